Context: an optimization exercise on an open-source flow, tuned for small area, a short achievable clock period and few clock cycles per item. The choices shown serve that exercise and are no tape-out recipe.
The RTL was checked by simulation tests, not by an equivalence proof against the original design.
The runs stand in the order in which they began. Some may have run side by side, so a run need not build on the results above it, and the first need not be the original design.
Not every run is shown, and edits may drop behaviour that the tests do not exercise.
No activity file was given, so power comes from the tool's default toggle rates.

$ cat flow/run.sh
#!/bin/bash
# synth_recipe.tcl (not shown) runs the flow's synth.tcl, then flattens the netlist and writes it again
# the make line also repeats each setting of config.mk as NAME=value (left out here)
make -C /OpenROAD-flow-scripts/flow DESIGN_CONFIG=/design/flow/config.mk WORK_HOME=/design/flow/orfs CLKGATE_MAP_FILE= SYNTH_SCRIPT=/design/flow/synth_recipe.tcl finish
$ cat flow/config.mk
export PLATFORM = sky130hd
export DESIGN_NAME = page_frame_allocator_lru
export DESIGN_NICKNAME = page_frame_allocator_lru
export VERILOG_FILES = /design/flow/design.v
export SDC_FILE = /design/flow/constraint.sdc
export NUM_CORES = 4
export LEC_CHECK = 0
export CAP_MARGIN = 20
export CORE_MARGIN = 2
export CORE_UTILIZATION = 40
export SLEW_MARGIN = 20
$ cat flow/constraint.sdc
create_clock -name core_clock -period 5.0 [get_ports {aclk}]
set_input_delay 1.0000 -clock core_clock [delete_from_list [all_inputs] [get_ports {aclk}]]
set_output_delay 1.0000 -clock core_clock [all_outputs]
set_load 0.01 [all_outputs]
$ cat flow/design.v
`timescale 1ns / 1ps
`default_nettype none
package pfa_pkg;
    localparam int FRAMES   = 32;
    localparam int IDX_W    = $clog2(FRAMES);
    localparam int FUNC_W   = 3;
    localparam int PAGE_W   = 5;
    localparam int OWNER_W  = 8;
    localparam int TIME_W   = 32;
    localparam int FRAME_W  = 5;
    localparam int S_DATA_W = 48;
    localparam int M_DATA_W = 16;
    localparam logic [OWNER_W-1:0] NO_OWNER = '1;
    localparam logic [FUNC_W-1:0] FN_ALLOC     = 3'd0;
    localparam logic [FUNC_W-1:0] FN_ALLOC_OWN = 3'd1;
    localparam logic [FUNC_W-1:0] FN_FREE      = 3'd2;
    localparam logic [FUNC_W-1:0] FN_TEST      = 3'd3;
    localparam logic [FUNC_W-1:0] FN_VICTIM    = 3'd4;
    localparam logic [FUNC_W-1:0] FN_SET_OWNER = 3'd5;
    localparam logic [FUNC_W-1:0] FN_GET_OWNER = 3'd6;
    localparam logic [FUNC_W-1:0] FN_ACCESS    = 3'd7;
    typedef struct packed {
        logic load_req;
        logic step;
        logic commit;
    } pfa_cmd_t;
    typedef struct packed {
        logic need_scan;
        logic scan_last;
    } pfa_stat_t;
endpackage
`default_nettype wire
`timescale 1ns / 1ps
`default_nettype none
import pfa_pkg::*;
module pfa_dpath (
    input  wire logic                aclk,
    input  wire logic                aresetn,
    input  wire logic [pfa_pkg::S_DATA_W-1:0] s_tdata,
    input  wire pfa_pkg::pfa_cmd_t            cmd,
    output pfa_pkg::pfa_stat_t                stat,
    output logic [pfa_pkg::M_DATA_W-1:0]      m_tdata
);
    logic [FRAMES-1:0]  used_reg;
    logic [OWNER_W-1:0] owner_reg [FRAMES];
    logic [TIME_W-1:0]  time_reg  [FRAMES];
    logic [FUNC_W-1:0]  func_reg;
    logic [PAGE_W-1:0]  page_reg;
    logic [OWNER_W-1:0] own_in_reg;
    logic [TIME_W-1:0]  t_in_reg;
    logic [IDX_W-1:0]   cnt_reg;
    logic               hit_reg;
    logic [IDX_W-1:0]   hit_idx_reg;
    logic [IDX_W-1:0]   best_idx_reg;
    logic [TIME_W-1:0]  best_t_reg;
    logic [M_DATA_W-1:0] out_reg;
    logic [FUNC_W-1:0]  in_func;
    logic               page_ok;
    logic [IDX_W-1:0]   page_idx;
    logic [FRAME_W-1:0] r_frame;
    logic               r_found;
    logic               r_used;
    logic [OWNER_W-1:0] r_owner;
    assign in_func  = s_tdata[FUNC_W-1:0];
    assign page_ok  = 32'(page_reg) < 32'(FRAMES);
    assign page_idx = IDX_W'(page_reg);
    assign stat.need_scan = (in_func == FN_ALLOC) || (in_func == FN_ALLOC_OWN)
                            || (in_func == FN_VICTIM);
    assign stat.scan_last = (32'(cnt_reg) == 32'(FRAMES - 1));
    always_ff @(posedge aclk) begin
        if (cmd.load_req) begin
            func_reg   <= s_tdata[2:0];
            page_reg   <= s_tdata[7:3];
            own_in_reg <= s_tdata[15:8];
            t_in_reg   <= s_tdata[47:16];
        end
    end
    always_ff @(posedge aclk) begin
        if (!aresetn) begin
            cnt_reg <= '0;
            hit_reg <= 1'b0;
        end else if (cmd.load_req) begin
            cnt_reg <= '0;
            hit_reg <= 1'b0;
        end else if (cmd.step) begin
            cnt_reg <= cnt_reg + 1'b1;
            if (!used_reg[cnt_reg] && !hit_reg) begin
                hit_reg <= 1'b1;
            end
        end
    end
    always_ff @(posedge aclk) begin
        if (cmd.step) begin
            if (!used_reg[cnt_reg] && !hit_reg) begin
                hit_idx_reg <= cnt_reg;
            end
            if ((cnt_reg == '0) || (time_reg[cnt_reg] < best_t_reg)) begin
                best_idx_reg <= cnt_reg;
                best_t_reg   <= time_reg[cnt_reg];
            end
        end
    end
    always_ff @(posedge aclk) begin
        if (!aresetn) begin
            used_reg <= '0;
            for (int i = 0; i < FRAMES; i++) begin
                owner_reg[i] <= NO_OWNER;
                time_reg[i]  <= '0;
            end
        end else if (cmd.commit) begin
            case (func_reg)
                FN_ALLOC: begin
                    if (hit_reg) begin
                        used_reg[hit_idx_reg] <= 1'b1;
                    end
                end
                FN_ALLOC_OWN: begin
                    if (hit_reg) begin
                        used_reg[hit_idx_reg]  <= 1'b1;
                        owner_reg[hit_idx_reg] <= own_in_reg;
                        time_reg[hit_idx_reg]  <= t_in_reg;
                    end
                end
                FN_FREE: begin
                    if (page_ok) begin
                        used_reg[page_idx] <= 1'b0;
                    end
                end
                FN_SET_OWNER: begin
                    if (page_ok) begin
                        owner_reg[page_idx] <= own_in_reg;
                    end
                end
                FN_ACCESS: begin
                    if (page_ok) begin
                        time_reg[page_idx] <= t_in_reg;
                    end
                end
                default: begin
                end
            endcase
        end
    end
    always_comb begin
        r_frame = '0;
        r_found = 1'b0;
        r_used  = 1'b0;
        r_owner = '0;
        case (func_reg)
            FN_ALLOC, FN_ALLOC_OWN: begin
                if (hit_reg) begin
                    r_frame = FRAME_W'(hit_idx_reg);
                    r_found = 1'b1;
                end
            end
            FN_TEST: begin
                r_used = page_ok & used_reg[page_idx];
            end
            FN_VICTIM: begin
                r_frame = FRAME_W'(best_idx_reg);
                r_found = 1'b1;
            end
            FN_GET_OWNER: begin
                r_owner = page_ok ? owner_reg[page_idx] : NO_OWNER;
            end
            default: begin
            end
        endcase
    end
    always_ff @(posedge aclk) begin
        if (cmd.commit) begin
            out_reg <= {1'b0, r_owner, r_used, r_found, r_frame};
        end
    end
    assign m_tdata = out_reg;
endmodule
`default_nettype wire
`timescale 1ns / 1ps
`default_nettype none
import pfa_pkg::*;
module pfa_ctrl (
    input  wire logic      aclk,
    input  wire logic      aresetn,
    input  wire logic      s_tvalid,
    output logic           s_tready,
    output logic           m_tvalid,
    input  wire logic      m_tready,
    input  wire pfa_pkg::pfa_stat_t stat,
    output pfa_pkg::pfa_cmd_t       cmd
);
    localparam logic [1:0] ST_IDLE = 2'd0;
    localparam logic [1:0] ST_SCAN = 2'd1;
    localparam logic [1:0] ST_OUT  = 2'd2;
    logic [1:0] state_reg, state_next;
    logic       m_valid_reg, m_valid_next;
    logic       accept;
    logic       slot_free;
    assign s_tready  = (state_reg == ST_IDLE);
    assign accept    = s_tvalid && s_tready;
    assign slot_free = !m_valid_reg || m_tready;
    assign m_tvalid  = m_valid_reg;
    always_comb begin
        state_next   = state_reg;
        m_valid_next = m_valid_reg && !m_tready;
        cmd          = '0;
        case (state_reg)
            ST_IDLE: begin
                if (accept) begin
                    cmd.load_req = 1'b1;
                    state_next   = stat.need_scan ? ST_SCAN : ST_OUT;
                end
            end
            ST_SCAN: begin
                cmd.step = 1'b1;
                if (stat.scan_last) begin
                    state_next = ST_OUT;
                end
            end
            ST_OUT: begin
                if (slot_free) begin
                    cmd.commit   = 1'b1;
                    m_valid_next = 1'b1;
                    state_next   = ST_IDLE;
                end
            end
            default: begin
                state_next = ST_IDLE;
            end
        endcase
    end
    always_ff @(posedge aclk) begin
        if (!aresetn) begin
            state_reg   <= ST_IDLE;
            m_valid_reg <= 1'b0;
        end else begin
            state_reg   <= state_next;
            m_valid_reg <= m_valid_next;
        end
    end
endmodule
`default_nettype wire
`timescale 1ns / 1ps
`default_nettype none
import pfa_pkg::*;
module page_frame_allocator_lru (
    input  wire logic                aclk,
    input  wire logic                aresetn,
    input  wire logic                s_tvalid,
    output logic                     s_tready,
    input  wire logic [pfa_pkg::S_DATA_W-1:0] s_tdata,    
    output logic                     m_tvalid,
    input  wire logic                m_tready,
    output logic [pfa_pkg::M_DATA_W-1:0]      m_tdata     
);
    pfa_pkg::pfa_cmd_t  cmd;
    pfa_pkg::pfa_stat_t stat;
    pfa_ctrl u_ctrl (
        .aclk     (aclk),
        .aresetn  (aresetn),
        .s_tvalid (s_tvalid),
        .s_tready (s_tready),
        .m_tvalid (m_tvalid),
        .m_tready (m_tready),
        .stat     (stat),
        .cmd      (cmd)
    );
    pfa_dpath u_dpath (
        .aclk    (aclk),
        .aresetn (aresetn),
        .s_tdata (s_tdata),
        .cmd     (cmd),
        .stat    (stat),
        .m_tdata (m_tdata)
    );
endmodule
`default_nettype wire
==> results of run 1 <==
-- area by class of cell --
type / count / area [um^2]
Inverter: 44 / 165
Timing Repair Buffer: 231 / 2540
Multi-Input combinational cell: 2363 / 22100
Clock inverter: 63 / 614
Clock buffer: 206 / 4110
Antenna cell: 8 / 20.0
Tap cell: 2189 / 2740
Sequential cell: 1431 / 42500
Fill cell: 14100 / 89600
-- report_power, final --
group,switching (mW),internal [mW]
combinational,0.908,0.568
clock,4.75,6.19
sequential,0.262,13.5
-- layer usage --
layer  track usage  share of wire  vias up
li1              -              -    15600
met1         0.303           0.42    18900
met2         0.358           0.49     1388
met3        0.0356          0.071      245
met4        0.0593          0.024        2
met5             0       0.000071        -
-- worst paths after layout --
| path | from | to | depth (start not counted) |
|---|---|---|---|
| setup / recovery | flip-flop | u_dpath.best_idx_reg[2] | 13 |
| hold / removal | u_dpath.used_reg[28] | u_dpath.used_reg[28] | 2 |
| setup reg to reg | flip-flop | u_dpath.best_idx_reg[2] | 13 |
| hold reg to reg | u_dpath.used_reg[28] | u_dpath.used_reg[28] | 2 |
-- through the flow --
stage | instance area (um^2) | setup slack [ns] | setup TNS, ns | cells | hold slack [ns]
final | 74800 | 0.319 | 0 | 6535 | 0.492
after CTS | 74600 | 0.194 | 0 | 6510 | 0.497
after global placement | 69800 | 0.254 | 0 | 6238 | 0.485
after global routing | 74800 | 0.119 | 0 | 6528 | 0.527
after floorplan | 66000 | -0.0315 | -4.03 | 4198 | 0.452
after detailed placement | 69900 | 0.222 | 0 | 6241 | 0.489
-- logic make-up after synthesis --
logic type | count (synthesis) | synth area share
XOR/XNOR | 8 | 0.00106
flip-flops | 1431 | 0.644
multiplexers | 469 | 0.144
AO/OA/AOI/OAI | 220 | 0.0224
other | 1 | 0.0000568
adder cells (fa/ha/maj) | 41 | 0.00777
buffers and inverters | 404 | 0.0287
AND/OR/NAND/NOR | 1624 | 0.152
-- synth_stat cells (4+ instances only) --
| library cell | number | share of area |
|---|---|---|
| and2_4 | 15 | 0.0020 |
| nor3_4 | 12 | 0.0030 |
| nor3b_1 | 7 | 0.00080 |
| mux2i_1 | 53 | 0.0080 |
| clkbuf_2 | 45 | 0.0034 |
| a21oi_1 | 42 | 0.0032 |
| o21ai_0 | 67 | 0.0051 |
| nor2_4 | 9 | 0.0015 |
| a21oi_2 | 4 | 0.00053 |
| nor2_2 | 10 | 0.00095 |
| ha_1 | 41 | 0.0078 |
| clkbuf_1 | 215 | 0.012 |
| inv_1 | 43 | 0.0024 |
| o22ai_1 | 12 | 0.0011 |
| mux2_2 | 34 | 0.0058 |
| o221ai_1 | 18 | 0.0024 |
| nand3_1 | 14 | 0.0011 |
| or2_1 | 37 | 0.0035 |
| nand2b_1 | 152 | 0.014 |
| nand2_1 | 101 | 0.0057 |
| a22oi_1 | 13 | 0.0015 |
| and4_1 | 7 | 0.00093 |
| buf_1 | 15 | 0.00085 |
| buf_6 | 28 | 0.0048 |
| o211ai_1 | 4 | 0.00045 |
| edfxtp_1 | 1385 | 0.63 |
| nor2b_1 | 13 | 0.0012 |
| a211oi_1 | 7 | 0.00080 |
| nor3_2 | 7 | 0.0011 |
| nor2_1 | 64 | 0.0036 |
| and3_1 | 10 | 0.00095 |
| and2_1 | 1019 | 0.097 |
| nand4_1 | 8 | 0.00076 |
| or2_2 | 94 | 0.0089 |
| xnor2_1 | 7 | 0.00093 |
| buf_2 | 41 | 0.0031 |
| a21boi_0 | 26 | 0.0030 |
| dfxtp_1 | 46 | 0.014 |
| o31a_1 | 4 | 0.00053 |
| nor3_1 | 25 | 0.0019 |
| mux4_2 | 382 | 0.13 |
| buf_4 | 16 | 0.0018 |
-- tightest hold or removal path, stage by stage, from the launching register on --
cell      delay [ns]
dfxtp_1         0.31
o21ai_0         0.06
a21boi_0        0.07
==> summary.md, run 1 <==
| Metric | Value |
|---|---|
| Leakage | `24.7 nW` |
| Die H | `410 um` |
| Max cap viols | `0` |
| Clock Sinks | `1431` |
| H-tree depth | `4` |
| Peak Freq | `214 MHz` |
| Vias in the first global route | `37000` |
| CP arrival | `5.13 ns` |
| Mapped Area | `0.0660 mm^2` |
| DRC viols | `0` |
| Ys Warns | `2` |
| Synthesized instance count | `4198` |
| Fin crit period | `4.68 ns` |
| Initial antenna violation count | `6` |
| Cell repeated most along the worst path | `buf_12` |
| Fin. max-slew vios | `0` |
| Clock buffer depth | `3` |
| Placeable Area | `0.164 mm^2` |
| Main synth FF type | `edfxtp_1` |
| Layout cell share with drive strength beyond 1 | `0.230` |
| Worst slew pin tran | `1.10 ns` |
| Post-CTS Hold Fix Bufs | `0` |
| Status | `no timing/DRC/antenna violations` |
| Area grow syn2layout | `13.4%` |
| Root buffer cell | `clkbuf_16` |
| Initial Util | `0.401` |
| Max IR drop VDD | `0.000287 V` |
| CP Max Fanout | `24` |
| RSZ-0062 raised after global routing | `false` |
| Final core occ | `0.455` |
| Routed wire per std cell | `28.0 um` |
| Worst Path Buf+Inv | `4` |
| Syn Nets | `4291` |
| Ports | `70` |
| Worst-path cell chain | `buf_12 -> buf_12 -> mux4_2 -> mux4_2 -> mux2_2 -> ha_1 -> and4_1 -> and4_1 -> nor3_1 -> buf_4 -> nand4_1 -> o21ai_4 -> buf_12` |
| Die Wd | `410 um` |
| Critical Path Max Stage Delay | `0.56 ns` |
| EDFF count, synth | `1385` |
| Num rows | `149` |
| Critical setup path kind | `flip-flop to flip-flop` |
| Kind of end point of the critical path | `flip-flop` |
| Final period util | `0.936` |
| Total CTS buffers | `153` |
| Total gr overflow | `0` |
| Most frequent cells in the layout | `edfxtp_1 (1385), and2_1 (1018), mux4_2 (382)` |
| Hold crit path type | `flip-flop to flip-flop` |
| Most common cell after layout, fill and taps aside | `edfxtp_1` |
| Worst skew pair latency | `0.80 ns` |
| Antenna Violating Nets Remaining | `0` |
| Ys async rst share | `0` |
| DPL Wire Length | `101000 um` |
| DR iter-0 viols | `4269` |
| Die ar. | `0.168 mm^2` |
| I/O Buffers | `68` |
| Postcts setup bufs | `0` |
| Count of cell types in the netlist | `68` |
| Critical path startpoint category | `flip-flop` |
| Fin. Hold Viols | `0` |
| Reg2reg setup slack | `0.32 ns` |
| Routability congestion estimate from global placement | `0.846` |
| Resize count post-CTS | `0` |
| CTS tree | `built` |
| Flops & latches, synth | `1431` |
| Tot GR Track Use | `0.219` |
| Pwr Density | `349 mW/mm^2` |
| Avg Vias per Cell | `5.52` |
| Slew headroom | `0.267` |
| Skew final | `0.0522 ns` |
| Nets | `4317` |
| Post-synthesis sequential area ratio | `0.644` |
| Clock-pin slew on the worst setup and hold paths | `0.06 ns` |
| Max reg flops | `1024` |
| Total power | `26.2 mW` |
| Largest net degree at the start of global routing | `108` |
| Critical path data required time | `5.45 ns` |
| Slowest-stage cell, CP | `dfxtp_4` |
| Mean Syn Cell Area | `15.7 um^2` |
| Final WL | `183000 um` |
| Via count | `36100` |
| Critical path's top delay family | `multiplexers` |
| First-pass GRT wire length | `265000 um` |
| Initial DRT Pass Iterations | `5` |
| Final setup viols | `0` |
Testbench counts, summed over its fixed seeds: cycles 69,608, items 4,800.
==> inputs of run 2 (changes only) <==
==> flow/design.v (replaced) <==
`timescale 1ns / 1ps
`default_nettype none
package pfa_pkg;
    localparam int FRAMES   = 32;
    localparam int IDX_W    = $clog2(FRAMES);
    localparam int FUNC_W   = 3;
    localparam int PAGE_W   = 5;
    localparam int OWNER_W  = 8;
    localparam int TIME_W   = 32;
    localparam int FRAME_W  = 5;
    localparam int S_DATA_W = 48;
    localparam int M_DATA_W = 16;
    localparam logic [OWNER_W-1:0] NO_OWNER = '1;
    localparam logic [FUNC_W-1:0] FN_ALLOC     = 3'd0;
    localparam logic [FUNC_W-1:0] FN_ALLOC_OWN = 3'd1;
    localparam logic [FUNC_W-1:0] FN_FREE      = 3'd2;
    localparam logic [FUNC_W-1:0] FN_TEST      = 3'd3;
    localparam logic [FUNC_W-1:0] FN_VICTIM    = 3'd4;
    localparam logic [FUNC_W-1:0] FN_SET_OWNER = 3'd5;
    localparam logic [FUNC_W-1:0] FN_GET_OWNER = 3'd6;
    localparam logic [FUNC_W-1:0] FN_ACCESS    = 3'd7;
endpackage
`default_nettype wire
`timescale 1ns / 1ps
`default_nettype none
import pfa_pkg::*;
module pfa_dpath (
    input  wire logic                aclk,
    input  wire logic                aresetn,
    input  wire logic [pfa_pkg::S_DATA_W-1:0] s_tdata,
    input  wire logic                take,
    input  wire logic                out_free,
    output logic                     min_busy,
    output logic [pfa_pkg::M_DATA_W-1:0]      m_tdata
);
    logic [FRAMES-1:0]  used_reg;
    logic [OWNER_W-1:0] owner_reg [FRAMES];
    logic [TIME_W-1:0]  time_reg  [FRAMES];
    logic [FUNC_W-1:0]  in_func;
    logic [PAGE_W-1:0]  in_page;
    logic [OWNER_W-1:0] in_owner;
    logic [TIME_W-1:0]  in_time;
    assign in_func  = s_tdata[2:0];
    assign in_page  = s_tdata[7:3];
    assign in_owner = s_tdata[15:8];
    assign in_time  = s_tdata[47:16];
    logic [FRAMES-1:0]  free_1h;
    logic               free_any;
    logic [IDX_W-1:0]   free_idx;
    assign free_1h  = ~used_reg & (used_reg + 1'b1);
    assign free_any = ~&used_reg;
    always_comb begin
        free_idx = '0;
        for (int i = 0; i < FRAMES; i++) begin
            if (free_1h[i]) free_idx = free_idx | IDX_W'(i);
        end
    end
    logic               is_alloc, is_alloc_own, is_free, is_set_own, is_access;
    logic [FRAMES-1:0]  page_1h;
    assign is_alloc     = take && ((in_func == FN_ALLOC) || (in_func == FN_ALLOC_OWN));
    assign is_alloc_own = take && (in_func == FN_ALLOC_OWN);
    assign is_free      = take && (in_func == FN_FREE);
    assign is_set_own   = take && (in_func == FN_SET_OWNER);
    assign is_access    = take && (in_func == FN_ACCESS);
    always_comb begin
        for (int i = 0; i < FRAMES; i++) page_1h[i] = (in_page == PAGE_W'(i));
    end
    logic [OWNER_W-1:0] own_wdata;
    logic [TIME_W-1:0]  time_wdata;
    logic [FRAMES-1:0]  own_we, time_we;
    assign own_wdata  = aresetn ? in_owner : NO_OWNER;
    assign time_wdata = aresetn ? in_time  : '0;
    always_comb begin
        for (int i = 0; i < FRAMES; i++) begin
            own_we[i]  = !aresetn || (is_alloc_own && free_1h[i]) || (is_set_own && page_1h[i]);
            time_we[i] = !aresetn || (is_alloc_own && free_1h[i]) || (is_access  && page_1h[i]);
        end
    end
    always_ff @(posedge aclk) begin
        for (int i = 0; i < FRAMES; i++) begin
            if (own_we[i])  owner_reg[i] <= own_wdata;
            if (time_we[i]) time_reg[i]  <= time_wdata;
        end
    end
    always_ff @(posedge aclk) begin
        if (!aresetn) begin
            used_reg <= '0;
        end else begin
            for (int i = 0; i < FRAMES; i++) begin
                if (is_alloc && free_1h[i])     used_reg[i] <= 1'b1;
                else if (is_free && page_1h[i]) used_reg[i] <= 1'b0;
            end
        end
    end
    localparam int CNT_W = IDX_W - 1;
    logic [TIME_W-1:0] min_t;
    logic [IDX_W-1:0]  min_i;
    logic              scan;
    logic [CNT_W-1:0]  min_cnt;
    logic              wr;
    logic [IDX_W-1:0]  wr_i;
    assign wr   = is_access || (is_alloc_own && free_any);
    assign wr_i = is_access ? in_page : free_idx;
    logic [TIME_W-1:0] a_t, b_t;
    assign a_t = time_reg[{min_cnt, 1'b0}];
    assign b_t = time_reg[{min_cnt, 1'b1}];
    logic w_lt_m, w_eq_m, b_lt_a, a_lt_m, b_lt_m, a_lt_w, b_lt_w;
    assign w_lt_m = in_time < min_t;
    assign w_eq_m = in_time == min_t;
    assign b_lt_a = b_t < a_t;
    assign a_lt_m = a_t < min_t;
    assign b_lt_m = b_t < min_t;
    assign a_lt_w = a_t < in_time;
    assign b_lt_w = b_t < in_time;
    logic w_own;        
    logic w_beats;      
    logic w_raise;      
    assign w_own   = (wr_i == min_i);
    assign w_beats = w_lt_m || (w_eq_m && (wr_i <= min_i));
    assign w_raise = w_own && !w_lt_m && !w_eq_m;
    logic w_walked, w_here;
    assign w_walked = wr && (wr_i[IDX_W-1:1] < min_cnt);
    assign w_here   = wr && (wr_i[IDX_W-1:1] == min_cnt);
    assign min_busy = scan;
    always_ff @(posedge aclk) begin
        if (!aresetn) begin
            min_t   <= '0;
            min_i   <= '0;
            scan    <= 1'b0;
            min_cnt <= '0;
        end else if (!scan) begin
            if (wr) begin
                if (w_raise) begin
                    scan    <= 1'b1;
                    min_cnt <= '0;
                end else if (w_beats) begin
                    min_t <= in_time;
                    min_i <= wr_i;
                end
            end
        end else begin
            if (w_walked && w_raise) begin
                min_cnt <= '0;
            end else if (!w_here) begin
                min_cnt <= min_cnt + 1'b1;
                if (min_cnt == '1) scan <= 1'b0;
                if (w_walked && w_beats) begin
                    if (b_lt_a ? b_lt_w : a_lt_w) begin
                        min_t <= b_lt_a ? b_t : a_t;
                        min_i <= {min_cnt, b_lt_a};
                    end else begin
                        min_t <= in_time;
                        min_i <= wr_i;
                    end
                end else begin
                    if ((min_cnt == '0) || (b_lt_a ? b_lt_m : a_lt_m)) begin
                        min_t <= b_lt_a ? b_t : a_t;
                        min_i <= {min_cnt, b_lt_a};
                    end
                end
            end
        end
    end
    logic [M_DATA_W-2:0] r_res;
    always_comb begin
        r_res = '0;
        case (in_func)
            FN_ALLOC, FN_ALLOC_OWN: begin
                r_res[FRAME_W-1:0] = free_idx;
                r_res[5]           = free_any;
            end
            FN_TEST:      r_res[6]    = used_reg[in_page];
            FN_VICTIM: begin
                r_res[FRAME_W-1:0] = min_i;
                r_res[5]           = 1'b1;
            end
            FN_GET_OWNER: r_res[14:7] = owner_reg[in_page];
            default: ;
        endcase
    end
    logic [M_DATA_W-2:0] out_reg;
    always_ff @(posedge aclk) begin
        if (out_free) begin
            out_reg <= r_res;
        end
    end
    assign m_tdata = {1'b0, out_reg};
endmodule
`default_nettype wire
`timescale 1ns / 1ps
`default_nettype none
import pfa_pkg::*;
module pfa_ctrl (
    input  wire logic              aclk,
    input  wire logic              aresetn,
    input  wire logic              s_tvalid,
    output logic                   s_tready,
    input  wire logic [FUNC_W-1:0] s_func,
    output logic                   m_tvalid,
    input  wire logic              m_tready,
    input  wire logic              min_busy,
    output logic                   take,
    output logic                   out_free
);
    logic vo;
    assign out_free = !vo || m_tready;
    assign s_tready = out_free && !(min_busy && (s_func == FN_VICTIM));
    assign take     = s_tvalid && s_tready;
    assign m_tvalid = vo;
    always_ff @(posedge aclk) begin
        if (!aresetn) begin
            vo <= 1'b0;
        end else if (out_free) begin
            vo <= take;
        end
    end
endmodule
`default_nettype wire
`timescale 1ns / 1ps
`default_nettype none
import pfa_pkg::*;
module page_frame_allocator_lru (
    input  wire logic                aclk,
    input  wire logic                aresetn,
    input  wire logic                s_tvalid,
    output logic                     s_tready,
    input  wire logic [pfa_pkg::S_DATA_W-1:0] s_tdata,    
    output logic                     m_tvalid,
    input  wire logic                m_tready,
    output logic [pfa_pkg::M_DATA_W-1:0]      m_tdata     
);
    logic take;
    logic out_free;
    logic min_busy;
    pfa_ctrl u_ctrl (
        .aclk     (aclk),
        .aresetn  (aresetn),
        .s_tvalid (s_tvalid),
        .s_tready (s_tready),
        .s_func   (s_tdata[pfa_pkg::FUNC_W-1:0]),
        .m_tvalid (m_tvalid),
        .m_tready (m_tready),
        .min_busy (min_busy),
        .take     (take),
        .out_free (out_free)
    );
    pfa_dpath u_dpath (
        .aclk     (aclk),
        .aresetn  (aresetn),
        .s_tdata  (s_tdata),
        .take     (take),
        .out_free (out_free),
        .min_busy (min_busy),
        .m_tdata  (m_tdata)
    );
endmodule
`default_nettype wire
==> run 2 against run 1 <==
Net effect: largest power group unchanged; worst setup slack worse by 0.37 ns; synthesized cell count down 9.4%; count of clock-buffer cells in the layout shrank 42; first-iteration DRC count rose by 49%; sequential share of layout area shrank 0.66 points; the layout now fails its checks (negative setup slack).
==> summary.md, run 2 <==
| Metric | Value |
|---|---|
| Status | `complete, but fails checks` |
| Failing Checks | `negative setup slack` |
| Root buffer cell | `clkbuf_16` |
| Post-route cell area | `0.0719 mm^2 (-3.9%)` |
| DPL Wire Length | `130000 um (+29%)` |
| Mean Syn Cell Area | `15.0 um^2 (-4.4%)` |
| Fin. max-slew vios | `0 (unchanged)` |
| Reg2reg setup slack | `-0.05 ns (-0.37 ns)` |
| Avg Vias per Cell | `6.32 (+14%)` |
| Mapped Area | `0.0571 mm^2 (-13%)` |
| Ys async rst share | `0 (unchanged)` |
| Min setup slack post-route | `-0.0460 ns (-0.365 ns)` |
| Sw Pwr | `6.27 mW (+5.9%)` |
| Critical path startpoint category | `flip-flop` |
| Tot GR Track Use | `0.272 (+0.0529)` |
| CTS tree | `built` |
| Final setup viols | `17 (+17)` |
| Total CTS buffers | `141 (-7.8%)` |
| Clock buffer depth | `3 (unchanged)` |
| Total power | `26.2 mW (about the same)` |
| CP Max Fanout | `7 (-71%)` |
| Post-synthesis sequential area ratio | `0.707 (+0.0628)` |
| Die Wd | `382 um (-6.9%)` |
| Peak Freq | `198 MHz (-7.2%)` |
| Kind of end point of the critical path | `flip-flop` |
| Internal Power | `19.9 mW (-1.7%)` |
| H-tree depth | `4 (unchanged)` |
| Skew final | `0.0688 ns (+0.0167 ns)` |
| Num rows | `138 (-7.4%)` |
| Hold_ws | `0.494 ns (+0.00211 ns)` |
| Grt peak-use layer | `met2` |
| Final period util | `1.01 (+0.0730)` |
| Reg2reg end | `u_dpath.min_t[7]` |
| Area grow syn2layout | `25.9%` |
| Max cap viols | `0 (unchanged)` |
| Clock-pin slew on the worst setup and hold paths | `0.06 ns (about the same)` |
| Largest net degree at the start of global routing | `80 (-26%)` |
| Cell repeated most along the worst path | `buf_4` |
| Antenna Violating Nets Remaining | `0 (unchanged)` |
| Count of cell types in the netlist | `90 (+32%)` |
| Synth top area cells | `edfxtp_1 (68%), ha_1 (4.4%), a22oi_1 (4.4%)` |
| Ports | `70 (unchanged)` |
| Nets | `4728 (+9.5%)` |
| RSZ-0062 raised after global routing | `true` |
| Fin crit period | `5.05 ns (+0.365 ns)` |
| R2R Path Start | `u_dpath.min_cnt[1]` |
| Worst-path cell chain | `buf_6 -> ha_4 -> and3_4 -> buf_4 -> buf_4 -> buf_4 -> a22o_1 -> a221oi_2 -> nand4_1 -> buf_6 -> buf_4 -> ha_1 -> a21oi_1 -> o21ai_0 -> a2111oi_1 -> o211ai_1 -> a211o_1 -> buf_4 -> o22a_4 -> buf_12 -> a221oi_2 -> o41ai_2` |
| Initial Util | `0.404 (+0.00214)` |
| Pwr Density | `364 mW/mm^2 (+4.0%)` |
| Post-CTS Hold Fix Bufs | `0 (unchanged)` |
| Initial DRT Pass Iterations | `6 (+1)` |
| Yosys top cell area share | `0.681 (+0.0505)` |
| Layout cell share with drive strength beyond 1 | `0.260 (+0.0301)` |
| Area after DPL | `0.0651 mm^2 (-6.9%)` |
| Max IR drop VDD | `0.000384 V (+34%)` |
| Most common cell after layout, fill and taps aside | `edfxtp_1` |
| First-pass GRT wire length | `285000 um (+7.3%)` |
| Final WL | `205000 um (+12%)` |
| Ys Warns | `4 (+2)` |
| Count leader, synth | `edfxtp_1` |
| Met2 Use GR | `0.410 (+0.0520)` |
| Hold crit path type | `flip-flop to flip-flop` |
| Initial antenna violation count | `1 (-5)` |
| Met1 GRT Util | `0.394 (+0.0915)` |
| Vias in the first global route | `38400 (+3.9%)` |
| Leakage | `25.3 nW (+2.8%)` |
| Slowest-stage cell, CP | `a211o_1` |
| Sequential share of power | `0.518 (-0.007)` |
| Clock Sinks | `1370 (-4.3%)` |
| Combinational share of power | `0.082 (+0.026)` |
| Post-synth top cells | `edfxtp_1 (1295), a22oi_1 (332), ha_1 (200)` |
| CP arrival | `5.70 ns (+0.57 ns)` |
| Worst slew pin tran | `1.18 ns (+0.0760 ns)` |
| Hold depth | `2 (unchanged)` |
| Syn Nets | `4055 (-5.5%)` |
| Worst skew pair latency | `0.81 ns (about the same)` |
| Min-delay src | `u_dpath.used_reg[21]` |
| Met3 Usage GRT | `0.0569 (+0.0213)` |
| Via count | `40900 (+13%)` |
| Synthesized instance count | `3803 (-9.4%)` |
| Die H | `382 um (-6.9%)` |
| EDFF count, synth | `1295 (-6.5%)` |
| Final core occ | `0.508 (+0.0530)` |
| Slew headroom | `0.215 (-0.0515)` |
| Most frequent cells in the layout | `edfxtp_1 (1295), buf_4 (572), a22oi_1 (325)` |
| Hold Path End | `u_dpath.used_reg[21]` |
| R2R cell count | `22 (+9)` |
| Post-route setup TNS | `-0.333 ns (-0.333 ns)` |
| Max reg flops | `1024 (unchanged)` |
| Routed wire per std cell | `31.6 um (+13%)` |
| Die ar. | `0.146 mm^2 (-13%)` |
| Placeable Area | `0.142 mm^2 (-14%)` |
| DRC viols | `0 (unchanged)` |
| Critical setup path kind | `flip-flop to flip-flop` |
| I/O Buffers | `68 (unchanged)` |
| DR iter-0 viols | `6348 (+49%)` |
| Fin. Hold Viols | `0 (unchanged)` |
| Main synth FF type | `edfxtp_1` |
| Routability congestion estimate from global placement | `0.975 (+15%)` |
| Critical path data required time | `5.65 ns (+0.20 ns)` |
| Critical Path Max Stage Delay | `0.37 ns (-0.19 ns)` |
| Net Sw Frac | `0.240 (+0.0133)` |
| Flops & latches, synth | `1370 (-4.3%)` |
| Total gr overflow | `0 (unchanged)` |
| Clk pwr share | `0.400 (-0.018)` |
| Yosys top cell by area | `edfxtp_1` |
run 2: cell count changes after synthesis, moves of 81 or more:
cell | previous run | this run
a221oi_1 | 0 | 129
a22o_1 | 0 | 116
a22oi_1 | 13 | 332
and2_1 | 1019 | 23
edfxtp_1 | 1385 | 1295
ha_1 | 41 | 200
inv_1 | 43 | 124
mux4_2 | 382 | 10
nand2b_1 | 152 | 33
nand3_1 | 14 | 102
nand4_1 | 8 | 111
nor2_1 | 64 | 157
or2_2 | 94 | 4
run 2: what timing repair did:
action,CTS,global route
gates resized for setup,74,232
setup buffers,22,43
endpoints found under the hold margin,0,0
pin swaps,28,107
setup endpoints to repair,37,40
gates cloned,1,9
run 2: layer usage:
layer | wire [um] | up-vias
li1 | - | 17000
met1 | 83900 | 20900
met2 | 91300 | 2730
met3 | 23300 | 341
met4 | 6190 | 0
met5 | 0 | -
run 2: worst max-delay path: cells and delay by family (launching register included):
| family | cells | cell delay, ns |
|---|---|---|
| buffers and inverters | 8 | 1.36 |
| AO/OA/AOI/OAI | 10 | 2.32 |
| AND/OR/NAND/NOR | 2 | 0.40 |
| adder cells (fa/ha/maj) | 2 | 0.48 |
| flip-flops | 1 | 0.34 |
run 2: per-stage QoR:
step	instances	setup slack, ns
finish	6481	-0.0460
global route	6480	-0.0921
CTS	6430	-0.00850
detailed placement	6150	-0.619
global placement	6150	-0.478
floorplan	3803	0.0306
run 2: logic make-up (layout without fill, tap and decap cells):
group,count (synthesis),after routing,share of synthesized area
mux,16,16,0.00504
buf+inv,352,1138,0.0255
fa+ha+maj,200,200,0.0438
other cells,1,2,0.0000656
flops,1370,1370,0.707
simple gates,765,766,0.0700
compound gates,1099,1099,0.149
run 2: area by class of cell:
type,count,area (um^2)
antenna,1,2.50
clock buffer,164,3610
clock inverter,93,980
fill,11800,69600
inverter,125,477
multi-input combinational,2082,17100
sequential,1370,40400
tap,1890,2360
timing repair buffer,756,7040
run 2: power by group through the flow:
stage	sequential, mW	combinational, mW	clock (mW)
2_1_floorplan	13.7	0.877	0
3_3_place_gp	13.8	1.89	0
3_5_place_dp	13.8	1.92	0
4_1_cts	13.5	1.96	10.5
5_1_grt	13.6	2.24	10.9
6_report	13.6	2.14	10.5
run 2: worst max-delay path by stage:
stage	slack, ns	start	endpoint
2_1_floorplan	0.03	s_tdata[3]	u_dpath.time_reg[0][0]
3_3_place_gp	-0.48	u_dpath.min_cnt[0]	u_dpath.min_t[16]
4_1_cts	-0.009	u_dpath.min_cnt[0]	u_dpath.min_t[10]
3_5_place_dp	-0.62	u_dpath.min_cnt[0]	u_dpath.min_t[2]
5_1_grt	-0.09	u_dpath.min_cnt[1]	u_dpath.min_t[7]
6_report	-0.05	u_dpath.min_cnt[1]	u_dpath.min_t[7]
Testbench counts for the RTL of run 2, summed over its fixed seeds: cycles 5,403, items 4,800.
==> inputs of run 3 (changes only) <==
--- a/flow/design.v
+++ b/flow/design.v
@@ -93,24 +93,32 @@
         end
     end
-    localparam int CNT_W = IDX_W - 1;
+    localparam int GRP   = 2;                   
+    localparam int NGRP  = FRAMES / GRP;
+    localparam int GIX_W = $clog2(GRP);
+    localparam int CNT_W = $clog2(NGRP) + 1;    
     logic [TIME_W-1:0] min_t;
     logic [IDX_W-1:0]  min_i;
     logic              scan;
-    logic [CNT_W-1:0]  min_cnt;
+    logic [CNT_W-1:0]  rd_cnt;      
+    logic [CNT_W-1:0]  mg_cnt;      
+    logic              g_v;         
+    logic [TIME_W-1:0] ga_t, gb_t;
     logic              wr;
     logic [IDX_W-1:0]  wr_i;
+    logic [CNT_W-1:0]  wr_g;
     assign wr   = is_access || (is_alloc_own && free_any);
     assign wr_i = is_access ? in_page : free_idx;
-    logic [TIME_W-1:0] a_t, b_t;
-    assign a_t = time_reg[{min_cnt, 1'b0}];
-    assign b_t = time_reg[{min_cnt, 1'b1}];
-    logic w_lt_m, w_eq_m, b_lt_a, a_lt_m, b_lt_m, a_lt_w, b_lt_w;
+    assign wr_g = CNT_W'(wr_i[IDX_W-1:GIX_W]);
+    logic              gb_lt_ga;
+    logic [TIME_W-1:0] g_t;
+    logic [IDX_W-1:0]  g_i;
+    assign gb_lt_ga = gb_t < ga_t;
+    assign g_t      = gb_lt_ga ? gb_t : ga_t;
+    assign g_i      = {mg_cnt[CNT_W-2:0], gb_lt_ga};
+    logic w_lt_m, w_eq_m, g_lt_m, g_lt_w;
     assign w_lt_m = in_time < min_t;
     assign w_eq_m = in_time == min_t;
-    assign b_lt_a = b_t < a_t;
-    assign a_lt_m = a_t < min_t;
-    assign b_lt_m = b_t < min_t;
-    assign a_lt_w = a_t < in_time;
-    assign b_lt_w = b_t < in_time;
+    assign g_lt_m = gb_lt_ga ? (gb_t < min_t)   : (ga_t < min_t);
+    assign g_lt_w = gb_lt_ga ? (gb_t < in_time) : (ga_t < in_time);
     logic w_own;        
     logic w_beats;      
@@ -119,19 +127,25 @@
     assign w_beats = w_lt_m || (w_eq_m && (wr_i <= min_i));
     assign w_raise = w_own && !w_lt_m && !w_eq_m;
-    logic w_walked, w_here;
-    assign w_walked = wr && (wr_i[IDX_W-1:1] < min_cnt);
-    assign w_here   = wr && (wr_i[IDX_W-1:1] == min_cnt);
+    logic w_merged, w_in_g, w_in_rd, rd_on;
+    assign w_merged = wr && (wr_g < mg_cnt);
+    assign w_in_g   = wr && g_v && (wr_g == mg_cnt);
+    assign w_in_rd  = wr && (wr_g == rd_cnt);
+    assign rd_on    = (rd_cnt != CNT_W'(NGRP));
     assign min_busy = scan;
     always_ff @(posedge aclk) begin
         if (!aresetn) begin
-            min_t   <= '0;
-            min_i   <= '0;
-            scan    <= 1'b0;
-            min_cnt <= '0;
+            min_t  <= '0;
+            min_i  <= '0;
+            scan   <= 1'b0;
+            rd_cnt <= '0;
+            mg_cnt <= '0;
+            g_v    <= 1'b0;
         end else if (!scan) begin
+            rd_cnt <= '0;
+            mg_cnt <= '0;
+            g_v    <= 1'b0;
             if (wr) begin
                 if (w_raise) begin
-                    scan    <= 1'b1;
-                    min_cnt <= '0;
+                    scan <= 1'b1;
                 end else if (w_beats) begin
                     min_t <= in_time;
@@ -139,26 +153,39 @@
                 end
             end
+        end else if (w_merged && w_raise) begin
+            rd_cnt <= '0;
+            mg_cnt <= '0;
+            g_v    <= 1'b0;
         end else begin
-            if (w_walked && w_raise) begin
-                min_cnt <= '0;
-            end else if (!w_here) begin
-                min_cnt <= min_cnt + 1'b1;
-                if (min_cnt == '1) scan <= 1'b0;
-                if (w_walked && w_beats) begin
-                    if (b_lt_a ? b_lt_w : a_lt_w) begin
-                        min_t <= b_lt_a ? b_t : a_t;
-                        min_i <= {min_cnt, b_lt_a};
-                    end else begin
-                        min_t <= in_time;
-                        min_i <= wr_i;
-                    end
+            if (g_v && !w_in_g) begin
+                mg_cnt <= mg_cnt + 1'b1;
+                if (mg_cnt == CNT_W'(NGRP - 1)) scan <= 1'b0;
+            end
+            if (w_in_g) begin
+                rd_cnt <= mg_cnt;
+                g_v    <= 1'b0;
+            end else if (rd_on && !w_in_rd) begin
+                rd_cnt <= rd_cnt + 1'b1;
+                g_v    <= 1'b1;
+            end else begin
+                g_v    <= 1'b0;
+            end
+            if (w_merged && w_beats) begin
+                if (g_v && !w_in_g && g_lt_w) begin
+                    min_t <= g_t;
+                    min_i <= g_i;
                 end else begin
-                    if ((min_cnt == '0) || (b_lt_a ? b_lt_m : a_lt_m)) begin
-                        min_t <= b_lt_a ? b_t : a_t;
-                        min_i <= {min_cnt, b_lt_a};
-                    end
+                    min_t <= in_time;
+                    min_i <= wr_i;
                 end
-            end
-        end
+            end else if (g_v && !w_in_g && ((mg_cnt == '0) || g_lt_m)) begin
+                min_t <= g_t;
+                min_i <= g_i;
+            end
+        end
+    end
+    always_ff @(posedge aclk) begin
+        ga_t <= time_reg[{rd_cnt[CNT_W-2:0], 1'b0}];
+        gb_t <= time_reg[{rd_cnt[CNT_W-2:0], 1'b1}];
     end
     logic [M_DATA_W-2:0] r_res;
==> run 3 against run 2 <==
Net effect: now clean on timing, DRC and antenna; sequential share of layout area increased by 5.1 points; maximum frequency increased by 9.3%; via count decreased by 6.5%; non-clock buffer count decreased by 455; sequential cell count increased by 71; core utilization decreased by 3.9 points; final cell count decreased by 5.9%; highest routed layer is now met5; area after synthesis increased by 2.4%; routed wire length decreased by 7.2%; synthesized cell count increased by 0.42%; count of clock-buffer cells in the layout increased by 35.
==> summary.md, run 3 <==
| Metric | Value |
|---|---|
| Routability congestion estimate from global placement | `0.908 (-7.0%)` |
| Fill cells | `12400 (+5.3%)` |
| Final period util | `0.923 (-0.0862)` |
| Simple-gate share of the synthesized area | `0.0584 (-0.0116)` |
| Metal-1 WL | `78600 um (-6.3%)` |
| Max reg flops | `1024 (unchanged)` |
| Hold Path End | `u_dpath.min_t[21]` |
| Yosys top cell area share | `0.664 (-0.0161)` |
| Final WL | `190000 um (-7.2%)` |
| Synth top area cells | `edfxtp_1 (66%), dfxtp_1 (5.0%), ha_1 (4.3%)` |
| Initial Util | `0.403 (-0.00101)` |
| Min-delay src | `u_dpath.min_t[21]` |
| Mean Syn Cell Area | `15.3 um^2 (+2.0%)` |
| Peak Freq | `217 MHz (+9.3%)` |
| Via count | `38300 (-6.5%)` |
| Fin. Hold Viols | `0 (unchanged)` |
| DP Cell Count | `5828 (-5.2%)` |
| Placeable Area | `0.145 mm^2 (+2.7%)` |
| Leakage | `23.1 nW (-8.9%)` |
| First-pass GRT wire length | `270000 um (-5.3%)` |
| Initial DRT Pass Iterations | `7 (+1)` |
| Die H | `387 um (+1.2%)` |
| Highest metal used | `met5` |
| Die Wd | `387 um (+1.2%)` |
| Sw Pwr | `6.26 mW (-0.14%)` |
| Clock-pin slew on the worst setup and hold paths | `0.07 ns (about the same)` |
| Status | `no timing/DRC/antenna violations` |
| Skew final | `0.0639 ns (-0.00497 ns)` |
| Largest net degree at the start of global routing | `63 (-21%)` |
| Max cap viols | `0 (unchanged)` |
| Pwr Density | `395 mW/mm^2 (+8.6%)` |
| Critical Path Max Stage Delay | `0.55 ns (+0.18 ns)` |
| Flops & latches, synth | `1441 (+5.2%)` |
| Kind of end point of the critical path | `flip-flop` |
| Hold depth | `1 (-1)` |
| Ports | `70 (unchanged)` |
| Hold_ws | `0.463 ns (-0.0314 ns)` |
| CP Max Fanout | `29 (+22)` |
| Slowest-stage cell, CP | `dfxtp_1` |
| Tot GR Track Use | `0.249 (-0.0222)` |
| Most frequent cells in the layout | `edfxtp_1 (1295), nor2_1 (209), ha_1 (203)` |
| Antenna Violating Nets Remaining | `0 (unchanged)` |
| Ys Warns | `4 (unchanged)` |
| Reg2reg setup slack | `0.38 ns (+0.43 ns)` |
| Sequential share of power | `0.533 (+0.015)` |
| Clk pwr share | `0.396 (-0.004)` |
| Fin. max-slew vios | `0 (unchanged)` |
| Internal Power | `20.7 mW (+4.0%)` |
| Total power | `26.9 mW (+3.0%)` |
| Syn Nets | `4074 (+0.47%)` |
| Worst skew pair latency | `0.79 ns (-0.02 ns)` |
| Layout cell share with drive strength beyond 1 | `0.141 (-0.119)` |
| Post-synth top cells | `edfxtp_1 (1295), nor2_1 (234), ha_1 (203)` |
| Count of cell types in the netlist | `86 (-4.4%)` |
| Mux cell area share after synthesis | `0.0187 (+0.0137)` |
| Hold crit path type | `flip-flop to flip-flop` |
| Wire length on met3 | `21500 um (-7.7%)` |
| Synthesized instance count | `3819 (+0.42%)` |
| Critical setup path kind | `flip-flop to flip-flop` |
| Final Non-Filler Cells | `6098 (-5.9%)` |
| Total gr overflow | `0 (unchanged)` |
| Reg2reg end | `u_dpath.min_t[6]` |
| Initial antenna violation count | `12 (+11)` |
| I/O Buffers | `68 (unchanged)` |
| Routed wire per std cell | `31.2 um (-1.4%)` |
| DPL Wire Length | `114000 um (-12%)` |
| Most common cell after layout, fill and taps aside | `edfxtp_1` |
| Post-synthesis sequential area ratio | `0.714 (+0.00753)` |
| DRC viols | `0 (unchanged)` |
| Mapped Area | `0.0585 mm^2 (+2.4%)` |
| Main combinational cell family by area after synthesis | `compound AO/OA/AOI/OAI gates` |
| RSZ-0062 raised after global routing | `false` |
| Xor/xnor share of the synthesized area | `0.00120 (+0.00120)` |
| Worst-path cell chain | `nand4_4 -> nor4_4 -> and3_1 -> a222oi_1 -> a31oi_2 -> ha_1 -> nand4_1 -> o31a_1 -> a31oi_1 -> o21ai_2 -> nand4_1 -> a31oi_1 -> nor2_1 -> o21ai_4 -> buf_12 -> mux2i_1 -> o2bb2ai_1` |
| Num rows | `140 (+1.4%)` |
| Main synth FF type | `edfxtp_1` |
| R2R cell count | `17 (-23%)` |
| Ys async rst share | `0 (unchanged)` |
| Vias in the first global route | `36500 (-5.0%)` |
| Net Sw Frac | `0.232 (-0.00725)` |
| Yosys top cell by area | `edfxtp_1` |
| Fin crit period | `4.62 ns (-0.431 ns)` |
| Count leader, synth | `edfxtp_1` |
| Slew headroom | `0.260 (+0.0447)` |
| DR iter-0 viols | `5763 (-9.2%)` |
| Postcts setup bufs | `0 (-100%)` |
| Worst slew pin tran | `1.11 ns (-0.0699 ns)` |
| Combinational share of power | `0.071 (-0.011)` |
| EDFF count, synth | `1295 (unchanged)` |
| Max IR drop VDD | `0.000312 V (-19%)` |
| Final setup viols | `0 (-17)` |
| R2R Path Start | `u_dpath.used_reg[4]` |
| CTS tree | `built` |
| Critical path data required time | `5.64 ns (about the same)` |
| Clock Sinks | `1441 (+5.2%)` |
| H-tree depth | `4 (unchanged)` |
| Met2 WL post-DR | `84200 um (-7.8%)` |
| Clock buffer depth | `3 (unchanged)` |
| Nets | `4314 (-8.8%)` |
| Compound-cell area share of the yosys netlist | `0.141 (-0.00812)` |
| Post-synthesis adder-cell area fraction | `0.0434 (-0.000397)` |
| Avg Vias per Cell | `6.28 (-0.65%)` |
| Area grow syn2layout | `16.6%` |
| Die ar. | `0.149 mm^2 (+2.4%)` |
| Critical path startpoint category | `flip-flop` |
| CP arrival | `5.26 ns (-0.44 ns)` |
| Total CTS buffers | `146 (+3.5%)` |
| Root buffer cell | `clkbuf_16` |
run 3: cell types whose count changed after synthesis, moves of 31 or more:
cell and delta:
o2bb2ai_1 +34, a22oi_1 -144, clkbuf_1 +34, nand4_1 -47
a22o_1 +43, nor2_1 +77, dfxtp_1 +71, mux2_2 +31
mux2i_1 +46, nor3_1 -48, nand3_1 -49, a41oi_1 +56
buf_2 -43
run 3: cell families (layout without fill, tap and decap cells):
| logic type | after synthesis | count (layout) |
|---|---|---|
| buffers and inverters | 338 | 699 |
| xor gates and xnor gates | 8 | 8 |
| AOI/OAI and AO/OA | 1057 | 1057 |
| adders and majority gates | 203 | 203 |
| and+or+nand+nor | 678 | 678 |
| DFF | 1441 | 1441 |
| other | 1 | 2 |
| muxes | 93 | 93 |
run 3: what timing repair did:
item,CTS,global route
gates resized for setup,0,2
hold buffers,0,0
setup endpoints to repair,0,12
run 3: final cells by class:
cell class	instances	area [um^2]	area share
Timing Repair Buffer	301	2910	0.0427
Tap cell	1917	2400	0.0352
Clock buffer	199	3990	0.0584
Sequential cell	1441	41800	0.613
Antenna cell	1	2.50	0.0000367
Clock inverter	70	682	0.00999
Inverter	129	485	0.00712
Multi-Input combinational cell	2040	15900	0.234
run 3: metal layers:
metal	vias to the layer above	global-route usage
met5	-	0
li1	16100	-
met4	8	0.0751
met2	2415	0.378
met1	19400	0.363
met3	338	0.0490
run 3: critical path, delay by kind of cell (launching register included):
family	cells	cell delay [ns]
flip-flops	1	0.55
adder cells (fa/ha/maj)	1	0.31
multiplexers	1	0.22
AO/OA/AOI/OAI	8	1.66
buffers and inverters	1	0.28
AND/OR/NAND/NOR	6	1.40
run 3: stage by stage:
stage	area [um^2]	worst slack, ns	setup TNS [ns]	utilization
4_1_cts	68200	0.395	0	0.469
3_5_place_dp	63500	-0.0204	-0.0213	0.437
6_report	68200	0.385	0	0.469
5_1_grt	68200	0.00105	0	0.469
3_3_place_gp	63500	0.0436	0	0.437
2_1_floorplan	58500	-0.0963	-18.48	-
run 3: how the worst max path moves through the flow:
stage,start,end,depth (start not counted)
6_report,u_dpath.used_reg[4],u_dpath.min_t[6],17
5_1_grt,u_dpath.used_reg[4],u_dpath.min_t[10],17
4_1_cts,u_dpath.used_reg[9],u_dpath.min_t[10],17
3_5_place_dp,m_tready,u_dpath.min_t[10],20
3_3_place_gp,s_tvalid,u_dpath.min_t[20],19
2_1_floorplan,m_tready,u_dpath.time_reg[12][0],6
run 3: power by group through the flow:
stage	logic [mW]	clock network [mW]	registers, mW
6_report	1.91	10.7	14.4
5_1_grt	2.04	11.2	14.4
4_1_cts	1.88	10.8	14.3
3_5_place_dp	1.87	0	14.6
3_3_place_gp	1.85	0	14.6
2_1_floorplan	0.992	0	14.5
Testbench counts for the RTL of run 3, summed over its fixed seeds: cycles 5,453, items 4,800.
==> inputs of run 4 (changes only) <==
==> flow/design.v (replaced) <==
`timescale 1ns / 1ps
`default_nettype none
package pfa_pkg;
    localparam int FRAMES   = 32;
    localparam int IDX_W    = $clog2(FRAMES);
    localparam int FUNC_W   = 3;
    localparam int PAGE_W   = 5;
    localparam int OWNER_W  = 8;
    localparam int TIME_W   = 32;
    localparam int FRAME_W  = 5;
    localparam int S_DATA_W = 48;
    localparam int M_DATA_W = 16;
    localparam logic [OWNER_W-1:0] NO_OWNER = '1;
    localparam logic [FUNC_W-1:0] FN_ALLOC     = 3'd0;
    localparam logic [FUNC_W-1:0] FN_ALLOC_OWN = 3'd1;
    localparam logic [FUNC_W-1:0] FN_FREE      = 3'd2;
    localparam logic [FUNC_W-1:0] FN_TEST      = 3'd3;
    localparam logic [FUNC_W-1:0] FN_VICTIM    = 3'd4;
    localparam logic [FUNC_W-1:0] FN_SET_OWNER = 3'd5;
    localparam logic [FUNC_W-1:0] FN_GET_OWNER = 3'd6;
    localparam logic [FUNC_W-1:0] FN_ACCESS    = 3'd7;
endpackage
`default_nettype wire
`timescale 1ns / 1ps
`default_nettype none
import pfa_pkg::*;
module pfa_dpath (
    input  wire logic                aclk,
    input  wire logic                aresetn,
    input  wire logic [pfa_pkg::S_DATA_W-1:0] s_tdata,
    input  wire logic                take,
    input  wire logic                s2_ld,
    input  wire logic                s2_vic,
    input  wire logic                ld0,
    input  wire logic                ld1,
    input  wire logic                mv,
    output logic                     min_busy,
    output logic                     min_busy_n,
    output logic [pfa_pkg::M_DATA_W-1:0]      m_tdata
);
    logic [FRAMES-1:0]  used_reg;
    logic [OWNER_W-1:0] owner_reg [FRAMES];
    logic [TIME_W-1:0]  time_reg  [FRAMES];
    logic [FUNC_W-1:0]  in_func;
    logic [PAGE_W-1:0]  in_page;
    logic [OWNER_W-1:0] in_owner;
    logic [TIME_W-1:0]  in_time;
    assign in_func  = s_tdata[2:0];
    assign in_page  = s_tdata[7:3];
    assign in_owner = s_tdata[15:8];
    assign in_time  = s_tdata[47:16];
    logic [FRAMES-1:0]  free_1h;
    logic               free_any;
    logic [IDX_W-1:0]   free_idx;
    always_comb begin
        for (int i = 0; i < FRAMES; i++) free_1h[i] = free_any && (free_idx == IDX_W'(i));
    end
    logic               is_alloc, is_alloc_own, is_free, is_set_own, is_access;
    logic [FRAMES-1:0]  page_1h;
    assign is_alloc     = take && ((in_func == FN_ALLOC) || (in_func == FN_ALLOC_OWN));
    assign is_alloc_own = take && (in_func == FN_ALLOC_OWN);
    assign is_free      = take && (in_func == FN_FREE);
    assign is_set_own   = take && (in_func == FN_SET_OWNER);
    assign is_access    = take && (in_func == FN_ACCESS);
    always_comb begin
        for (int i = 0; i < FRAMES; i++) page_1h[i] = (in_page == PAGE_W'(i));
    end
    logic [OWNER_W-1:0] own_wdata;
    logic [TIME_W-1:0]  time_wdata;
    logic [FRAMES-1:0]  own_we, time_we;
    assign own_wdata  = aresetn ? in_owner : NO_OWNER;
    assign time_wdata = aresetn ? in_time : '0;
    always_comb begin
        for (int i = 0; i < FRAMES; i++) begin
            own_we[i]  = !aresetn || (is_alloc_own && free_1h[i]) || (is_set_own && page_1h[i]);
            time_we[i] = !aresetn || (is_alloc_own && free_1h[i]) || (is_access  && page_1h[i]);
        end
    end
    logic [FRAMES-1:0]  zero_reg;
    always_ff @(posedge aclk) begin
        for (int i = 0; i < FRAMES; i++) begin
            if (own_we[i])  owner_reg[i] <= own_wdata;
            if (time_we[i]) time_reg[i]  <= time_wdata;
            if (time_we[i]) zero_reg[i]  <= (time_wdata == '0);
        end
    end
    logic [FRAMES-1:0]  used_next;
    always_comb begin
        used_next = used_reg;
        for (int i = 0; i < FRAMES; i++) begin
            if (is_alloc && free_1h[i])     used_next[i] = 1'b1;
            else if (is_free && page_1h[i]) used_next[i] = 1'b0;
        end
        if (!aresetn) used_next = '0;
    end
    logic [IDX_W-1:0]   free_idx_next;
    always_comb begin
        free_idx_next = '0;
        for (int i = FRAMES - 1; i >= 0; i--) begin
            if (!used_next[i]) free_idx_next = IDX_W'(i);
        end
    end
    always_ff @(posedge aclk) begin
        used_reg <= used_next;
        free_idx <= free_idx_next;
        free_any <= ~&used_next;
    end
    localparam int GRP   = 2;                   
    localparam int NGRP  = FRAMES / GRP;
    localparam int GIX_W = $clog2(GRP);
    localparam int CNT_W = $clog2(NGRP) + 1;    
    logic [TIME_W-1:0] min_t;
    logic [IDX_W-1:0]  min_i;
    logic              scan;
    logic [CNT_W-1:0]  rd_cnt;      
    logic [CNT_W-1:0]  mg_cnt;      
    logic              g_v;         
    logic [TIME_W-1:0] ga_t, gb_t;
    logic [NGRP-1:0]   rd_oh;       
    logic              wr;
    logic [IDX_W-1:0]  wr_i;
    logic [TIME_W-1:0] wr_t;
    logic [CNT_W-1:0]  wr_g;
    always_ff @(posedge aclk) begin
        if (!aresetn) begin
            wr <= 1'b0;
        end else begin
            wr <= is_access || (is_alloc_own && free_any);
        end
        wr_i <= is_access ? in_page : free_idx;
        wr_t <= in_time;
    end
    assign wr_g = CNT_W'(wr_i[IDX_W-1:GIX_W]);
    logic              g_b;
    logic [TIME_W-1:0] g_t;
    logic [IDX_W-1:0]  g_i;
    assign g_b = gb_t < ga_t;
    assign g_t = g_b ? gb_t : ga_t;
    assign g_i = {mg_cnt[CNT_W-2:0], g_b};
    logic w_lt_m, w_eq_m, g_lt_m, g_lt_w;
    assign w_lt_m = wr_t < min_t;
    assign w_eq_m = wr_t == min_t;
    assign g_lt_m = g_b ? (gb_t < min_t) : (ga_t < min_t);
    assign g_lt_w = g_b ? (gb_t < wr_t)  : (ga_t < wr_t);
    logic w_own;        
    logic w_beats;      
    logic w_raise;      
    assign w_own   = (wr_i == min_i);
    assign w_beats = w_lt_m || (w_eq_m && (wr_i <= min_i));
    assign w_raise = w_own && !w_lt_m && !w_eq_m;
    logic w_merged, w_in_g, rd_on, g_take;
    assign w_merged = wr && (wr_g < mg_cnt);
    assign w_in_g   = wr && g_v && (wr_g == mg_cnt);
    assign rd_on    = (rd_cnt != CNT_W'(NGRP));
    assign g_take   = g_v && !w_in_g;
    logic              z_any;
    logic [IDX_W-1:0]  z_i;
    always_comb begin
        z_any = |zero_reg;
        z_i   = '0;
        for (int i = FRAMES - 1; i >= 0; i--) begin
            if (zero_reg[i]) z_i = IDX_W'(i);
        end
    end
    logic [TIME_W-1:0] min_t_n;
    logic [IDX_W-1:0]  min_i_n;
    logic              scan_n;
    logic [CNT_W-1:0]  rd_cnt_n, mg_cnt_n;
    logic              g_v_n;
    always_comb begin
        min_t_n  = min_t;
        min_i_n  = min_i;
        scan_n   = scan;
        rd_cnt_n = rd_cnt;
        mg_cnt_n = mg_cnt;
        g_v_n    = g_v;
        if (!aresetn) begin
            min_t_n  = '0;
            min_i_n  = '0;
            scan_n   = 1'b0;
            rd_cnt_n = '0;
            mg_cnt_n = '0;
            g_v_n    = 1'b0;
        end else if (!scan) begin
            rd_cnt_n = '0;
            mg_cnt_n = '0;
            g_v_n    = 1'b0;
            if (wr) begin
                if (w_raise) begin
                    scan_n = 1'b1;
                end else if (w_beats) begin
                    min_t_n = wr_t;
                    min_i_n = wr_i;
                end
            end
        end else if (!wr && z_any) begin
            min_t_n = '0;
            min_i_n = z_i;
            scan_n  = 1'b0;
        end else if (w_merged && w_raise) begin
            rd_cnt_n = '0;
            mg_cnt_n = '0;
            g_v_n    = 1'b0;
        end else begin
            if (g_take) begin
                mg_cnt_n = mg_cnt + 1'b1;
                if (mg_cnt == CNT_W'(NGRP - 1)) scan_n = 1'b0;
            end
            if (w_in_g) begin
                rd_cnt_n = mg_cnt;
                g_v_n    = 1'b0;
            end else if (rd_on) begin
                rd_cnt_n = rd_cnt + 1'b1;
                g_v_n    = 1'b1;
            end else begin
                g_v_n    = 1'b0;
            end
            if (w_merged && w_beats) begin
                if (g_take && g_lt_w) begin
                    min_t_n = g_t;
                    min_i_n = g_i;
                end else begin
                    min_t_n = wr_t;
                    min_i_n = wr_i;
                end
            end else if (g_take && ((mg_cnt == '0) || g_lt_m)) begin
                min_t_n = g_t;
                min_i_n = g_i;
            end
        end
    end
    always_ff @(posedge aclk) begin
        min_t  <= min_t_n;
        min_i  <= min_i_n;
        scan   <= scan_n;
        rd_cnt <= rd_cnt_n;
        mg_cnt <= mg_cnt_n;
        g_v    <= g_v_n;
    end
    assign min_busy   = scan;
    assign min_busy_n = scan_n;
    logic [TIME_W-1:0] ra_t, rb_t;
    always_comb begin
        ra_t = '0;
        rb_t = '0;
        for (int k = 0; k < NGRP; k++) begin
            ra_t = ra_t | ({TIME_W{rd_oh[k]}} & time_reg[2*k]);
            rb_t = rb_t | ({TIME_W{rd_oh[k]}} & time_reg[2*k+1]);
        end
    end
    always_ff @(posedge aclk) begin
        for (int k = 0; k < NGRP; k++) rd_oh[k] <= (rd_cnt_n == CNT_W'(k));
        ga_t <= ra_t;
        gb_t <= rb_t;
    end
    logic [M_DATA_W-2:0] r_res;
    always_comb begin
        r_res = '0;
        case (in_func)
            FN_ALLOC, FN_ALLOC_OWN: begin
                r_res[FRAME_W-1:0] = free_idx;
                r_res[5]           = free_any;
            end
            FN_TEST:      r_res[6]    = used_reg[in_page];
            FN_GET_OWNER: r_res[14:7] = owner_reg[in_page];
            default: ;
        endcase
    end
    logic [M_DATA_W-2:0] s2_res, f_res;
    always_ff @(posedge aclk) begin
        if (s2_ld) s2_res <= r_res;
    end
    assign f_res = s2_vic ? {9'b0, 1'b1, min_i} : s2_res;
    logic [M_DATA_W-2:0] q0_reg, q1_reg;
    always_ff @(posedge aclk) begin
        if (ld0)     q0_reg <= f_res;
        else if (mv) q0_reg <= q1_reg;
        if (ld1)     q1_reg <= f_res;
    end
    assign m_tdata = {1'b0, q0_reg};
endmodule
`default_nettype wire
`timescale 1ns / 1ps
`default_nettype none
import pfa_pkg::*;
module pfa_ctrl (
    input  wire logic              aclk,
    input  wire logic              aresetn,
    input  wire logic              s_tvalid,
    output logic                   s_tready,
    input  wire logic [FUNC_W-1:0] s_func,
    output logic                   m_tvalid,
    input  wire logic              m_tready,
    input  wire logic              min_busy,
    input  wire logic              min_busy_n,
    output logic                   take,
    output logic                   s2_ld,     
    output logic                   s2_vic,    
    output logic                   ld0,       
    output logic                   ld1,       
    output logic                   mv         
);
    logic s2v;
    logic q0v, q1v;
    logic s2_go, pop;
    logic rdy;
    logic s2v_n, s2_vic_n, q0v_n, q1v_n;
    assign s2_go    = s2v && !(s2_vic && min_busy) && !q1v;
    assign s2_ld    = rdy;
    assign s_tready = rdy;
    assign take     = s_tvalid && rdy;
    assign pop      = q0v && m_tready;
    assign ld0      = s2_go && (!q0v || pop);
    assign ld1      = s2_go && q0v && !pop;
    assign mv       = pop && q1v;
    assign m_tvalid = q0v;
    assign s2v_n    = s2_ld ? s_tvalid : s2v;
    assign s2_vic_n = s2_ld ? (s_func == FN_VICTIM) : s2_vic;
    assign q0v_n    = ld0 || mv || (q0v && !pop);
    assign q1v_n    = ld1 || (q1v && !pop);
    always_ff @(posedge aclk) begin
        if (!aresetn) begin
            s2v <= 1'b0;
            q0v <= 1'b0;
            q1v <= 1'b0;
            rdy <= 1'b1;
        end else begin
            s2v <= s2v_n;
            q0v <= q0v_n;
            q1v <= q1v_n;
            rdy <= !s2v_n || (!(s2_vic_n && min_busy_n) && !q1v_n);
        end
    end
    always_ff @(posedge aclk) begin
        s2_vic <= s2_vic_n;
    end
endmodule
`default_nettype wire
`timescale 1ns / 1ps
`default_nettype none
import pfa_pkg::*;
module page_frame_allocator_lru (
    input  wire logic                aclk,
    input  wire logic                aresetn,
    input  wire logic                s_tvalid,
    output logic                     s_tready,
    input  wire logic [pfa_pkg::S_DATA_W-1:0] s_tdata,    
    output logic                     m_tvalid,
    input  wire logic                m_tready,
    output logic [pfa_pkg::M_DATA_W-1:0]      m_tdata     
);
    logic take;
    logic s2_ld, s2_vic;
    logic ld0, ld1, mv;
    logic min_busy, min_busy_n;
    pfa_ctrl u_ctrl (
        .aclk     (aclk),
        .aresetn  (aresetn),
        .s_tvalid (s_tvalid),
        .s_tready (s_tready),
        .s_func   (s_tdata[pfa_pkg::FUNC_W-1:0]),
        .m_tvalid (m_tvalid),
        .m_tready (m_tready),
        .min_busy   (min_busy),
        .min_busy_n (min_busy_n),
        .take     (take),
        .s2_ld    (s2_ld),
        .s2_vic   (s2_vic),
        .ld0      (ld0),
        .ld1      (ld1),
        .mv       (mv)
    );
    pfa_dpath u_dpath (
        .aclk     (aclk),
        .aresetn  (aresetn),
        .s_tdata  (s_tdata),
        .take     (take),
        .s2_ld    (s2_ld),
        .s2_vic   (s2_vic),
        .ld0      (ld0),
        .ld1      (ld1),
        .mv       (mv),
        .min_busy   (min_busy),
        .min_busy_n (min_busy_n),
        .m_tdata  (m_tdata)
    );
endmodule
`default_nettype wire
--- a/flow/config.mk
+++ b/flow/config.mk
@@ -9,3 +9,4 @@
 export CORE_MARGIN = 2
 export CORE_UTILIZATION = 40
+export SETUP_SLACK_MARGIN = 2.5
 export SLEW_MARGIN = 20
==> run 4 against run 3 <==
Net effect: still clean on timing, DRC and antenna; routed wire length is 5.6% higher; final cell count is 5.9% higher; register-to-register slack better by 1.1 ns; sequential cell count is 126 higher; worst setup slack better by 1.1 ns; sequential share of layout area is 1.7 points lower; via count is 5.0% higher; cell area is 11% higher; critical path type unchanged; critical endpoint is now u_dpath.min_t[20]; largest power group unchanged.
==> summary.md, run 4 <==
| Metric | Value |
|---|---|
| Yosys top cell area share | `0.658 (-0.00638)` |
| Vias in the first global route | `39000 (+6.8%)` |
| Critical setup path kind | `flip-flop to flip-flop` |
| Post-CTS Hold Fix Bufs | `0 (unchanged)` |
| CP arrival | `4.23 ns (-1.03 ns)` |
| Pwr Density | `382 mW/mm^2 (-3.2%)` |
| Die Wd | `397 um (+2.8%)` |
| Num rows | `144 (+2.9%)` |
| Tot GR Track Use | `0.250 (about the same)` |
| Peak Freq | `284 MHz (+31%)` |
| Clock-pin slew on the worst setup and hold paths | `0.06 ns (about the same)` |
| First-pass GRT wire length | `285000 um (+5.7%)` |
| Post-route setup TNS | `0 ns (unchanged)` |
| Most frequent cells in the layout | `edfxtp_1 (1357), a22o_1 (296), a221oi_1 (279)` |
| Root buffer cell | `clkbuf_16` |
| Fin. Hold Viols | `0 (unchanged)` |
| Register area | `0.0452 mm^2 (+8.1%)` |
| Hold crit path type | `flip-flop to flip-flop` |
| Post-synthesis sequential area ratio | `0.726 (+0.0116)` |
| Total gr overflow | `0 (unchanged)` |
| Placeable Area | `0.154 mm^2 (+5.8%)` |
| Sw Pwr | `6.83 mW (+9.1%)` |
| Count of cell types in the netlist | `80 (-7.0%)` |
| Internal Power | `22.2 mW (+7.2%)` |
| Layout cell share with drive strength beyond 1 | `0.250 (+0.109)` |
| Routability congestion estimate from global placement | `0.904 (-0.43%)` |
| Post-synth top cells | `edfxtp_1 (1357), a221oi_1 (332), a22o_1 (296)` |
| RSZ-0062 raised after global routing | `true` |
| Ys async rst share | `0 (unchanged)` |
| EDFF count, synth | `1357 (+4.8%)` |
| Syn Nets | `4223 (+3.7%)` |
| Max IR drop VDD | `0.000366 V (+17%)` |
| Initial DRT Pass Iterations | `6 (-1)` |
| Ports | `70 (unchanged)` |
| Clock buffer depth | `3 (unchanged)` |
| Worst slew pin tran | `0.961 ns (-0.145 ns)` |
| Ys Warns | `4 (unchanged)` |
| Antenna Violating Nets Remaining | `0 (unchanged)` |
| DPL Wire Length | `118000 um (+3.7%)` |
| Mapped Area | `0.0619 mm^2 (+5.8%)` |
| DRC viols | `0 (unchanged)` |
| Yosys top cell by area | `edfxtp_1` |
| Clk pwr share | `0.397 (about the same)` |
| Combinational share of power | `0.067 (-0.004)` |
| Nets | `4536 (+5.1%)` |
| Avg Vias per Cell | `6.23 (-0.77%)` |
| Worst skew pair latency | `0.81 ns (+0.02 ns)` |
| Initial Util | `0.402 (about the same)` |
| Net Sw Frac | `0.236 (+0.00306)` |
| Max cap viols | `0 (unchanged)` |
| Via count | `40200 (+5.0%)` |
| H-tree depth | `4 (unchanged)` |
| Total CTS buffers | `160 (+9.6%)` |
| Main synth FF type | `edfxtp_1` |
| Fill cells | `12800 (+2.8%)` |
| Hold_ws | `0.483 ns (+0.0208 ns)` |
| Sequential share of power | `0.536 (+0.003)` |
| Kind of end point of the critical path | `flip-flop` |
| Leakage | `25.6 nW (+11%)` |
| I/O Buffers | `68 (unchanged)` |
| Clock Sinks | `1567 (+8.7%)` |
| Count leader, synth | `edfxtp_1` |
| Status | `no timing/DRC/antenna violations` |
| Synth top area cells | `edfxtp_1 (66%), dfxtp_1 (6.8%), a221oi_1 (4.7%)` |
| Initial antenna violation count | `10 (-2)` |
| Multi-input gate area | `0.0191 mm^2 (+20%)` |
| Max reg flops | `1024 (unchanged)` |
| Final period util | `0.705 (-0.218)` |
| Most common cell after layout, fill and taps aside | `edfxtp_1` |
| CP Max Fanout | `8 (-72%)` |
| Critical path startpoint category | `flip-flop` |
| Final WL | `201000 um (+5.6%)` |
| Skew final | `0.0350 ns (-0.0289 ns)` |
| Critical path data required time | `5.71 ns (+0.07 ns)` |
| Largest net degree at the start of global routing | `118 (+87%)` |
| Mean Syn Cell Area | `15.6 um^2 (+1.8%)` |
| Routed wire per std cell | `31.1 um (-0.27%)` |
| Die ar. | `0.158 mm^2 (+5.7%)` |
| DR iter-0 viols | `5412 (-6.1%)` |
| Slew headroom | `0.350 (+0.0905)` |
| Final setup viols | `0 (unchanged)` |
| CTS tree | `built` |
| Fin crit period | `3.53 ns (-1.09 ns)` |
| Flops & latches, synth | `1567 (+8.7%)` |
| Synthesized instance count | `3970 (+4.0%)` |
| Die H | `397 um (+2.8%)` |
| Fin. max-slew vios | `0 (unchanged)` |
| Area grow syn2layout | `22.6%` |
[run 4: area by class of cell]
class                   count  share of cell area
flip-flops and latches   1567               0.595
multi-input cells        2083               0.251
inverters                 132             0.00668
clock inverters            83              0.0106
clock buffers             206              0.0557
repair buffers            339              0.0464
diodes                      1           0.0000330
well taps                2044              0.0337
[run 4: final timing paths]
path / from / end / slack [ns] / cells past startpoint
hold reg to reg: u_dpath.time_reg[31][1] / u_dpath.gb_t[1] / 0.48 / 2
hold / removal: u_dpath.time_reg[31][1] / u_dpath.gb_t[1] / 0.48 / 2
setup / recovery: u_dpath.min_t[13] / u_dpath.min_t[20] / 1.47 / 15
setup reg to reg: u_dpath.min_t[13] / u_dpath.min_t[20] / 1.47 / 15
[run 4: power groups by stage]
stage	registers (mW)	clock network, mW	logic (mW)
6_report	15.5	11.5	1.95
5_1_grt	15.6	12.1	2.07
4_1_cts	15.5	11.6	1.83
3_5_place_dp	15.8	0	1.66
3_3_place_gp	15.8	0	1.65
2_1_floorplan	15.7	0	0.941
[run 4: cell families after synthesis]
family	count (synthesis)	synth area share
flip-flops	1567	0.726
AND/OR/NAND/NOR	731	0.0604
adder cells (fa/ha/maj)	201	0.0406
AO/OA/AOI/OAI	1108	0.144
multiplexers	33	0.00778
other	1	0.0000606
XOR/XNOR	4	0.000566
buffers and inverters	325	0.0205
[run 4: stage by stage]
stage          total power, mW   util  area [um^2]  setup slack (ns)  std cells
2_1_floorplan             16.6      -        64000              2.02       3970
3_3_place_gp              17.4  0.437        67200            0.0442       6013
3_5_place_dp              17.5  0.437        67200            0.0349       6013
4_1_cts                   29.0  0.486        74700              1.54       6413
5_1_grt                   29.8  0.493        75900              1.44       6455
6_report                  29.0  0.493        75900              1.47       6455
[run 4: worst max-delay path: stages (launching register included)]
cell and delay, ns:
dfxtp_2 0.34, inv_4 0.05, buf_4 0.13, ha_1 0.18
a211oi_2 0.28, nand2_1 0.08, o2111ai_1 0.34, o211ai_1 0.29
o21ai_1 0.22, o211ai_1 0.18, a211o_1 0.36, a31oi_4 0.17
buf_6 0.14, nand3_4 0.15, buf_12 0.24, o32ai_4 0.24
[run 4: routing by layer]
metal,up-vias,part of all wire,GRT usage
li1,16900,-,-
met1,20600,0.41,0.352
met2,2255,0.46,0.389
met3,357,0.096,0.0453
met4,2,0.034,0.0845
met5,-,0.000060,0
[run 4: repair_timing]
| action | 4_1_cts | 5_1_grt |
|---|---|---|
| endpoints found under the hold margin | 0 | 0 |
| setup buffers | 100 | 40 |
| resized for setup | 384 | 199 |
| pin swaps | 50 | 61 |
| cloned | 11 | 1 |
| endpoints found under the setup margin | 1469 | 283 |
Testbench counts for the RTL of run 4, summed over its fixed seeds: cycles 5,176, items 4,800.
==> inputs of run 5 (changes only) <==
--- a/flow/design.v
+++ b/flow/design.v
@@ -132,35 +132,42 @@
     end
     assign wr_g = CNT_W'(wr_i[IDX_W-1:GIX_W]);
-    logic              g_b;
-    logic [TIME_W-1:0] g_t;
-    logic [IDX_W-1:0]  g_i;
-    assign g_b = gb_t < ga_t;
-    assign g_t = g_b ? gb_t : ga_t;
-    assign g_i = {mg_cnt[CNT_W-2:0], g_b};
-    logic w_lt_m, w_eq_m, g_lt_m, g_lt_w;
-    assign w_lt_m = wr_t < min_t;
-    assign w_eq_m = wr_t == min_t;
-    assign g_lt_m = g_b ? (gb_t < min_t) : (ga_t < min_t);
-    assign g_lt_w = g_b ? (gb_t < wr_t)  : (ga_t < wr_t);
-    logic w_own;        
-    logic w_beats;      
-    logic w_raise;      
+    logic g_b, ga_lt_m, gb_lt_m;
+    assign g_b     = gb_t < ga_t;
+    assign ga_lt_m = ga_t < min_t;
+    assign gb_lt_m = gb_t < min_t;
+    logic w_lt_m, w_eq_m, w_own, w_ile, w_beats, w_raise;
+    assign w_lt_m  = wr_t < min_t;
+    assign w_eq_m  = wr_t == min_t;
     assign w_own   = (wr_i == min_i);
-    assign w_beats = w_lt_m || (w_eq_m && (wr_i <= min_i));
-    assign w_raise = w_own && !w_lt_m && !w_eq_m;
-    logic w_merged, w_in_g, rd_on, g_take;
-    assign w_merged = wr && (wr_g < mg_cnt);
-    assign w_in_g   = wr && g_v && (wr_g == mg_cnt);
-    assign rd_on    = (rd_cnt != CNT_W'(NGRP));
-    assign g_take   = g_v && !w_in_g;
+    assign w_ile   = (wr_i <= min_i);
+    assign w_beats = w_lt_m || (w_eq_m && w_ile);        
+    assign w_raise = w_own && !w_lt_m && !w_eq_m;         
     logic              z_any;
     logic [IDX_W-1:0]  z_i;
-    always_comb begin
-        z_any = |zero_reg;
-        z_i   = '0;
-        for (int i = FRAMES - 1; i >= 0; i--) begin
-            if (zero_reg[i]) z_i = IDX_W'(i);
+    always_ff @(posedge aclk) begin
+        if (!aresetn) begin
+            z_any <= 1'b1;
+            z_i   <= '0;
+        end else begin
+            z_any <= |zero_reg;
+            for (int i = FRAMES - 1; i >= 0; i--) begin
+                if (zero_reg[i]) z_i <= IDX_W'(i);
+            end
+            if (~|zero_reg) z_i <= '0;
         end
     end
+    logic w_merged, w_near, rd_on, z_end, g_use, mg_last, mg_zero;
+    assign w_merged = wr && (wr_g < mg_cnt);
+    assign w_near   = wr && (wr_g <= mg_cnt);
+    assign rd_on    = (rd_cnt != CNT_W'(NGRP));
+    assign z_end    = scan && !wr && z_any;
+    assign g_use    = scan && g_v && !w_near && !z_end;
+    assign mg_last  = (mg_cnt == CNT_W'(NGRP - 1));
+    assign mg_zero  = (mg_cnt == '0);
+    logic sel_w, sel_ga, sel_gb, sel_z;
+    assign sel_w  = wr && w_beats && (!scan || w_merged);
+    assign sel_ga = g_use && !g_b && (mg_zero || ga_lt_m);
+    assign sel_gb = g_use &&  g_b && (mg_zero || gb_lt_m);
+    assign sel_z  = z_end;
     logic [TIME_W-1:0] min_t_n;
     logic [IDX_W-1:0]  min_i_n;
@@ -169,6 +176,19 @@
     logic              g_v_n;
     always_comb begin
-        min_t_n  = min_t;
-        min_i_n  = min_i;
+        min_t_n = ({TIME_W{sel_w}}  & wr_t)
+                | ({TIME_W{sel_ga}} & ga_t)
+                | ({TIME_W{sel_gb}} & gb_t)
+                | ({TIME_W{!(sel_w || sel_ga || sel_gb || sel_z)}} & min_t);
+        min_i_n = ({IDX_W{sel_w}}  & wr_i)
+                | ({IDX_W{sel_ga}} & {mg_cnt[CNT_W-2:0], 1'b0})
+                | ({IDX_W{sel_gb}} & {mg_cnt[CNT_W-2:0], 1'b1})
+                | ({IDX_W{sel_z}}  & z_i)
+                | ({IDX_W{!(sel_w || sel_ga || sel_gb || sel_z)}} & min_i);
+        if (!aresetn) begin
+            min_t_n = '0;
+            min_i_n = '0;
+        end
+    end
+    always_comb begin
         scan_n   = scan;
         rd_cnt_n = rd_cnt;
@@ -176,6 +196,4 @@
         g_v_n    = g_v;
         if (!aresetn) begin
-            min_t_n  = '0;
-            min_i_n  = '0;
             scan_n   = 1'b0;
             rd_cnt_n = '0;
@@ -183,19 +201,10 @@
             g_v_n    = 1'b0;
         end else if (!scan) begin
+            scan_n   = wr && w_raise;
             rd_cnt_n = '0;
             mg_cnt_n = '0;
             g_v_n    = 1'b0;
-            if (wr) begin
-                if (w_raise) begin
-                    scan_n = 1'b1;
-                end else if (w_beats) begin
-                    min_t_n = wr_t;
-                    min_i_n = wr_i;
-                end
-            end
-        end else if (!wr && z_any) begin
-            min_t_n = '0;
-            min_i_n = z_i;
-            scan_n  = 1'b0;
+        end else if (z_end) begin
+            scan_n   = 1'b0;
         end else if (w_merged && w_raise) begin
             rd_cnt_n = '0;
@@ -203,9 +212,9 @@
             g_v_n    = 1'b0;
         end else begin
-            if (g_take) begin
+            if (g_use) begin
                 mg_cnt_n = mg_cnt + 1'b1;
-                if (mg_cnt == CNT_W'(NGRP - 1)) scan_n = 1'b0;
+                if (mg_last) scan_n = 1'b0;
             end
-            if (w_in_g) begin
+            if (g_v && !g_use) begin
                 rd_cnt_n = mg_cnt;
                 g_v_n    = 1'b0;
@@ -216,16 +225,4 @@
                 g_v_n    = 1'b0;
             end
-            if (w_merged && w_beats) begin
-                if (g_take && g_lt_w) begin
-                    min_t_n = g_t;
-                    min_i_n = g_i;
-                end else begin
-                    min_t_n = wr_t;
-                    min_i_n = wr_i;
-                end
-            end else if (g_take && ((mg_cnt == '0) || g_lt_m)) begin
-                min_t_n = g_t;
-                min_i_n = g_i;
-            end
         end
     end
==> run 5 against run 4 <==
Net effect: largest cell class unchanged; highest routed layer unchanged; count of clock-buffer cells in the layout shrank 5; clock skew grew 0.025 ns; sequential power is essentially flat; first-iteration DRC count grew 16%; still clean; routed wire length grew 4.4%; clock power grew 9%; largest power group unchanged; non-clock buffer count shrank 12.
==> summary.md, run 5 <==
| Metric | Value |
|---|---|
| Fin. Hold Viols | `0 (unchanged)` |
| Leakage | `25.0 nW (-2.2%)` |
| Main synth FF type | `edfxtp_1` |
| Ys async rst share | `0 (unchanged)` |
| Die Wd | `394 um (-0.79%)` |
| Combinational share of power | `0.058 (-0.009)` |
| Initial DRT Pass Iterations | `5 (-1)` |
| CP Max Fanout | `8 (unchanged)` |
| Post-route cell area | `0.0751 mm^2 (-1.1%)` |
| Synthesized instance count | `3841 (-3.2%)` |
| Worst skew pair latency | `0.82 ns (about the same)` |
| Peak Freq | `319 MHz (+12%)` |
| CTS tree | `built` |
| Max reg flops | `1024 (unchanged)` |
| Initial Util | `0.402 (about the same)` |
| Root buffer cell | `clkbuf_16` |
| CP arrival | `3.85 ns (-0.38 ns)` |
| Sw Pwr | `6.79 mW (-0.55%)` |
| First-pass GRT wire length | `290000 um (+1.7%)` |
| Worst-path cell chain | `inv_2 -> ha_4 -> nand4_1 -> or4_4 -> a31oi_4 -> o41a_1 -> buf_6 -> or3_4 -> a21oi_4 -> buf_12 -> buf_12 -> or4_4 -> a41oi_2` |
| Final period util | `0.628 (-0.0773)` |
| Worst slew pin tran | `1.14 ns (+0.176 ns)` |
| Routability congestion estimate from global placement | `0.992 (+9.7%)` |
| Slew headroom | `0.242 (-0.108)` |
| RSZ-0062 raised after global routing | `true` |
| Die H | `394 um (-0.79%)` |
| Yosys top cell area share | `0.669 (+0.0106)` |
| Post-synth top cells | `edfxtp_1 (1357), a221oi_1 (291), a22o_1 (287)` |
| Fin crit period | `3.14 ns (-0.386 ns)` |
| DRC viols | `0 (unchanged)` |
| Min setup slack post-route | `1.86 ns (+0.386 ns)` |
| Max cap viols | `0 (unchanged)` |
| Post-synthesis sequential area ratio | `0.740 (+0.0137)` |
| Hold crit path type | `flip-flop to flip-flop` |
| I/O Buffers | `68 (unchanged)` |
| Largest net degree at the start of global routing | `84 (-29%)` |
| Most frequent cells in the layout | `edfxtp_1 (1357), a221oi_1 (288), a22o_1 (287)` |
| Vias in the first global route | `38300 (-1.6%)` |
| Mean Syn Cell Area | `15.9 um^2 (+1.7%)` |
| Internal Power | `23.0 mW (+4.0%)` |
| Sequential share of power | `0.525 (-0.011)` |
| Clock-pin slew on the worst setup and hold paths | `0.06 ns (about the same)` |
| Tot GR Track Use | `0.259 (+0.00981)` |
| Final core occ | `0.495 (+0.00226)` |
| Num rows | `143 (-0.69%)` |
| Initial antenna violation count | `6 (-4)` |
| Area grow syn2layout | `23.2%` |
| Layout cell share with drive strength beyond 1 | `0.233 (-0.0171)` |
| Syn Nets | `4032 (-4.5%)` |
| H-tree depth | `4 (unchanged)` |
| Setup Slack @ Placement | `0.681 ns (+0.646 ns)` |
| Antenna Violating Nets Remaining | `0 (unchanged)` |
| Skew final | `0.0599 ns (+0.0249 ns)` |
| Flops & latches, synth | `1573 (+0.38%)` |
| Max IR drop VDD | `0.000286 V (-22%)` |
| Critical Path Max Stage Delay | `0.56 ns (+0.20 ns)` |
| Critical setup path kind | `flip-flop to flip-flop` |
| Via count | `40300 (+0.33%)` |
| Net Sw Frac | `0.228 (-0.00791)` |
| Clock Sinks | `1573 (+0.38%)` |
| Mapped Area | `0.0609 mm^2 (-1.6%)` |
| Clk pwr share | `0.418 (+0.021)` |
| Most common cell after layout, fill and taps aside | `edfxtp_1` |
| DPL Wire Length | `113000 um (-4.0%)` |
| Synth top area cells | `edfxtp_1 (67%), dfxtp_1 (7.1%), a221oi_1 (4.2%)` |
| Clock buffer depth | `3 (unchanged)` |
| Slowest-stage cell, CP | `or4_4` |
| Nets | `4313 (-4.9%)` |
| Count leader, synth | `edfxtp_1` |
| Total CTS buffers | `158 (-1.3%)` |
| Ys Warns | `4 (unchanged)` |
| Kind of end point of the critical path | `flip-flop` |
| Routed wire per std cell | `33.3 um (+7.3%)` |
| Total gr overflow | `0 (unchanged)` |
| Pwr Density | `397 mW/mm^2 (+4.0%)` |
| Worst Path Buf+Inv | `4 (unchanged)` |
| EDFF count, synth | `1357 (unchanged)` |
| Placeable Area | `0.152 mm^2 (-1.5%)` |
| Final WL | `209000 um (+4.4%)` |
| DR iter-0 viols | `6253 (+16%)` |
| Ports | `70 (unchanged)` |
| Critical path data required time | `5.71 ns (about the same)` |
| Final setup viols | `0 (unchanged)` |
| Yosys top cell by area | `edfxtp_1` |
| Fin. max-slew vios | `0 (unchanged)` |
| Critical path's top delay family | `simple AND/OR/NAND/NOR gates` |
| Status | `no timing/DRC/antenna violations` |
| Area after DPL | `0.0659 mm^2 (-1.9%)` |
| Avg Vias per Cell | `6.42 (+3.1%)` |
| Count of cell types in the netlist | `85 (+6.3%)` |
| Critical path startpoint category | `flip-flop` |
| Post-route setup TNS | `0 ns (unchanged)` |
| Die ar. | `0.155 mm^2 (-1.6%)` |
[run 5: cell count changes after synthesis, sizes merged, moves of 13 or more]
cell,change
a211oi,+27
a221o,+31
clkbuf,+14
a21oi,-13
o32ai,-32
and2,-18
o21a,+30
nor4,+24
nor2,-61
o21ai,-38
ha,-62
a221oi,-40
[run 5: path summary, 6_finish.rpt]
kind | start | to | slack (ns) | cells after the start
worst min register to register | u_dpath.time_reg[17][4] | u_dpath.gb_t[4] | 0.46 | 2
worst max register to register | u_dpath.min_t[15] | u_dpath.min_i[2] | 1.86 | 13
worst min-delay path | u_dpath.time_reg[17][4] | u_dpath.gb_t[4] | 0.46 | 2
worst max-delay path | u_dpath.min_t[15] | u_dpath.min_i[2] | 1.86 | 13
[run 5: tightest hold or removal path: stages (launching register included)]
cell and delay (ns):
edfxtp_1 0.32, a221oi_1 0.07, nand4_1 0.08
[run 5: cells by family after synthesis]
kind of cell,count (synthesis),share of synthesized area
buffers and inverters,336,0.0215
other,1,0.0000615
xor gates and xnor gates,3,0.000431
AOI/OAI and AO/OA,1077,0.142
adders and majority gates,139,0.0285
DFF,1573,0.740
and+or+nand+nor,673,0.0588
muxes,39,0.00901
[run 5: final cells by class]
class	instances	area, um^2
inverters	127	480
fillers	12400	76500
clock buffers	201	4230
diodes	1	2.50
clock inverters	89	1250
well taps	2030	2540
repair buffers	327	3970
flip-flops and latches	1573	45200
multi-input cells	1935	17400
[run 5: timing repair]
action                     in CTS  in global routing
cloned                         18                 11
pin swaps                      79                 98
gates resized for setup       326                177
setup endpoints to repair    1474                452
hold buffers                    0                  0
setup buffers                  81                 36
[run 5: power by group through the flow]
stage	sequential (mW)	clock [mW]	combinational, mW
floorplan	15.7	0	0.781
global placement	15.9	0	1.43
detailed placement	15.9	0	1.46
CTS	15.6	12.6	1.62
global route	15.7	13.0	1.79
finish	15.7	12.5	1.72
[run 5: per-stage QoR]
step | instances | hold WS (ns) | total power [mW]
2_1_floorplan | 3841 | 0.443 | 16.5
3_3_place_gp | 5846 | 0.457 | 17.3
3_5_place_dp | 5846 | 0.460 | 17.4
4_1_cts | 6235 | 0.462 | 29.8
5_1_grt | 6282 | 0.491 | 30.6
6_report | 6283 | 0.464 | 29.8
[run 5: layer usage]
layer,vias to the layer above,global-route usage,wire [um],share of wire
met1,20700,0.370,84000,0.40
met5,-,0,25,0.00012
met3,472,0.0680,25800,0.12
met2,2703,0.386,92300,0.44
met4,4,0.0820,7350,0.035
li1,16400,-,-,-
Testbench counts for the RTL of run 5, summed over its fixed seeds: cycles 5,187, items 4,800.
==> inputs of run 6 (changes only) <==
--- a/flow/config.mk
+++ b/flow/config.mk
@@ -9,4 +9,6 @@
 export CORE_MARGIN = 2
 export CORE_UTILIZATION = 40
+export CTS_CLUSTER_DIAMETER = 100
+export CTS_CLUSTER_SIZE = 25
 export SETUP_SLACK_MARGIN = 2.5
 export SLEW_MARGIN = 20
==> run 6 against run 5 <==
Net effect: sequential share of layout area rose by 1.9 points; critical path type unchanged; sequential cell count did not move; highest routed layer unchanged; count of clock-buffer cells in the layout fell by 85; sequential power barely moved; largest power group unchanged; still clean; die area did not move; worst setup slack got worse by 0.025 ns; final cell count fell by 1.6%; maximum frequency fell by 0.80%; combinational power rose by 8%.
==> summary.md, run 6 <==
| Metric | Value |
|---|---|
| Skew final | `0.0703 ns (+0.0104 ns)` |
| Min-delay src | `u_dpath.time_reg[21][1]` |
| RSZ-0062 raised after global routing | `true` |
| I/O Buffers | `68 (unchanged)` |
| Worst-path cell chain | `inv_1 -> ha_1 -> nand2_1 -> o21ai_1 -> a21oi_4 -> o221ai_4 -> a221oi_4 -> buf_6 -> nor4_4 -> buf_6 -> clkbuf_16 -> nor4_1 -> o31a_1` |
| Ports | `70 (unchanged)` |
| Ys Warns | `4 (unchanged)` |
| Ys async rst share | `0 (unchanged)` |
| CTS tree | `built` |
| Syn Nets | `4032 (unchanged)` |
| First-pass GRT wire length | `286000 um (-1.3%)` |
| EDFF count, synth | `1357 (unchanged)` |
| Flops & latches, synth | `1573 (unchanged)` |
| Setup Slack @ Placement | `0.681 ns (unchanged)` |
| Die Wd | `394 um (unchanged)` |
| Antenna Violating Nets Remaining | `0 (unchanged)` |
| Clock Sinks | `1573 (unchanged)` |
| Mean Syn Cell Area | `15.9 um^2 (unchanged)` |
| Routability congestion estimate from global placement | `0.992 (unchanged)` |
| Placeable Area | `0.152 mm^2 (unchanged)` |
| R2R Path Start | `u_dpath.ga_t[1]` |
| DR iter-0 viols | `6209 (-0.70%)` |
| Cell repeated most along the worst path | `buf_6` |
| DPL Wire Length | `113000 um (unchanged)` |
| Area after DPL | `0.0659 mm^2 (unchanged)` |
| Register area | `0.0452 mm^2 (about the same)` |
| Synthesized instance count | `3841 (unchanged)` |
| Critical setup path kind | `flip-flop to flip-flop` |
| Root buffer cell | `clkbuf_16` |
| Hold crit path type | `flip-flop to flip-flop` |
| Initial DRT Pass Iterations | `6 (+1)` |
| Critical path data required time | `5.62 ns (-0.09 ns)` |
| Mapped Area | `0.0609 mm^2 (unchanged)` |
| Slew headroom | `0.237 (-0.00511)` |
| Initial antenna violation count | `7 (+1)` |
| Fin. Hold Viols | `0 (unchanged)` |
| Total CTS buffers | `74 (-53%)` |
| Post-route setup TNS | `0 ns (unchanged)` |
| Leakage | `24.0 nW (-4.1%)` |
| CP Max Fanout | `16 (+8)` |
| Fill cells | `12700 (+2.0%)` |
| Final Non-Filler Cells | `6180 (-1.6%)` |
| Die ar. | `0.155 mm^2 (unchanged)` |
| Post-route cell area | `0.0728 mm^2 (-3.0%)` |
| Critical Path Max Stage Delay | `0.46 ns (-0.10 ns)` |
| Yosys top cell by area | `edfxtp_1` |
| Post-synth top cells | `edfxtp_1 (1357), a221oi_1 (291), a22o_1 (287)` |
| Clock buffer depth | `3 (unchanged)` |
| Final setup viols | `0 (unchanged)` |
| DP Cell Count | `5846 (unchanged)` |
| DRC viols | `0 (unchanged)` |
| Clock-pin slew on the worst setup and hold paths | `0.10 ns (+0.04 ns)` |
| Post-synthesis sequential area ratio | `0.740 (unchanged)` |
| Hold depth | `2 (unchanged)` |
| Fin. max-slew vios | `0 (unchanged)` |
| Via count | `40100 (-0.48%)` |
| Num rows | `143 (unchanged)` |
| Final period util | `0.633 (+0.00508)` |
| Max IR drop VDD | `0.000237 V (-17%)` |
| Reg2reg end | `u_dpath.min_t[0]` |
| Count leader, synth | `edfxtp_1` |
| H-tree depth | `3 (-1)` |
| Die H | `394 um (unchanged)` |
| Count of cell types in the netlist | `85 (unchanged)` |
| Multi-input gate area | `0.0174 mm^2 (about the same)` |
| Fin crit period | `3.16 ns (+0.0254 ns)` |
| Slowest-stage cell, CP | `dfxtp_2` |
| Max cap viols | `0 (unchanged)` |
| R2R cell count | `13 (unchanged)` |
| Worst slew pin tran | `1.14 ns (+0.00766 ns)` |
| Final WL | `214000 um (+2.3%)` |
| Initial Util | `0.402 (unchanged)` |
| Total gr overflow | `0 (unchanged)` |
| Nets | `4285 (-0.65%)` |
| Pwr Density | `337 mW/mm^2 (-15%)` |
| Worst skew pair latency | `0.72 ns (-0.10 ns)` |
| Area grow syn2layout | `19.5%` |
| Post-CTS Hold Fix Bufs | `0 (unchanged)` |
| Peak Freq | `316 MHz (-0.80%)` |
| Critical path startpoint category | `flip-flop` |
| Vias in the first global route | `37200 (-2.9%)` |
| Kind of end point of the critical path | `flip-flop` |
| Most frequent cells in the layout | `edfxtp_1 (1357), a22o_1 (287), a221oi_1 (286)` |
| Synth top area cells | `edfxtp_1 (67%), dfxtp_1 (7.1%), a221oi_1 (4.2%)` |
| Yosys top cell area share | `0.669 (unchanged)` |
| Largest net degree at the start of global routing | `84 (unchanged)` |
| Routed wire per std cell | `34.7 um (+4.0%)` |
| Main synth FF type | `edfxtp_1` |
| Reg2reg setup slack | `1.84 ns (-0.03 ns)` |
| Final core occ | `0.481 (-0.0148)` |
| Status | `no timing/DRC/antenna violations` |
| Most common cell after layout, fill and taps aside | `edfxtp_1` |
| Avg Vias per Cell | `6.49 (+1.2%)` |
| CP arrival | `3.79 ns (-0.06 ns)` |
| Max reg flops | `1024 (unchanged)` |
| Min setup slack post-route | `1.84 ns (-0.0254 ns)` |
| Tot GR Track Use | `0.256 (-0.00361)` |
| Hold Path End | `u_dpath.gb_t[1]` |
| Layout cell share with drive strength beyond 1 | `0.218 (-0.0151)` |
==> run 6: cell counts after synthesis <==
Identical to the previous run, type by type.
==> run 6: routing by layer <==
| layer | up-vias | part of all wire | GRT usage |
|---|---|---|---|
| met1 | 20700 | 0.40 | 0.373 |
| met3 | 383 | 0.13 | 0.0528 |
| met4 | 2 | 0.032 | 0.0689 |
| met2 | 2794 | 0.44 | 0.389 |
| li1 | 16200 | - | - |
| met5 | - | 0.000061 | 0 |
==> run 6: critical path, delay by kind of cell, from the launching register on <==
kind | cells | cell delay [ns]
AOI/OAI and AO/OA | 5 | 1.11
adders and majority gates | 1 | 0.27
and+or+nand+nor | 3 | 0.44
DFF | 1 | 0.46
buffers and inverters | 4 | 0.76
==> run 6: cell type report <==
cell class,instances,share of cell area
antenna,3,0.000103
inverter,127,0.00670
clock buffer,116,0.0279
tap,2030,0.0349
timing repair buffer,378,0.0684
sequential,1573,0.621
clock inverter,13,0.00242
multi-input combinational,1940,0.239
==> run 6: logic make-up after synthesis <==
logic type                 count (synthesis)  synth area share
AOI/OAI and AO/OA                       1077             0.142
other                                      1         0.0000615
DFF                                     1573             0.740
adders and majority gates                139            0.0285
buffers and inverters                    336            0.0215
xor gates and xnor gates                   3          0.000431
and+or+nand+nor                          673            0.0588
muxes                                     39           0.00901
==> run 6: metrics by stage <==
step / hold slack [ns] / power [mW]
detailed placement: 0.460 / 17.4
global placement: 0.457 / 17.3
CTS: 0.467 / 24.4
finish: 0.455 / 24.6
floorplan: 0.443 / 16.5
global route: 0.492 / 25.2
==> run 6: power by group <==
group / internal [mW] / switching [mW] / total, mW
clock network: 2.90 / 4.18 / 7.08
registers: 15.2 / 0.392 / 15.6
logic: 0.616 / 1.24 / 1.85
total: 18.8 / 5.81 / 24.6
==> run 6: what timing repair did <==
action,CTS,global route
hold endpoints to repair,0,0
setup buffers,86,58
gates resized for setup,354,185
pin swaps,90,85
cloned,21,37
endpoints found under the setup margin,1474,637
==> run 6: worst max path at each step <==
stage | start | to | slack (ns) | cells past startpoint
after floorplan | s_tdata[1] | u_dpath.time_reg[16][0] | 1.71 | 5
after global placement | s_tdata[6] | u_dpath.free_idx[0] | 0.76 | 10
after detailed placement | s_tdata[1] | u_dpath.time_reg[30][19] | 0.68 | 8
after CTS | u_dpath.ga_t[5] | u_dpath.min_i[3] | 1.89 | 13
after global routing | u_dpath.min_t[11] | u_dpath.min_t[14] | 1.78 | 14
final | u_dpath.ga_t[1] | u_dpath.min_t[0] | 1.84 | 13

==> afterwards: timing with drivers on the ports <==
How much do the figures lean on ideal ports? The routed layouts below were timed once more, with nothing changed but the port constraints.
Step 1, drivers: a clkbuf_16 drives aclk and a buf_2 each remaining input, both assumed.
Step 2 also shifts input and output timing later by t, the mid clock arrival at the registers, as if the neighbouring blocks saw the same clock.
a / b / c = ideal ports / drivers / drivers and shift; a / b = the first two.
| run | t (ns) | slack for setup (ns) | worst setup path at the end |
|---|---|---|---|
| run 1 | 0.850 | 0.319 / 0.319 / 0.319 | register to register |
| run 2 | 0.850 | -0.046 / -0.046 / -0.074 | input to register |
| run 3 | 0.840 | 0.385 / 0.385 / -0.027 | input to register |
| run 4 | 0.869 | 1.475 / 1.475 / 1.464 | input to register |
| run 5 | 0.865 | 1.861 / 1.861 / 1.548 | input to register |
| run 6 | 0.773 | 1.836 / 1.836 / 1.612 | input to register |
Met with ideal ports but missed after step 2: setup timing in run 3. For run 3, which loses most, drivers alone change the setup slack by 0.000 ns; drivers and shift together by -0.412 ns.
